Context: an optimization exercise on an open-source flow, tuned for small area, a short achievable clock period and few clock cycles per item. The choices shown serve that exercise and are no tape-out recipe. The RTL was checked by simulation tests, not by an equivalence proof against the original design. Order is by start time. A run may have started before the one above it ended, and the first run may already hold edits. Some runs may be left out. An edit can pass the tests and still lose a function that they never use. Power and IR drop assume default switching activity.

## config.mk

```make
export PLATFORM = sky130hd
export DESIGN_NAME = edf_packet_buffer_scheduler
export DESIGN_NICKNAME = edf_packet_buffer_scheduler
export VERILOG_FILES = /design/flow/design.v
export SDC_FILE = /design/flow/constraint.sdc
export NUM_CORES = 4
export LEC_CHECK = 0
export CAP_MARGIN = 20
export CORE_MARGIN = 2
export CORE_UTILIZATION = 45
export PLACE_DENSITY = 0.6
export SLEW_MARGIN = 20
```

## design.v

```verilog
package edf_pkg;
   localparam int BUFFER_DEPTH = 64;
   localparam int IDX_W        = (BUFFER_DEPTH > 1) ? $clog2(BUFFER_DEPTH) : 1;
   localparam int CNT_W        = $clog2(BUFFER_DEPTH + 1);
   localparam int WORD_W       = 32;
   localparam logic OP_ARRIVAL = 1'b0;
   localparam logic OP_TICK    = 1'b1;
   localparam logic REG_CAPACITY = 1'b0;
   localparam logic [6:0] CAPACITY_RESET = 7'd4;
   typedef struct packed {
      logic load;
      logic append;
      logic drop_one;
      logic scan_start;
      logic vscan;
      logic replace;
      logic purge;
      logic purge_end;
      logic shift;
      logic shift_end;
      logic finish;
   } cmd_type;
   typedef struct packed {
      logic op_tick;
      logic cnt_zero;
      logic full;
      logic occ_zero;
      logic scan_done;
      logic any_left;
      logic rsp_free;
   } status_type;
endpackage
module edf_ram #(
   parameter int WIDTH = 32,
   parameter int DEPTH = 64
) (
   input  logic                                           clock,
   input  logic                                           we,
   input  logic [((DEPTH > 1) ? $clog2(DEPTH) : 1)-1:0]   waddr,
   input  logic [WIDTH-1:0]                               wdata,
   input  logic [((DEPTH > 1) ? $clog2(DEPTH) : 1)-1:0]   raddr,
   output logic [WIDTH-1:0]                               rdata
);
   logic [WIDTH-1:0] mem_ff [DEPTH];
   logic [WIDTH-1:0] rdata_ff;
   always_ff @(posedge clock) begin
      if (we) begin
         mem_ff[waddr] <= wdata;
      end
      rdata_ff <= mem_ff[raddr];
   end
   assign rdata = rdata_ff;
endmodule
module edf_ctrl (
   input  logic                 clock,
   input  logic                 reset,
   input  logic                 req_valid,
   output logic                 req_ready,
   input  edf_pkg::status_type  status,
   output edf_pkg::cmd_type     cmd
);
   typedef enum logic [8:0] {
      S_IDLE       = 9'b000000001,
      S_ARR        = 9'b000000010,
      S_VSCAN      = 9'b000000100,
      S_REPLACE    = 9'b000001000,
      S_PURGE_INIT = 9'b000010000,
      S_PURGE      = 9'b000100000,
      S_PURGE_END  = 9'b001000000,
      S_SHIFT      = 9'b010000000,
      S_DONE       = 9'b100000000
   } state_type;
   state_type state_ff, state_in;
   always_ff @(posedge clock) begin
      if (reset) begin
         state_ff <= S_IDLE;
      end else begin
         state_ff <= state_in;
      end
   end
   assign req_ready = (state_ff == S_IDLE);
   always_comb begin
      state_in = state_ff;
      cmd      = '0;
      case (state_ff)
         S_IDLE: begin
            if (req_valid) begin
               cmd.load = 1'b1;
               state_in = S_ARR;
            end
         end
         S_ARR: begin
            if (status.op_tick) begin
               state_in = S_PURGE_INIT;
            end else if (status.cnt_zero) begin
               state_in = S_DONE;
            end else if (!status.full) begin
               cmd.append = 1'b1;
            end else begin
               cmd.drop_one = 1'b1;
               if (!status.occ_zero) begin
                  cmd.scan_start = 1'b1;
                  state_in       = S_VSCAN;
               end
            end
         end
         S_VSCAN: begin
            cmd.vscan = 1'b1;
            if (status.scan_done) begin
               state_in = S_REPLACE;
            end
         end
         S_REPLACE: begin
            cmd.replace = 1'b1;
            state_in    = S_ARR;
         end
         S_PURGE_INIT: begin
            cmd.scan_start = 1'b1;
            state_in       = S_PURGE;
         end
         S_PURGE: begin
            cmd.purge = 1'b1;
            if (status.scan_done) begin
               state_in = S_PURGE_END;
            end
         end
         S_PURGE_END: begin
            cmd.purge_end = 1'b1;
            state_in      = status.any_left ? S_SHIFT : S_DONE;
         end
         S_SHIFT: begin
            cmd.shift = 1'b1;
            if (status.scan_done) begin
               cmd.shift_end = 1'b1;
               state_in      = S_DONE;
            end
         end
         S_DONE: begin
            if (status.rsp_free) begin
               cmd.finish = 1'b1;
               state_in   = S_IDLE;
            end
         end
         default: begin
            state_in = S_IDLE;
         end
      endcase
   end
endmodule
module edf_datapath (
   input  logic                       clock,
   input  logic                       reset,
   input  edf_pkg::cmd_type           cmd,
   output edf_pkg::status_type        status,
   input  logic [edf_pkg::CNT_W-1:0]  cap_eff,
   input  logic                       req_opcode,
   input  logic [7:0]                 req_packet_count,
   input  logic [15:0]                req_packet_slack,
   input  logic [15:0]                req_packet_value,
   output logic                       rsp_valid,
   input  logic                       rsp_ready,
   output logic                       rsp_sent,
   output logic [15:0]                rsp_sent_value,
   output logic                       rsp_was_empty,
   output logic [6:0]                 rsp_fill_level,
   output logic [31:0]                rsp_arrived_total,
   output logic [31:0]                rsp_dropped_total,
   output logic [31:0]                rsp_sent_total,
   output logic [47:0]                rsp_value_total
);
   function automatic logic [31:0] sat32(input logic [31:0] a, input logic [31:0] b);
      logic [32:0] s;
      s = {1'b0, a} + {1'b0, b};
      sat32 = s[32] ? 32'hFFFF_FFFF : s[31:0];
   endfunction
   function automatic logic [47:0] sat48(input logic [47:0] a, input logic [47:0] b);
      logic [48:0] s;
      s = {1'b0, a} + {1'b0, b};
      sat48 = s[48] ? 48'hFFFF_FFFF_FFFF : s[47:0];
   endfunction
   logic             op_ff;
   logic [7:0]       cnt_ff, cnt_in;
   logic [15:0]      slk_ff, val_ff;
   logic [edf_pkg::CNT_W-1:0] occ_ff, occ_in;
   logic [edf_pkg::CNT_W-1:0] rp_ff, rp_in;
   logic [edf_pkg::CNT_W-1:0] wp_ff, wp_in;
   logic [edf_pkg::CNT_W-1:0] n1_ff, n1_in;
   logic             pv_ff, pv_in;
   logic [edf_pkg::IDX_W-1:0] pidx_ff, pidx_in;
   logic             bfound_ff, bfound_in;
   logic [edf_pkg::IDX_W-1:0] best_ff, best_in;
   logic [15:0]      bslk_ff, bslk_in;
   logic [15:0]      bval_ff, bval_in;
   logic [31:0]      arr_ff, arr_in;
   logic [31:0]      drp_ff, drp_in;
   logic [31:0]      snt_ff, snt_in;
   logic [47:0]      vsum_ff, vsum_in;
   logic             rsent_ff, rsent_in;
   logic [15:0]      rval_ff, rval_in;
   logic             rempty_ff, rempty_in;
   logic             ov_ff, ov_in;
   logic             osent_ff;
   logic [15:0]      oval_ff;
   logic             oempty_ff;
   logic [6:0]       ofill_ff;
   logic [31:0]      oarr_ff, odrp_ff, osnt_ff;
   logic [47:0]      ovsum_ff;
   logic              we;
   logic [edf_pkg::IDX_W-1:0]  waddr;
   logic [edf_pkg::WORD_W-1:0] wdata;
   logic [edf_pkg::WORD_W-1:0] rdata;
   logic [15:0]       rd_slk, rd_val, dec_slk;
   logic              issue;
   logic [8:0]        cap_w;
   edf_ram #(.WIDTH(edf_pkg::WORD_W), .DEPTH(edf_pkg::BUFFER_DEPTH)) u_ram (
      .clock (clock),
      .we    (we),
      .waddr (waddr),
      .wdata (wdata),
      .raddr (rp_ff[edf_pkg::IDX_W-1:0]),
      .rdata (rdata)
   );
   assign rd_slk  = rdata[31:16];
   assign rd_val  = rdata[15:0];
   assign dec_slk = rd_slk - 16'd1;
   assign issue   = (rp_ff < occ_ff);
   assign cap_w   = 9'(cap_eff);
   assign status.op_tick   = op_ff;
   assign status.cnt_zero  = (cnt_ff == 8'd0);
   assign status.full      = (occ_ff >= cap_eff);
   assign status.occ_zero  = (occ_ff == '0);
   assign status.scan_done = !issue && !pv_ff;
   assign status.any_left  = (wp_ff != '0);
   assign status.rsp_free  = !ov_ff || rsp_ready;
   always_comb begin
      cnt_in    = cnt_ff;
      occ_in    = occ_ff;
      rp_in     = rp_ff;
      wp_in     = wp_ff;
      n1_in     = n1_ff;
      pv_in     = 1'b0;
      pidx_in   = rp_ff[edf_pkg::IDX_W-1:0];
      bfound_in = bfound_ff;
      best_in   = best_ff;
      bslk_in   = bslk_ff;
      bval_in   = bval_ff;
      arr_in    = arr_ff;
      drp_in    = drp_ff;
      snt_in    = snt_ff;
      vsum_in   = vsum_ff;
      rsent_in  = rsent_ff;
      rval_in   = rval_ff;
      rempty_in = rempty_ff;
      ov_in     = ov_ff;
      we        = 1'b0;
      waddr     = occ_ff[edf_pkg::IDX_W-1:0];
      wdata     = {slk_ff, val_ff};
      if (ov_ff && rsp_ready) begin
         ov_in = 1'b0;
      end
      if (cmd.load) begin
         rsent_in  = 1'b0;
         rval_in   = 16'd0;
         rempty_in = 1'b0;
         cnt_in    = 8'd0;
         if (req_opcode == edf_pkg::OP_ARRIVAL) begin
            arr_in = sat32(arr_ff, 32'(req_packet_count));
            if (9'(req_packet_count) > cap_w) begin
               drp_in = sat32(drp_ff, 32'(9'(req_packet_count) - cap_w));
               cnt_in = cap_w[7:0];
            end else begin
               cnt_in = req_packet_count;
            end
         end
      end
      if (cmd.append) begin
         we     = 1'b1;
         occ_in = occ_ff + 1'b1;
         cnt_in = cnt_ff - 8'd1;
      end
      if (cmd.drop_one) begin
         drp_in = sat32(drp_ff, 32'd1);
         cnt_in = cnt_ff - 8'd1;
      end
      if (cmd.scan_start) begin
         rp_in     = '0;
         wp_in     = '0;
         n1_in     = '0;
         bfound_in = 1'b0;
      end
      if (cmd.vscan || cmd.purge || cmd.shift) begin
         if (issue) begin
            pv_in = 1'b1;
            rp_in = rp_ff + 1'b1;
         end
      end
      if (cmd.vscan && pv_ff) begin
         if (!bfound_ff || rd_slk <= bslk_ff) begin
            bfound_in = 1'b1;
            best_in   = pidx_ff;
            bslk_in   = rd_slk;
         end
      end
      if (cmd.replace && bslk_ff < slk_ff) begin
         we    = 1'b1;
         waddr = best_ff;
      end
      if (cmd.purge && pv_ff) begin
         if (rd_slk != 16'd0) begin
            n1_in = n1_ff + 1'b1;
         end
         if (rd_slk == 16'd0 || rd_slk == 16'd1) begin
            drp_in = sat32(drp_ff, 32'd1);
         end else begin
            we    = 1'b1;
            waddr = wp_ff[edf_pkg::IDX_W-1:0];
            wdata = {dec_slk, rd_val};
            wp_in = wp_ff + 1'b1;
            if (!bfound_ff || dec_slk < bslk_ff) begin
               bfound_in = 1'b1;
               best_in   = wp_ff[edf_pkg::IDX_W-1:0];
               bslk_in   = dec_slk;
               bval_in   = rd_val;
            end
         end
      end
      if (cmd.purge_end) begin
         occ_in    = wp_ff;
         rempty_in = (n1_ff == '0);
         rp_in     = edf_pkg::CNT_W'(best_ff) + 1'b1;
         if (wp_ff != '0) begin
            rsent_in = 1'b1;
            rval_in  = bval_ff;
            vsum_in  = sat48(vsum_ff, 48'(bval_ff));
            snt_in   = sat32(snt_ff, 32'd1);
         end
      end
      if (cmd.shift && pv_ff) begin
         we    = 1'b1;
         waddr = pidx_ff - 1'b1;
         wdata = rdata;
      end
      if (cmd.shift_end) begin
         occ_in = occ_ff - 1'b1;
      end
      if (cmd.finish) begin
         ov_in = 1'b1;
      end
   end
   always_ff @(posedge clock) begin
      if (reset) begin
         occ_ff <= '0;
         arr_ff <= '0;
         drp_ff <= '0;
         snt_ff <= '0;
         vsum_ff <= '0;
         ov_ff  <= 1'b0;
         pv_ff  <= 1'b0;
         op_ff  <= 1'b0;
         cnt_ff <= '0;
      end else begin
         occ_ff  <= occ_in;
         arr_ff  <= arr_in;
         drp_ff  <= drp_in;
         snt_ff  <= snt_in;
         vsum_ff <= vsum_in;
         ov_ff   <= ov_in;
         pv_ff   <= pv_in;
         cnt_ff  <= cnt_in;
         if (cmd.load) begin
            op_ff <= req_opcode;
         end
      end
   end
   always_ff @(posedge clock) begin
      if (cmd.load) begin
         slk_ff <= req_packet_slack;
         val_ff <= req_packet_value;
      end
      rp_ff     <= rp_in;
      wp_ff     <= wp_in;
      n1_ff     <= n1_in;
      pidx_ff   <= pidx_in;
      bfound_ff <= bfound_in;
      best_ff   <= best_in;
      bslk_ff   <= bslk_in;
      bval_ff   <= bval_in;
      rsent_ff  <= rsent_in;
      rval_ff   <= rval_in;
      rempty_ff <= rempty_in;
      if (cmd.finish) begin
         osent_ff  <= rsent_ff;
         oval_ff   <= rval_ff;
         oempty_ff <= rempty_ff;
         ofill_ff  <= 7'(occ_ff);
         oarr_ff   <= arr_ff;
         odrp_ff   <= drp_ff;
         osnt_ff   <= snt_ff;
         ovsum_ff  <= vsum_ff;
      end
   end
   assign rsp_valid         = ov_ff;
   assign rsp_sent          = osent_ff;
   assign rsp_sent_value    = oval_ff;
   assign rsp_was_empty     = oempty_ff;
   assign rsp_fill_level    = ofill_ff;
   assign rsp_arrived_total = oarr_ff;
   assign rsp_dropped_total = odrp_ff;
   assign rsp_sent_total    = osnt_ff;
   assign rsp_value_total   = ovsum_ff;
endmodule
module edf_packet_buffer_scheduler (
   input  logic         clock,
   input  logic         reset,
   input  logic         req_valid,
   output logic         req_ready,
   input  logic         req_opcode,
   input  logic [7:0]   req_packet_count,
   input  logic [15:0]  req_packet_slack,
   input  logic [15:0]  req_packet_value,
   output logic         rsp_valid,
   input  logic         rsp_ready,
   output logic         rsp_sent,
   output logic [15:0]  rsp_sent_value,
   output logic         rsp_was_empty,
   output logic [6:0]   rsp_fill_level,
   output logic [31:0]  rsp_arrived_total,
   output logic [31:0]  rsp_dropped_total,
   output logic [31:0]  rsp_sent_total,
   output logic [47:0]  rsp_value_total,
   input  logic         psel,
   input  logic         penable,
   input  logic         pwrite,
   input  logic [2:0]   paddr,
   input  logic [31:0]  pwdata,
   output logic [31:0]  prdata,
   output logic         pready
);
   logic [6:0]       cap_ff;
   logic [edf_pkg::CNT_W-1:0] cap_eff;
   edf_pkg::cmd_type cmd;
   edf_pkg::status_type status;
   assign pready = 1'b1;
   always_ff @(posedge clock) begin
      if (reset) begin
         cap_ff <= edf_pkg::CAPACITY_RESET;
      end else if (psel && penable && pwrite && paddr[2] == edf_pkg::REG_CAPACITY) begin
         cap_ff <= pwdata[6:0];
      end
   end
   assign prdata  = (paddr[2] == edf_pkg::REG_CAPACITY) ? {25'd0, cap_ff} : 32'd0;
   assign cap_eff = (32'(cap_ff) > edf_pkg::BUFFER_DEPTH) ? edf_pkg::CNT_W'(edf_pkg::BUFFER_DEPTH) : edf_pkg::CNT_W'(cap_ff);
   edf_ctrl u_ctrl (
      .clock     (clock),
      .reset     (reset),
      .req_valid (req_valid),
      .req_ready (req_ready),
      .status    (status),
      .cmd       (cmd)
   );
   edf_datapath u_dp (
      .clock             (clock),
      .reset             (reset),
      .cmd               (cmd),
      .status            (status),
      .cap_eff           (cap_eff),
      .req_opcode        (req_opcode),
      .req_packet_count  (req_packet_count),
      .req_packet_slack  (req_packet_slack),
      .req_packet_value  (req_packet_value),
      .rsp_valid         (rsp_valid),
      .rsp_ready         (rsp_ready),
      .rsp_sent          (rsp_sent),
      .rsp_sent_value    (rsp_sent_value),
      .rsp_was_empty     (rsp_was_empty),
      .rsp_fill_level    (rsp_fill_level),
      .rsp_arrived_total (rsp_arrived_total),
      .rsp_dropped_total (rsp_dropped_total),
      .rsp_sent_total    (rsp_sent_total),
      .rsp_value_total   (rsp_value_total)
   );
endmodule
```

## run.sh

```bash
#!/bin/bash
# synth_recipe.tcl (not shown) runs the flow's synth.tcl, then flattens the netlist and writes it again
# the make line also repeats each setting of config.mk as NAME=value (left out here)
make -C /OpenROAD-flow-scripts/flow DESIGN_CONFIG=/design/flow/config.mk WORK_HOME=/design/flow/orfs CLKGATE_MAP_FILE= SYNTH_SCRIPT=/design/flow/synth_recipe.tcl finish
```

## constraint.sdc

```tcl
create_clock -name core_clock -period 10.0 [get_ports {clock}]
set_input_delay 2.0000 -clock core_clock [delete_from_list [all_inputs] [get_ports {clock}]]
set_output_delay 2.0000 -clock core_clock [all_outputs]
set_load 0.01 [all_outputs]
```

==> results of run 1 <==
-- power groups by stage --
stage               Combinational (mW)  Clock, mW  Sequential [mW]
finish                            1.20       9.88             12.0
global route                      1.32       10.5             12.0
CTS                               1.20       10.1             12.0
detailed placement                1.20          0             12.2
global placement                  1.16          0             12.2
floorplan                        0.775          0             12.2
-- worst max-delay path, delay by kind of cell --
| kind | cells | cell delay [ns] |
|---|---|---|
| xor gates and xnor gates | 1 | 0.19 |
| adders and majority gates | 3 | 0.98 |
| buffers and inverters | 3 | 0.65 |
| and+or+nand+nor | 3 | 1.00 |
| AOI/OAI and AO/OA | 11 | 2.66 |
-- routing by layer --
metal  share of wire [%]  GRT usage (%)
met5               0.012              0
met2                  48           34.2
met4                 1.7           4.53
met3                 6.6           3.88
met1                  44           30.8
-- logic make-up after synthesis --
kind of cell / Yosys count / synth area share [%]
AOI/OAI and AO/OA: 615 / 3.77
and+or+nand+nor: 915 / 4.41
DFF: 2543 / 72.0
buffers and inverters: 386 / 1.52
other: 2 / 0.00735
muxes: 712 / 15.2
adders and majority gates: 145 / 1.81
xor gates and xnor gates: 146 / 1.25
-- final timing paths --
path	startpoint	end	slack [ns]	cells after the start
min reg2reg	u_dp.rval_ff[6]	u_dp.oval_ff[6]	0.43	0
max	req_packet_count[0]	u_dp.drp_ff[31]	3.25	21
min	u_dp.rval_ff[6]	u_dp.oval_ff[6]	0.43	0
max reg2reg	u_dp.occ_ff[0]	u_dp.u_ram.mem_ff[50][13]	3.92	12
-- synthesized netlist by cell type (26+ instances only) --
cell type,number,area (µm²)
edfxtp_1,2266,68000
mux4_2,672,15100
dfxtp_1,277,5550
nand2_1,237,890
nor2_1,221,830
clkbuf_1,192,721
a21oi_1,178,891
o21ai_0,149,746
ha_1,141,1760
nand3_1,112,561
inv_1,107,402
nor3_1,91,455
xnor2_1,87,762
xor2_1,59,517
a211oi_1,52,390
buf_1,51,191
and3_1,50,313
mux2i_1,39,390
nand4_1,37,231
a31oi_1,36,225
nor2b_1,36,225
a21o_1,34,255
buf_4,26,195
-- final cells by class --
type                            instances  area, µm²
Tap cell                             2992       3740
Fill cell                           17700     108000
Timing Repair Buffer                  384       3540
Multi-Input combinational cell       2559      27800
Sequential cell                      2543      73600
Clock inverter                        114       1050
Antenna cell                            3       7.51
Clock buffer                          363       7640
Inverter                              109        409
-- metrics by stage --
step	hold WS, ns	cell area [µm²]	power, mW	instances	setup WS [ns]
global placement	0.414	109000	13.4	8587	2.21
CTS	0.430	118000	23.3	9064	3.03
floorplan	0.354	102000	13.0	5488	2.80
detailed placement	0.415	109000	13.4	8587	2.10
finish	0.430	118000	23.1	9067	3.25
global route	0.442	118000	23.9	9064	2.81
-- sequential cells by signal, indices dropped and copies added, names as in the netlist, 32 cells and up --
name and cells:
u_dp.u_ram.rdata_ff 32, u_dp.oarr_ff 32, u_dp.snt_ff 32, u_dp.u_ram.mem_ff 2048, u_dp.arr_ff 32, u_dp.ovsum_ff 48
u_dp.drp_ff 32, u_dp.vsum_ff 48, u_dp.osnt_ff 32, u_dp.odrp_ff 32
==> results.ini, run 1 <==
[logic_synthesis]
ys_seq_elements=2543
yosys_warnings=4
syn_area_mm2=0.102
synth_edf_count=2266
ys_async_sr_fraction_pct=0
avgSynthCellArea_um2=18.7
ys.flop_type=edfxtp_1
seq_area_frac_synth_pct=72.0
ys_types=87
synth_cells=5464

[placement]
hpwl_mm=145
gp_congestion=0.864
io_buffers=233

[clocking]
clkTransAtPathRegs_ns=0.06
clk_path_buf_depth=4
ctsHtreeMaxLevel=5
cts_tree=built
clk_latency_ns=0.93
root_buffer=clkbuf_16
cts_sinks=2543
post_cts_resized=0
cts_hold_buf=0
cts_buffers=283
postCtsSetupRepairBufs=0

[hold_path]
hold_class=flop to flop

[cells_and_area]
nets=6108
drive_above_1_share_pct=21.7
fin_util_pct=52.3
layout_common_cells=edfxtp_1 (2266), mux4_2 (672), clkbuf_16 (290)
synthToLayoutAreaGrowth_pct=15.3
layout_commonest_cell=edfxtp_1

[sta]
fin_skew_ns=0.0544
fin_crit_sh_pct=67.5
finalMaxSlewViolations=0
tns_ns=0
rsz0062_at_grt=no
setup_violations=0
slew-limit-headroom_pct=21.6
finalHoldViolCount=0
fmax_mhz=148
tightest_slew_ns=1.18
timing.final.crit_period_ns=6.75

[die]
die_w_um=480
die_h_um=480
ios=287
core-area_mm2=0.225
start_util_pct=45.3
dieArea_mm2=0.231
num_rows=174

[setup_path]
critPathCaptureType=flop
crit_slowest_cell=nor3_4
crit_top_cell=a21oi_1
worstPathCellList=clkdlybuf4s50_1 -> inv_1 -> ha_1 -> inv_1 -> fa_1 -> a21o_1 -> a21oi_1 -> o21bai_1 -> a21oi_1 -> nor2b_1 -> nor3_4 -> ha_1 -> a21oi_1 -> a21oi_1 -> a211oi_1 -> o21ai_0 -> and3_1 -> o41ai_1 -> o21ai_0 -> xnor2_1 -> a21oi_1
worstSetupStartpointType=input port
arrival_ns=7.51
critical_path.max_stage_delay_ns=0.58
crit_type=input port to flop
cp.required_ns=10.75
worstPathMaxFanout=14

[pwr]
switching_power_mw=4.92
intPower_mw=18.2
cellLeakagePower_nw=36.9
max-vdd-ir-drop_uv=156
p_sw_share_pct=21.3
p_per_area_mw_per_mm2=196
seqPwrFrac_pct=52.0
comb_power_share_pct=5.2
p_clk_share_pct=42.8

[job]
cap_violations=0

[grt]
grt_use_total_pct=21.4
antenna_found_initial=12
grt_pass1_wl_mm=363
grt_overflow_total=0
grt_max_degree=146
first_global_vias=53200

[detailed_routing]
first_pass_iters=6
routed_wl_mm=248
post_drt_wl_per_cell_um=27.3
via_per_inst=5.89
num_vias=53400
drt-initial-drc-count=5133
drtAntennaViolNets=0
drc=0

[outcome]
status=timing/DRC/antenna clean

Testbench counts, summed over its fixed seeds: cycles 325,940, items 3,200.
==> inputs of run 2 (changes only) <==
==> design.v (replaced) <==
package edf_pkg;
   localparam int BUFFER_DEPTH = 64;
   localparam int IDX_W        = 6;
   localparam int CNT_W        = 7;
   localparam int KEY_W        = 17;    
   localparam logic OP_ARRIVAL = 1'b0;
   localparam logic OP_TICK    = 1'b1;
   localparam logic REG_CAPACITY = 1'b0;
   localparam logic [6:0] CAPACITY_RESET = 7'd4;
endpackage
module edf_cmp #(
   parameter int W = 17
) (
   input  logic [W-1:0] a,
   input  logic [W-1:0] b,
   output logic         lt,
   output logic         eq
);
   assign lt = (a < b);
   assign eq = (a == b);
endmodule
module edf_ctrl (
   input  logic         clock,
   input  logic         reset,
   input  logic         req_valid,
   output logic         req_ready,
   input  logic         req_opcode,
   input  logic [7:0]   req_packet_count,
   input  logic [15:0]  req_packet_slack,
   input  logic [15:0]  req_packet_value,
   input  logic         pop,
   output logic         head_valid,
   output logic         head_op,
   output logic [7:0]   head_cnt,
   output logic [15:0]  head_slk,
   output logic [15:0]  head_val
);
   logic [40:0] q0, q1;
   logic [1:0]  cnt_ff;
   logic        rp_ff, wp_ff;
   logic        push;
   logic [40:0] head;
   assign req_ready  = (cnt_ff != 2'd2);
   assign push       = req_valid && req_ready;
   assign head_valid = (cnt_ff != 2'd0);
   assign head       = rp_ff ? q1 : q0;
   assign head_op    = head[40];
   assign head_cnt   = head[39:32];
   assign head_slk   = head[31:16];
   assign head_val   = head[15:0];
   always_ff @(posedge clock) begin
      if (reset) begin
         cnt_ff <= 2'd0;
         rp_ff  <= 1'b0;
         wp_ff  <= 1'b0;
      end else begin
         cnt_ff <= cnt_ff + {1'b0, push} - {1'b0, pop};
         if (push) wp_ff <= !wp_ff;
         if (pop)  rp_ff <= !rp_ff;
      end
   end
   always_ff @(posedge clock) begin
      if (push && !wp_ff) q0 <= {req_opcode, req_packet_count, req_packet_slack, req_packet_value};
      if (push &&  wp_ff) q1 <= {req_opcode, req_packet_count, req_packet_slack, req_packet_value};
   end
endmodule
module edf_datapath (
   input  logic         clock,
   input  logic         reset,
   input  logic [6:0]   cap_eff,
   input  logic         head_valid,
   input  logic         head_op,
   input  logic [7:0]   head_cnt,
   input  logic [15:0]  head_slk,
   input  logic [15:0]  head_val,
   output logic         pop,
   output logic         rsp_valid,
   input  logic         rsp_ready,
   output logic         rsp_sent,
   output logic [15:0]  rsp_sent_value,
   output logic         rsp_was_empty,
   output logic [6:0]   rsp_fill_level,
   output logic [31:0]  rsp_arrived_total,
   output logic [31:0]  rsp_dropped_total,
   output logic [31:0]  rsp_sent_total,
   output logic [47:0]  rsp_value_total
);
   localparam logic [1:0] X_FIRST = 2'd0;    
   localparam logic [1:0] X_ARR   = 2'd1;    
   localparam logic [1:0] X_TICK  = 2'd2;    
   localparam logic [1:0] S_HOLD  = 2'd0;
   localparam logic [1:0] S_LEFT  = 2'd1;    
   localparam logic [1:0] S_RIGHT = 2'd2;    
   localparam logic [1:0] S_NEW   = 2'd3;
   logic [16:0] ent_d [64];
   logic [15:0] ent_v [64];
   logic [5:0]  ent_p [64];
   logic [6:0]  occ_ff;
   logic [15:0] t_ff;
   logic [1:0]  xst_ff;
   logic [16:0] xsd_ff;
   logic [15:0] xv_ff;
   logic [6:0]  xapp_ff;     
   logic [7:0]  xrep_ff;     
   logic [6:0]  xexp_ff;
   logic        xnz_ff;
   logic        rv_ff;
   logic        rop_ff;
   logic [7:0]  rcnt_ff;
   logic [7:0]  rdrop_ff;
   logic        rsent_ff;
   logic [15:0] rval_ff;
   logic        rempty_ff;
   logic [6:0]  rocc_ff;
   logic        ov_ff;
   logic        osent_ff;
   logic [15:0] oval_ff;
   logic        oempty_ff;
   logic [6:0]  ofill_ff;
   logic [31:0] oarr_ff, odrp_ff, osnt_ff;
   logic [47:0] ovsum_ff;
   logic        r_move, go;
   assign r_move = rv_ff && (!ov_ff || rsp_ready);
   assign go     = !rv_ff || r_move;
   logic        is_first_arr, is_first_tick, in_tick, in_arr;
   logic [7:0]  n_cp;
   logic [6:0]  free_sl, app, end_sl;
   logic [7:0]  r0;
   logic [16:0] sd_bus, sd_first;
   logic [15:0] v_bus;
   logic [16:0] tp1;
   logic        occ_nz, first_lt;
   logic        want_app, want_rep;
   logic        ins_app, ins_rep, rm, expired, wrap;
   logic [6:0]  cur_exp, exp_nx;
   logic        cur_nz, nz_nx;
   logic        emit;
   assign is_first_arr  = (xst_ff == X_FIRST) && head_valid && (head_op == 1'b0);
   assign is_first_tick = (xst_ff == X_FIRST) && head_valid && (head_op == 1'b1);
   assign in_tick       = is_first_tick || (xst_ff == X_TICK);
   assign in_arr        = is_first_arr || (xst_ff == X_ARR);
   assign n_cp     = (head_cnt > 8'(cap_eff)) ? 8'(cap_eff) : head_cnt;
   assign free_sl  = (cap_eff > occ_ff) ? (cap_eff - occ_ff) : 7'd0;
   assign app      = (n_cp > 8'(free_sl)) ? free_sl : n_cp[6:0];
   assign end_sl   = occ_ff + app;
   assign r0       = n_cp - 8'(app);
   assign sd_first = 17'(head_slk) + 17'(t_ff);
   assign sd_bus   = (xst_ff == X_FIRST) ? sd_first : xsd_ff;
   assign v_bus    = (xst_ff == X_FIRST) ? head_val : xv_ff;
   assign tp1      = 17'(t_ff) + 17'd1;
   assign occ_nz   = (occ_ff != 7'd0);
   assign first_lt = (ent_d[0] < sd_bus);
   assign want_app = (xst_ff == X_FIRST) ? (app != 7'd0) : (xapp_ff != 7'd0);
   assign want_rep = !want_app && ((xst_ff == X_FIRST) ? (r0 != 8'd0) : (xrep_ff != 8'd0));
   assign ins_app = go && in_arr && want_app;
   assign ins_rep = go && in_arr && want_rep && occ_nz && first_lt;
   assign rm      = go && in_tick && occ_nz;
   assign expired = (ent_d[0] == 17'(t_ff)) || (ent_d[0] == tp1);
   assign wrap    = rm && !expired && (t_ff == 16'hFFFF);
   assign cur_exp = (xst_ff == X_TICK) ? xexp_ff : 7'd0;
   assign cur_nz  = (xst_ff == X_TICK) ? xnz_ff : 1'b0;
   assign exp_nx  = cur_exp + 7'd1;
   assign nz_nx   = cur_nz || (ent_d[0] == tp1);
   always_comb begin
      emit = 1'b0;
      if (is_first_arr) begin
         emit = 1'b1;
      end else if (in_tick) begin
         if (!occ_nz) emit = 1'b1;
         else if (!expired) emit = 1'b1;
         else if (occ_ff == 7'd1) emit = 1'b1;
      end
   end
   assign pop = go && (xst_ff == X_FIRST) && head_valid;
   logic [64:0] vld;      
   logic [64:0] m0;       
   logic [64:0] cb;       
   logic [63:0] lt_sd, eq_sd, tl;
   logic [5:0]  p_t;
   logic [5:0]  p_new;
   logic [1:0]  src [64];
   always_comb begin
      vld[64] = 1'b0;
      m0[64]  = 1'b0;
      cb[64]  = 1'b0;
      for (int j = 0; j < 64; j++) begin
         vld[j]   = (7'(j) < occ_ff);
         lt_sd[j] = (ent_d[j] < sd_bus);
         eq_sd[j] = (ent_d[j] == sd_bus);
         m0[j]    = vld[j] && (ent_d[j] == ent_d[0]);
      end
      for (int j = 0; j < 64; j++) begin
         tl[j] = m0[j] && !m0[j+1];
      end
      p_t = 6'd0;
      for (int j = 0; j < 64; j++) begin
         p_t = p_t | (tl[j] ? ent_p[j] : 6'd0);
      end
      for (int j = 0; j < 64; j++) begin
         if (want_app) cb[j] = vld[j] && (lt_sd[j] || eq_sd[j]);
         else          cb[j] = vld[j] && (lt_sd[j] || (eq_sd[j] && (ent_p[j] < p_t)));
      end
      p_new = ins_app ? 6'(occ_ff) : p_t;
      for (int j = 0; j < 64; j++) begin
         src[j] = S_HOLD;
         if (rm) begin
            src[j] = S_LEFT;
         end else if (ins_app) begin
            if (cb[j])                          src[j] = S_HOLD;
            else if (j == 0 || cb[(j+63)%64])   src[j] = S_NEW;
            else                                src[j] = S_RIGHT;
         end else if (ins_rep) begin
            if (m0[j+1])                        src[j] = S_HOLD;
            else if (cb[j+1])                   src[j] = S_LEFT;
            else if (cb[j])                     src[j] = S_NEW;
            else                                src[j] = S_HOLD;
         end
      end
   end
   always_ff @(posedge clock) begin
      for (int j = 0; j < 64; j++) begin
         case (src[j])
            S_LEFT: begin
               if (j < 63) begin
                  ent_d[j] <= ent_d[j+1];
                  ent_v[j] <= ent_v[j+1];
                  ent_p[j] <= (rm && ent_p[j+1] > ent_p[0]) ? ent_p[j+1] - 6'd1 : ent_p[j+1];
               end
            end
            S_RIGHT: begin
               if (j > 0) begin
                  ent_d[j] <= ent_d[j-1];
                  ent_v[j] <= ent_v[j-1];
                  ent_p[j] <= ent_p[j-1];
               end
            end
            S_NEW: begin
               ent_d[j] <= sd_bus;
               ent_v[j] <= v_bus;
               ent_p[j] <= p_new;
            end
            default: ;
         endcase
         if (wrap) begin
            ent_d[j][16] <= 1'b0;
         end
      end
   end
   always_ff @(posedge clock) begin
      if (reset) begin
         occ_ff <= 7'd0;
         t_ff   <= 16'd0;
         xst_ff <= X_FIRST;
         rv_ff  <= 1'b0;
      end else begin
         if (r_move) rv_ff <= 1'b0;
         if (go) begin
            if (emit) rv_ff <= 1'b1;
            if (ins_app) occ_ff <= occ_ff + 7'd1;
            if (in_arr) begin
               if (want_app) begin
                  if ((xst_ff == X_FIRST) ? (app != 7'd1 || r0 != 8'd0)
                                          : (xapp_ff != 7'd1 || xrep_ff != 8'd0))
                     xst_ff <= X_ARR;
                  else
                     xst_ff <= X_FIRST;
               end else if (want_rep && ins_rep &&
                            ((xst_ff == X_FIRST) ? (r0 != 8'd1) : (xrep_ff != 8'd1))) begin
                  xst_ff <= X_ARR;
               end else begin
                  xst_ff <= X_FIRST;
               end
            end else if (in_tick) begin
               if (occ_nz) occ_ff <= occ_ff - 7'd1;
               if (occ_nz && !expired) t_ff <= t_ff + 16'd1;
               xst_ff <= emit ? X_FIRST : X_TICK;
            end
         end
      end
   end
   always_ff @(posedge clock) begin
      if (go) begin
         if (is_first_arr) begin
            xsd_ff  <= sd_first;
            xv_ff   <= head_val;
            xapp_ff <= (app != 7'd0) ? app - 7'd1 : 7'd0;
            xrep_ff <= (app != 7'd0) ? r0 : r0 - 8'd1;
         end else if (xst_ff == X_ARR) begin
            if (want_app) xapp_ff <= xapp_ff - 7'd1;
            else          xrep_ff <= xrep_ff - 8'd1;
         end
         if (in_tick) begin
            xexp_ff <= exp_nx;
            xnz_ff  <= nz_nx;
         end
         if (emit) begin
            rcnt_ff   <= head_cnt;
            rsent_ff  <= 1'b0;
            rval_ff   <= ent_v[0];
            rempty_ff <= 1'b0;
            if (is_first_arr) begin
               rop_ff   <= 1'b0;
               rdrop_ff <= head_cnt - 8'(app);
               rocc_ff  <= end_sl;
            end else begin
               rop_ff   <= 1'b1;
               rocc_ff  <= occ_nz ? occ_ff - 7'd1 : 7'd0;
               if (!occ_nz) begin
                  rdrop_ff  <= 8'(cur_exp);
                  rempty_ff <= !cur_nz;
               end else if (expired) begin
                  rdrop_ff  <= 8'(exp_nx);
                  rempty_ff <= !nz_nx;
               end else begin
                  rdrop_ff  <= 8'(cur_exp);
                  rsent_ff  <= 1'b1;
               end
            end
         end
      end
   end
   function automatic logic [31:0] sat32(input logic [31:0] a, input logic [31:0] b);
      logic [32:0] s;
      s = {1'b0, a} + {1'b0, b};
      sat32 = s[32] ? 32'hFFFF_FFFF : s[31:0];
   endfunction
   function automatic logic [47:0] sat48(input logic [47:0] a, input logic [47:0] b);
      logic [48:0] s;
      s = {1'b0, a} + {1'b0, b};
      sat48 = s[48] ? 48'hFFFF_FFFF_FFFF : s[47:0];
   endfunction
   always_ff @(posedge clock) begin
      if (reset) begin
         ov_ff    <= 1'b0;
         oarr_ff  <= 32'd0;
         odrp_ff  <= 32'd0;
         osnt_ff  <= 32'd0;
         ovsum_ff <= 48'd0;
      end else begin
         if (ov_ff && rsp_ready) ov_ff <= 1'b0;
         if (r_move) begin
            ov_ff    <= 1'b1;
            oarr_ff  <= sat32(oarr_ff, rop_ff ? 32'd0 : 32'(rcnt_ff));
            odrp_ff  <= sat32(odrp_ff, 32'(rdrop_ff));
            osnt_ff  <= sat32(osnt_ff, 32'(rsent_ff));
            ovsum_ff <= sat48(ovsum_ff, rsent_ff ? 48'(rval_ff) : 48'd0);
         end
      end
   end
   always_ff @(posedge clock) begin
      if (r_move) begin
         osent_ff  <= rsent_ff;
         oval_ff   <= rsent_ff ? rval_ff : 16'd0;
         oempty_ff <= rempty_ff;
         ofill_ff  <= rocc_ff;
      end
   end
   assign rsp_valid         = ov_ff;
   assign rsp_sent          = osent_ff;
   assign rsp_sent_value    = oval_ff;
   assign rsp_was_empty     = oempty_ff;
   assign rsp_fill_level    = ofill_ff;
   assign rsp_arrived_total = oarr_ff;
   assign rsp_dropped_total = odrp_ff;
   assign rsp_sent_total    = osnt_ff;
   assign rsp_value_total   = ovsum_ff;
endmodule
module edf_packet_buffer_scheduler (
   input  logic         clock,
   input  logic         reset,
   input  logic         req_valid,
   output logic         req_ready,
   input  logic         req_opcode,
   input  logic [7:0]   req_packet_count,
   input  logic [15:0]  req_packet_slack,
   input  logic [15:0]  req_packet_value,
   output logic         rsp_valid,
   input  logic         rsp_ready,
   output logic         rsp_sent,
   output logic [15:0]  rsp_sent_value,
   output logic         rsp_was_empty,
   output logic [6:0]   rsp_fill_level,
   output logic [31:0]  rsp_arrived_total,
   output logic [31:0]  rsp_dropped_total,
   output logic [31:0]  rsp_sent_total,
   output logic [47:0]  rsp_value_total,
   input  logic         psel,
   input  logic         penable,
   input  logic         pwrite,
   input  logic [2:0]   paddr,
   input  logic [31:0]  pwdata,
   output logic [31:0]  prdata,
   output logic         pready
);
   logic [6:0]  cap_ff;
   logic [6:0]  cap_eff;
   logic        pop;
   logic        head_valid, head_op;
   logic [7:0]  head_cnt;
   logic [15:0] head_slk, head_val;
   assign pready = 1'b1;
   always_ff @(posedge clock) begin
      if (reset) begin
         cap_ff <= edf_pkg::CAPACITY_RESET;
      end else if (psel && penable && pwrite && paddr[2] == edf_pkg::REG_CAPACITY) begin
         cap_ff <= pwdata[6:0];
      end
   end
   assign prdata  = (paddr[2] == edf_pkg::REG_CAPACITY) ? {25'd0, cap_ff} : 32'd0;
   assign cap_eff = (cap_ff > 7'd64) ? 7'd64 : cap_ff;
   edf_ctrl u_ctrl (
      .clock            (clock),
      .reset            (reset),
      .req_valid        (req_valid),
      .req_ready        (req_ready),
      .req_opcode       (req_opcode),
      .req_packet_count (req_packet_count),
      .req_packet_slack (req_packet_slack),
      .req_packet_value (req_packet_value),
      .pop              (pop),
      .head_valid       (head_valid),
      .head_op          (head_op),
      .head_cnt         (head_cnt),
      .head_slk         (head_slk),
      .head_val         (head_val)
   );
   edf_datapath u_dp (
      .clock             (clock),
      .reset             (reset),
      .cap_eff           (cap_eff),
      .head_valid        (head_valid),
      .head_op           (head_op),
      .head_cnt          (head_cnt),
      .head_slk          (head_slk),
      .head_val          (head_val),
      .pop               (pop),
      .rsp_valid         (rsp_valid),
      .rsp_ready         (rsp_ready),
      .rsp_sent          (rsp_sent),
      .rsp_sent_value    (rsp_sent_value),
      .rsp_was_empty     (rsp_was_empty),
      .rsp_fill_level    (rsp_fill_level),
      .rsp_arrived_total (rsp_arrived_total),
      .rsp_dropped_total (rsp_dropped_total),
      .rsp_sent_total    (rsp_sent_total),
      .rsp_value_total   (rsp_value_total)
   );
endmodule
==> run 2 against run 1 <==
  * Still clean
  * Fmax decreased by 29%
  * Utilization decreased by 0.99 points
  * Sequential share of layout area decreased by 27 points
  * Critical path type is now flop to flop
  * Highest routed layer unchanged
==> results.ini, run 2 <==
[detailed_routing]
drtAntennaViolNets=0
drt-initial-drc-count=26500
first_pass_iters=7
drc=0
post_drt_wl_per_cell_um=34.4
num_vias=184000
routed_wl_mm=965
via_per_inst=6.56

[sta]
rsz0062_at_grt=no
finalHoldViolCount=0
finalMaxSlewViolations=0
fin_crit_sh_pct=95.5
setup_violations=0
timing.final.crit_period_ns=9.55
hold_slack_ns=0.420
tightest_slew_ns=1.25
fin_skew_ns=0.0766
slew-limit-headroom_pct=16.9
fmax_mhz=105

[logic_synthesis]
avgSynthCellArea_um2=9.97
ys_types=118
ys_seq_elements=2883
synth_area_leader_cell=edfxtp_1
ys.flop_type=edfxtp_1
syn_area_mm2=0.211
synth_top_cell_area_share_pct=37.5
synth_edf_count=2637
yosys_warnings=7
synthTopCellsByArea=edfxtp_1 (37%), mux2i_1 (12%), ha_1 (11%), a21oi_1 (4.6%), o21ai_0 (3.6%)
synth_cells=21200
ys_async_sr_fraction_pct=0
seq_area_frac_synth_pct=39.8
ys_top_cells_by_count=edfxtp_1 (2637), mux2i_1 (2435), a21oi_1 (1921)
synth_most_common_cell=edfxtp_1

[die]
dieArea_mm2=0.475
num_rows=251
die_w_um=689
start_util_pct=45.2
core-area_mm2=0.467
ios=287
die_h_um=689

[setup_path]
path_buf_inv=3
arrival_ns=10.29
worstSetupStartpointType=flop
r2r_slack_ns=0.45
crit_top_cell=a21oi_1
cp.depth=20
r2r-start=u_dp.occ_ff[1]
critical-path-top-delay-family=compound AO/OA/AOI/OAI gates
critical_path.max_stage_delay_ns=0.85
crit_slowest_cell=dfxtp_1
worstPathMaxFanout=44
cp-startpoint=u_dp.occ_ff[1]
worstPathCellList=buf_4 -> and4_1 -> a21oi_1 -> or4_1 -> o2111a_1 -> a22o_1 -> a221oi_1 -> nand4_1 -> nor4_4 -> buf_12 -> ha_1 -> a21o_1 -> a21o_1 -> a21oi_1 -> o21bai_1 -> a2111o_1 -> and2_1 -> o41ai_4 -> buf_4 -> a21oi_1
rr_worst_depth=20
r2r_end=u_dp.ent_v[59][10]
critPathCaptureType=flop
crit_type=flop to flop
cp.required_ns=10.73

[clocking]
cts_buffers=349
postCtsSetupRepairBufs=0
root_buffer=clkbuf_16
clk_path_buf_depth=4
clk_latency_ns=1.06
cts_tree=built
clkTransAtPathRegs_ns=0.07
cts_sinks=2883
ctsHtreeMaxLevel=5

[grt]
antenna_found_initial=80
grt_overflow_total=0
grt_max_degree=101
first_global_vias=169000
grt_use_total_pct=39.2
grt_pass1_wl_mm=1330

[outcome]
status=timing/DRC/antenna clean

[hold_path]
hold_depth=0
hold_start=u_dp.rocc_ff[5]
worstHoldEndpoint=u_dp.ofill_ff[5]
hold_class=flop to flop

[cells_and_area]
largest_reg_flops=1088
nets=23500
drive_above_1_share_pct=9.31
synthToLayoutAreaGrowth_pct=13.5
layout_common_cells=edfxtp_1 (2637), mux2i_1 (2425), ha_1 (1892)
design_area_mm2=0.240
largest_register=u_dp.ent_d
nFillCells=42800
reg_top3=u_dp.ent_d (1088), u_dp.ent_v (1024), u_dp.ent_p (384)
layout_commonest_cell=edfxtp_1

[placement]
gp_congestion=1.05
placed_area_mm2=0.228
io_buffers=233
hpwl_mm=719

[job]
cap_violations=0

run 2: changes by cell type in the layout (fill, tap and decap cells not counted), moves of 1369 or more:
cell | previous run | this run
a21oi_1 | 177 | 1887
nand2_1 | 232 | 1670
mux2i_1 | 39 | 2425
nor2_1 | 182 | 1639
ha_1 | 141 | 1892
o21ai_0 | 136 | 1505
run 2: layout make-up:
class	instances	area, µm²	area share [%]
clock buffers	479	9640	4.02
well taps	6198	7750	3.24
multi-input cells	16500	121000	50.3
clock inverters	167	2080	0.866
inverters	518	1990	0.831
flip-flops and latches	2883	84100	35.1
repair buffers	1281	13300	5.56
diodes	51	128	0.0533
run 2: through the flow:
stage,setup slack [ns],TNS (ns),std cells,util [%]
finish,0.445,0,28000,51.3
global placement,0.725,0,27300,48.7
global route,0.0286,0,28000,51.3
detailed placement,0.685,0,27300,48.7
CTS,0.597,0,28000,51.2
floorplan,-0.209,-47.52,21200,-
run 2: worst max-delay path by stage:
stage / endpoint / slack, ns
CTS: u_dp.ent_v[32][8] / 0.60
detailed placement: u_dp.ent_v[32][8] / 0.68
global route: u_dp.ent_d[0][2] / 0.03
floorplan: u_dp.ent_d[1][0] / -0.21
global placement: u_dp.ent_v[15][10] / 0.73
finish: u_dp.ent_v[59][10] / 0.45
run 2: cell families after synthesis:
logic type / Yosys count / share of synthesized area (%)
and+or+nand+nor: 5359 / 11.8
AOI/OAI and AO/OA: 4938 / 13.7
DFF: 2883 / 39.8
muxes: 2585 / 12.6
adders and majority gates: 1928 / 11.4
buffers and inverters: 1873 / 3.97
xor gates and xnor gates: 1615 / 6.70
other: 2 / 0.00356
run 2: worst reg2reg max path, cell delays in order (launching register included):
cell	delay, ns
dfxtp_1	0.85
buf_4	0.39
and4_1	0.77
a21oi_1	0.45
or4_1	0.76
o2111a_1	0.70
a22o_1	0.44
a221oi_1	0.66
nand4_1	0.30
nor4_4	0.43
buf_12	0.33
ha_1	0.33
a21o_1	0.16
a21o_1	0.20
a21oi_1	0.15
o21bai_1	0.24
a2111o_1	0.57
and2_1	0.28
o41ai_4	0.62
buf_4	0.49
a21oi_1	0.13
run 2: per-layer routing:
layer / track usage [%] / routed length (µm) / up-vias
met5: 0.286 / 929 / -
met4: 20.9 / 60200 / 51
met3: 11.0 / 122000 / 2433
met2: 54.1 / 383000 / 12200
met1: 55.1 / 398000 / 90600
li1: - / - / 78700
run 2: timing repair:
item / 4_1_cts / 5_1_grt
endpoints found under the setup margin: 0 / 268
endpoints found under the hold margin: 0 / 0
resized for setup: 0 / 3
hold buffers: 0 / 0
Testbench counts for the RTL of run 2, summed over its fixed seeds: cycles 5,663, items 3,200.
Power of run 2 is left out: the tool's default activity adds up to more than one toggle a clock period on the data nets, which glitch-free logic cannot reach.
==> inputs of run 3 (changes only) <==
==> design.v (replaced) <==
package edf_pkg;
   localparam int BUFFER_DEPTH = 64;
   localparam int IDX_W        = 6;
   localparam int CNT_W        = 7;
   localparam int KEY_W        = 17;    
   localparam logic OP_ARRIVAL = 1'b0;
   localparam logic OP_TICK    = 1'b1;
   localparam logic REG_CAPACITY = 1'b0;
   localparam logic [6:0] CAPACITY_RESET = 7'd4;
endpackage
module edf_cmp (
   input  logic [16:0] a,
   input  logic [16:0] b,
   output logic        lt,
   output logic        eq
);
   logic [31:0] l, e;
   always_comb begin
      for (int i = 0; i < 32; i++) begin
         if (i < 17) begin
            l[i] = !a[i] && b[i];
            e[i] = !(a[i] ^ b[i]);
         end else begin
            l[i] = 1'b0;
            e[i] = 1'b1;
         end
      end
      for (int w = 1; w < 32; w = w * 2) begin
         for (int i = 0; i < 32; i += 2 * w) begin
            l[i] = l[i+w] || (e[i+w] && l[i]);
            e[i] = e[i+w] && e[i];
         end
      end
   end
   assign lt = l[0];
   assign eq = e[0];
endmodule
module edf_ctrl (
   input  logic         clock,
   input  logic         reset,
   input  logic         req_valid,
   output logic         req_ready,
   input  logic         req_opcode,
   input  logic [7:0]   req_packet_count,
   input  logic [15:0]  req_packet_slack,
   input  logic [15:0]  req_packet_value,
   input  logic         pop,
   output logic         head_valid,
   output logic         head_op,
   output logic [7:0]   head_cnt,
   output logic [15:0]  head_slk,
   output logic [15:0]  head_val
);
   logic [40:0] q0, q1;
   logic [1:0]  cnt_ff;
   logic        rp_ff, wp_ff;
   logic        push;
   logic [40:0] head;
   assign req_ready  = (cnt_ff != 2'd2);
   assign push       = req_valid && req_ready;
   assign head_valid = (cnt_ff != 2'd0);
   assign head       = rp_ff ? q1 : q0;
   assign head_op    = head[40];
   assign head_cnt   = head[39:32];
   assign head_slk   = head[31:16];
   assign head_val   = head[15:0];
   always_ff @(posedge clock) begin
      if (reset) begin
         cnt_ff <= 2'd0;
         rp_ff  <= 1'b0;
         wp_ff  <= 1'b0;
      end else begin
         cnt_ff <= cnt_ff + {1'b0, push} - {1'b0, pop};
         if (push) wp_ff <= !wp_ff;
         if (pop)  rp_ff <= !rp_ff;
      end
   end
   always_ff @(posedge clock) begin
      if (push && !wp_ff) q0 <= {req_opcode, req_packet_count, req_packet_slack, req_packet_value};
      if (push &&  wp_ff) q1 <= {req_opcode, req_packet_count, req_packet_slack, req_packet_value};
   end
endmodule
module edf_datapath (
   input  logic         clock,
   input  logic         reset,
   input  logic [6:0]   cap_eff,
   input  logic         head_valid,
   input  logic         head_op,
   input  logic [7:0]   head_cnt,
   input  logic [15:0]  head_slk,
   input  logic [15:0]  head_val,
   output logic         pop,
   output logic         rsp_valid,
   input  logic         rsp_ready,
   output logic         rsp_sent,
   output logic [15:0]  rsp_sent_value,
   output logic         rsp_was_empty,
   output logic [6:0]   rsp_fill_level,
   output logic [31:0]  rsp_arrived_total,
   output logic [31:0]  rsp_dropped_total,
   output logic [31:0]  rsp_sent_total,
   output logic [47:0]  rsp_value_total
);
   logic [16:0] raw_d [64];
   logic [15:0] raw_v [64];
   logic [16:0] ent_d [64];
   logic [15:0] ent_v [64];
   logic [5:0]  ent_p [64];      
   logic [2:0]  ent_m [64];      
   logic [63:0] ent_e;           
   logic [63:0] vld_ff;          
   logic [6:0]  occ_ff;          
   logic        room_ff;         
   logic [6:0]  free_ff;         
   logic [15:0] t_ff;
   logic        ppend_ff;
   logic [5:0]  ppos_ff;         
   logic [5:0]  adj_p [64];      
   logic        cv_ff;           
   logic        cop_ff;
   logic        cfirst_ff;       
   logic [7:0]  ccnt_ff;
   logic [16:0] csd_ff;          
   logic [15:0] cv16_ff;
   logic [6:0]  crep_ff;         
   logic        crep_nz_ff;
   logic [6:0]  cexp_ff;         
   logic        cnz_ff;          
   logic        rv_ff;
   logic        rop_ff;
   logic [7:0]  rcnt_ff;
   logic [7:0]  rdrop_ff;
   logic        rsent_ff;
   logic [15:0] rval_ff;
   logic        rempty_ff;
   logic [6:0]  rocc_ff;
   logic        ov_ff;
   logic        osent_ff;
   logic [15:0] oval_ff;
   logic        oempty_ff;
   logic [6:0]  ofill_ff;
   logic [31:0] oarr_ff, odrp_ff, osnt_ff;
   logic [47:0] ovsum_ff;
   logic        r_move, go;
   assign r_move = rv_ff && (!ov_ff || rsp_ready);
   assign go     = !rv_ff || r_move;
   logic [64:0] vld;      
   logic [64:0] m0;       
   logic [64:0] cb;       
   logic [63:0] lt_sd, eq_sd, tl;
   logic [63:0] sel_l, sel_r, sel_n;
   logic [63:0] pa, pb;
   logic [5:0]  p_t;
   logic [2:0]  m_t;
   logic [15:0] v_t;
   logic        mt_nz;
   logic [63:0] tg, tv, tg2, tv2;
   always_comb begin
      for (int j = 0; j < 64; j++) begin
         ent_d[j] = raw_d[j] ^ {17{(j % 2 == 1)}};
         ent_v[j] = raw_v[j] ^ {16{(j % 2 == 1)}};
         adj_p[j] = (ppend_ff && ent_p[j] > ppos_ff) ? ent_p[j] - 6'd1 : ent_p[j];
      end
   end
   for (genvar j = 0; j < 64; j++) begin : g_cmp
      edf_cmp u_cmp (.a(ent_d[j]), .b(csd_ff), .lt(lt_sd[j]), .eq(eq_sd[j]));
   end
   always_comb begin
      vld     = {1'b0, vld_ff};
      m0[64]  = 1'b0;
      pa[0] = vld[0];
      for (int j = 1; j < 64; j++) begin
         pa[j] = ent_e[j] && vld[j];
      end
      for (int w = 1; w < 64; w = w * 2) begin
         pb = pa;
         for (int j = w; j < 64; j++) begin
            pa[j] = pb[j] && pb[j-w];
         end
      end
      m0[63:0] = pa;
      for (int j = 0; j < 64; j++) begin
         tl[j] = m0[j] && !m0[j+1];
      end
      for (int j = 0; j < 64; j++) begin
         tg[j] = (j < 63) ? (ent_e[(j+1)%64] && vld[j+1]) : 1'b0;
         tv[j] = (ent_m[j] != 3'd0);
      end
      for (int w = 1; w < 64; w = w * 2) begin
         tg2 = tg;
         tv2 = tv;
         for (int j = 0; j < 64; j += 2 * w) begin
            tg[j] = tg2[j] && tg2[j+w];
            tv[j] = tg2[j] ? tv2[j+w] : tv2[j];
         end
      end
      mt_nz = tv[0];
      p_t   = 6'd0;
      m_t   = 3'd0;
      v_t   = 16'd0;
      for (int j = 0; j < 64; j++) begin
         p_t   = p_t | (tl[j] ? adj_p[j] : 6'd0);
         m_t   = m_t | (tl[j] ? ent_m[j] : 3'd0);
         v_t   = v_t | (tl[j] ? ent_v[j] : 16'd0);
      end
   end
   logic        is_arr, is_tick;
   logic        want_app, want_rep, rep_ok, split;
   logic        ins_app, ins_rep, ins_r, ins_l, rm, rm_slot, expired, send, wrap;
   logic        occ_nz, occ_is1;
   logic [16:0] tp1;
   logic [6:0]  exp_nx;
   logic        nz_nx;
   logic        emit, done;
   logic [6:0]  occ_nx;
   logic [15:0] t_nx;
   logic [6:0]  f_free, f_app, f_rest;
   logic [5:0]  p_new;
   logic [2:0]  m_new;
   logic [2:0]  m_t_dec;
   assign m_t_dec = m_t - 3'd1;
   assign is_arr   = cv_ff && !cop_ff;
   assign is_tick  = cv_ff && cop_ff;
   assign occ_nz   = vld_ff[0];
   assign occ_is1  = (occ_ff == 7'd1);
   assign tp1      = 17'(t_ff) + 17'd1;
   assign want_app = is_arr && room_ff && crep_nz_ff;
   assign want_rep = is_arr && !want_app && crep_nz_ff;
   assign rep_ok   = occ_nz && lt_sd[0];
   assign split    = (crep_ff <= 7'(ent_m[0]));      
   assign ins_app  = go && want_app;
   assign ins_rep  = go && want_rep && rep_ok;
   assign ins_r    = ins_app || (ins_rep && split);   
   assign ins_l    = ins_rep && !split;               
   assign rm       = go && is_tick && occ_nz;
   assign rm_slot  = rm && !mt_nz;
   assign expired  = (ent_d[0] == 17'(t_ff)) || (ent_d[0] == tp1);
   assign send     = rm && !expired;
   assign wrap     = send && (t_ff == 16'hFFFF);
   assign exp_nx   = cexp_ff + 7'd1;
   assign nz_nx    = cnz_ff || (ent_d[0] == tp1);
   logic        fits, more_app;
   logic [6:0]  f_all;
   assign fits     = (crep_ff <= free_ff);
   assign f_all    = fits ? crep_ff : free_ff;
   assign f_app    = (f_all > 7'd8) ? 7'd8 : f_all;
   assign f_rest   = crep_ff - f_app;
   assign more_app = (f_all > 7'd8);
   always_comb begin
      emit = 1'b0;
      done = 1'b0;
      if (is_arr) begin
         emit = cfirst_ff;
         if (want_app)      done = (fits && !more_app) || (!more_app && !rep_ok);
         else if (want_rep) done = !rep_ok || (crep_ff <= 7'(ent_m[0]) + 7'd1) ||
                                   !(vld[1] && lt_sd[1]);
         else               done = 1'b1;
      end else if (is_tick) begin
         if (!occ_nz)       emit = 1'b1;
         else if (!expired) emit = 1'b1;
         else if (occ_is1)  emit = 1'b1;
         done = emit;
      end
   end
   assign occ_nx = ins_app ? occ_ff + f_app : (rm ? occ_ff - 7'd1 : occ_ff);
   assign t_nx   = send ? t_inc : t_ff;
   logic [6:0]  free_nx;
   always_comb begin
      if (ins_app)  free_nx = free_ff - f_app;
      else if (rm)  free_nx = (occ_ff <= cap_eff) ? cap_eff - occ_ff + 7'd1 : 7'd0;
      else          free_nx = (occ_ff < cap_eff) ? cap_eff - occ_ff : 7'd0;
   end
   logic [16:0] sd_t0, sd_t1;
   assign sd_t0 = 17'(head_slk) + 17'(t_ff);
   logic [15:0] t_inc;
   assign t_inc = t_ff + 16'd1;
   assign sd_t1 = 17'(head_slk) + 17'(t_inc);
   always_comb begin
      if (want_app) begin
         p_new = 6'(occ_ff);
         m_new = 3'(f_app - 7'd1);
      end else begin
         p_new = split ? adj_p[0] + 6'(ent_m[0]) - 6'(crep_ff) + 6'd1 : adj_p[0];
         m_new = split ? 3'(crep_ff - 7'd1) : ent_m[0];
      end
   end
   logic        load;
   logic [7:0]  ld_n;
   assign load    = go && head_valid && (!cv_ff || done);
   assign pop     = load;
   assign ld_n    = (head_cnt > 8'(cap_eff)) ? 8'(cap_eff) : head_cnt;
   always_comb begin
      cb[64] = 1'b0;
      for (int j = 0; j < 64; j++) begin
         if (want_app) cb[j] = vld[j] && lt_sd[j];
         else          cb[j] = vld[j] && (lt_sd[j] || (eq_sd[j] && (ent_p[j] > ent_p[0])));
      end
      for (int j = 0; j < 64; j++) begin
         sel_l[j] = 1'b0;
         sel_r[j] = 1'b0;
         sel_n[j] = 1'b0;
         if (rm_slot) begin
            sel_l[j] = !m0[j+1];
         end else if (ins_r) begin
            sel_n[j] = !cb[j] && (j == 0 || cb[(j+63)%64]);
            sel_r[j] = !cb[j] && !(j == 0 || cb[(j+63)%64]);
         end else if (ins_l) begin
            sel_l[j] = cb[j+1];
            sel_n[j] = !cb[j+1] && cb[j];
         end
      end
   end
   always_ff @(posedge clock) begin
      for (int j = 0; j < 64; j++) begin
         if (sel_l[j] || sel_r[j] || sel_n[j]) begin
            raw_d[j] <= ~(({17{sel_l[j]}} & raw_d[(j+1)%64]) |
                          ({17{sel_r[j]}} & raw_d[(j+63)%64]) |
                          ({17{sel_n[j]}} & (csd_ff ^ {17{(j % 2 == 0)}})));
            raw_v[j] <= ~(({16{sel_l[j]}} & raw_v[(j+1)%64]) |
                          ({16{sel_r[j]}} & raw_v[(j+63)%64]) |
                          ({16{sel_n[j]}} & (cv16_ff ^ {16{(j % 2 == 0)}})));
         end
         if (wrap) begin
            raw_d[j][16] <= (j % 2 == 1);
         end
      end
   end
   always_ff @(posedge clock) begin
      for (int j = 0; j < 64; j++) begin
         if (sel_l[j]) begin
            ent_p[j] <= adj_p[(j+1)%64];
            ent_m[j] <= ent_m[(j+1)%64];
         end else if (sel_r[j]) begin
            ent_p[j] <= adj_p[(j+63)%64];
            ent_m[j] <= ent_m[(j+63)%64];
         end else if (sel_n[j]) begin
            ent_p[j] <= p_new;
            ent_m[j] <= m_new;
         end else if (j == 0 && ins_r && !want_app) begin
            ent_p[j] <= adj_p[j];
            ent_m[j] <= ent_m[j] - 3'(crep_ff);
         end else if (rm && !rm_slot && tl[j]) begin
            ent_p[j] <= adj_p[j];
            ent_m[j] <= m_t_dec;
         end else begin
            ent_p[j] <= adj_p[j];
         end
      end
      ppos_ff <= p_t;
   end
   always_ff @(posedge clock) begin
      if (reset) ppend_ff <= 1'b0;
      else       ppend_ff <= rm;
   end
   always_ff @(posedge clock) begin
      for (int j = 0; j < 64; j++) begin
         if (rm_slot) begin
            if (sel_l[j])      ent_e[j] <= tl[j] ? 1'b0 : ent_e[(j+1)%64];
         end else if (ins_r) begin
            if (sel_n[j])      ent_e[j] <= (j == 0) ? 1'b0 : eq_sd[(j+63)%64];
            else if (sel_r[j]) ent_e[j] <= sel_n[(j+63)%64] ? eq_sd[(j+63)%64] : ent_e[(j+63)%64];
         end else if (ins_l) begin
            if (sel_l[j])      ent_e[j] <= (j == 0) ? 1'b0 : ent_e[(j+1)%64];
            else if (sel_n[j]) ent_e[j] <= (j == 0) ? 1'b0 : eq_sd[j];
            else if (j > 0 && sel_n[(j+63)%64]) ent_e[j] <= eq_sd[j];
         end
      end
   end
   always_ff @(posedge clock) begin
      if (reset) begin
         occ_ff  <= 7'd0;
         room_ff <= 1'b0;
         free_ff <= 7'd0;
         vld_ff  <= 64'd0;
         t_ff    <= 16'd0;
         cv_ff   <= 1'b0;
         rv_ff   <= 1'b0;
      end else begin
         if (r_move) rv_ff <= 1'b0;
         if (go) begin
            if (emit) rv_ff <= 1'b1;
            occ_ff  <= occ_nx;
            room_ff <= (free_nx != 7'd0);
            free_ff <= free_nx;
            t_ff    <= t_nx;
            if (ins_r)        vld_ff <= {vld_ff[62:0], 1'b1};
            else if (rm_slot) vld_ff <= {1'b0, vld_ff[63:1]};
            if (load)         cv_ff <= 1'b1;
            else if (done)    cv_ff <= 1'b0;
         end
      end
   end
   always_ff @(posedge clock) begin
      if (go) begin
         if (load) begin
            cop_ff     <= head_op;
            cfirst_ff  <= 1'b1;
            ccnt_ff    <= head_cnt;
            csd_ff     <= send ? sd_t1 : sd_t0;
            cv16_ff    <= head_val;
            crep_ff    <= head_op ? 7'd0 : ld_n[6:0];
            crep_nz_ff <= !head_op && (ld_n != 8'd0);
            cexp_ff    <= 7'd0;
            cnz_ff     <= 1'b0;
         end else begin
            cfirst_ff <= 1'b0;
            if (rm) begin
               cexp_ff <= exp_nx;
               cnz_ff  <= nz_nx;
            end
            if (want_app) begin
               crep_ff    <= f_rest;
               crep_nz_ff <= (f_rest != 7'd0) && (more_app || rep_ok);
            end else if (want_rep) begin
               crep_ff    <= (rep_ok && !split) ? crep_ff - 7'(ent_m[0]) - 7'd1 : 7'd0;
               crep_nz_ff <= rep_ok && !split && (crep_ff != 7'(ent_m[0]) + 7'd1) &&
                             vld[1] && lt_sd[1];
            end
         end
         if (emit) begin
            rcnt_ff   <= ccnt_ff;
            rsent_ff  <= 1'b0;
            rval_ff   <= v_t;
            rempty_ff <= 1'b0;
            if (is_arr) begin
               rop_ff   <= 1'b0;
               rdrop_ff <= ccnt_ff - 8'(want_app ? f_all : 7'd0);
               rocc_ff  <= want_app ? occ_ff + f_all : occ_ff;
            end else begin
               rop_ff   <= 1'b1;
               rocc_ff  <= occ_nx;
               if (!occ_nz) begin
                  rdrop_ff  <= 8'(cexp_ff);
                  rempty_ff <= !cnz_ff;
               end else if (expired) begin
                  rdrop_ff  <= 8'(exp_nx);
                  rempty_ff <= !nz_nx;
               end else begin
                  rdrop_ff  <= 8'(cexp_ff);
                  rsent_ff  <= 1'b1;
               end
            end
         end
      end
   end
   function automatic logic [31:0] sat32(input logic [31:0] a, input logic [31:0] b);
      logic [32:0] s;
      s = {1'b0, a} + {1'b0, b};
      sat32 = s[32] ? 32'hFFFF_FFFF : s[31:0];
   endfunction
   function automatic logic [47:0] sat48(input logic [47:0] a, input logic [47:0] b);
      logic [48:0] s;
      s = {1'b0, a} + {1'b0, b};
      sat48 = s[48] ? 48'hFFFF_FFFF_FFFF : s[47:0];
   endfunction
   always_ff @(posedge clock) begin
      if (reset) begin
         ov_ff    <= 1'b0;
         oarr_ff  <= 32'd0;
         odrp_ff  <= 32'd0;
         osnt_ff  <= 32'd0;
         ovsum_ff <= 48'd0;
      end else begin
         if (ov_ff && rsp_ready) ov_ff <= 1'b0;
         if (r_move) begin
            ov_ff    <= 1'b1;
            oarr_ff  <= sat32(oarr_ff, rop_ff ? 32'd0 : 32'(rcnt_ff));
            odrp_ff  <= sat32(odrp_ff, 32'(rdrop_ff));
            osnt_ff  <= sat32(osnt_ff, 32'(rsent_ff));
            ovsum_ff <= sat48(ovsum_ff, rsent_ff ? 48'(rval_ff) : 48'd0);
         end
      end
   end
   always_ff @(posedge clock) begin
      if (r_move) begin
         osent_ff  <= rsent_ff;
         oval_ff   <= rsent_ff ? rval_ff : 16'd0;
         oempty_ff <= rempty_ff;
         ofill_ff  <= rocc_ff;
      end
   end
   assign rsp_valid         = ov_ff;
   assign rsp_sent          = osent_ff;
   assign rsp_sent_value    = oval_ff;
   assign rsp_was_empty     = oempty_ff;
   assign rsp_fill_level    = ofill_ff;
   assign rsp_arrived_total = oarr_ff;
   assign rsp_dropped_total = odrp_ff;
   assign rsp_sent_total    = osnt_ff;
   assign rsp_value_total   = ovsum_ff;
endmodule
module edf_packet_buffer_scheduler (
   input  logic         clock,
   input  logic         reset,
   input  logic         req_valid,
   output logic         req_ready,
   input  logic         req_opcode,
   input  logic [7:0]   req_packet_count,
   input  logic [15:0]  req_packet_slack,
   input  logic [15:0]  req_packet_value,
   output logic         rsp_valid,
   input  logic         rsp_ready,
   output logic         rsp_sent,
   output logic [15:0]  rsp_sent_value,
   output logic         rsp_was_empty,
   output logic [6:0]   rsp_fill_level,
   output logic [31:0]  rsp_arrived_total,
   output logic [31:0]  rsp_dropped_total,
   output logic [31:0]  rsp_sent_total,
   output logic [47:0]  rsp_value_total,
   input  logic         psel,
   input  logic         penable,
   input  logic         pwrite,
   input  logic [2:0]   paddr,
   input  logic [31:0]  pwdata,
   output logic [31:0]  prdata,
   output logic         pready
);
   logic [6:0]  cap_ff;
   logic [6:0]  cap_eff;
   logic        pop;
   logic        head_valid, head_op;
   logic [7:0]  head_cnt;
   logic [15:0] head_slk, head_val;
   assign pready = 1'b1;
   always_ff @(posedge clock) begin
      if (reset) begin
         cap_ff <= edf_pkg::CAPACITY_RESET;
      end else if (psel && penable && pwrite && paddr[2] == edf_pkg::REG_CAPACITY) begin
         cap_ff <= pwdata[6:0];
      end
   end
   assign prdata  = (paddr[2] == edf_pkg::REG_CAPACITY) ? {25'd0, cap_ff} : 32'd0;
   assign cap_eff = (cap_ff > 7'd64) ? 7'd64 : cap_ff;
   edf_ctrl u_ctrl (
      .clock            (clock),
      .reset            (reset),
      .req_valid        (req_valid),
      .req_ready        (req_ready),
      .req_opcode       (req_opcode),
      .req_packet_count (req_packet_count),
      .req_packet_slack (req_packet_slack),
      .req_packet_value (req_packet_value),
      .pop              (pop),
      .head_valid       (head_valid),
      .head_op          (head_op),
      .head_cnt         (head_cnt),
      .head_slk         (head_slk),
      .head_val         (head_val)
   );
   edf_datapath u_dp (
      .clock             (clock),
      .reset             (reset),
      .cap_eff           (cap_eff),
      .head_valid        (head_valid),
      .head_op           (head_op),
      .head_cnt          (head_cnt),
      .head_slk          (head_slk),
      .head_val          (head_val),
      .pop               (pop),
      .rsp_valid         (rsp_valid),
      .rsp_ready         (rsp_ready),
      .rsp_sent          (rsp_sent),
      .rsp_sent_value    (rsp_sent_value),
      .rsp_was_empty     (rsp_was_empty),
      .rsp_fill_level    (rsp_fill_level),
      .rsp_arrived_total (rsp_arrived_total),
      .rsp_dropped_total (rsp_dropped_total),
      .rsp_sent_total    (rsp_sent_total),
      .rsp_value_total   (rsp_value_total)
   );
endmodule
--- a/config.mk
+++ b/config.mk
@@ -6,7 +6,10 @@
 export NUM_CORES = 4
 export LEC_CHECK = 0
+export ABC_CLOCK_PERIOD_IN_PS = 5000
 export CAP_MARGIN = 20
 export CORE_MARGIN = 2
-export CORE_UTILIZATION = 45
-export PLACE_DENSITY = 0.6
+export CORE_UTILIZATION = 30
+export PLACE_DENSITY = 0.4
+export SETUP_SLACK_MARGIN = 5
 export SLEW_MARGIN = 20
+export TNS_END_PERCENT = 5
==> run 3 against run 2 <==
  * Utilization is 15 points lower
  * First-iteration DRC count increased by 31%
  * Largest cell class unchanged
  * Clock skew up 0.027 ns
  * Register-to-register slack improved by 3.5 ns
  * Hold slack got worse by 0.0018 ns
  * Flip-flop and latch count rose by 337
  * Sequential share of layout area fell by 0.15 points
  * Still clean on timing, DRC and antenna
  * Non-clock buffer count rose by 317
  * Wire length is 36% higher
  * Synthesized cell count up 5.1%
  * Die area rose by 52%
  * Highest routed layer unchanged
  * Via count is 15% higher
==> results.ini, run 3 <==
[setup_path]
critical_path.max_stage_delay_ns=0.85
r2r-start=u_dp.ent_e[3]
critPathCaptureType=flop
worstSetupStartpointType=flop
crit_type=flop to flop
cp.required_ns=10.86
r2r_end=u_dp.ent_m[13][2]
crit_slowest_cell=a222oi_1
cp-endpoint=u_dp.ent_m[13][2]
rr_worst_depth=22
cp-startpoint=u_dp.ent_e[3]
r2r_slack_ns=3.91
worstPathMaxFanout=7
worstPathCellList=nand4_1 -> buf_6 -> or4_4 -> buf_8 -> or4_4 -> buf_12 -> nor3_4 -> nor2_1 -> buf_6 -> a222oi_1 -> o211a_1 -> nand3_2 -> nor3_4 -> and2_4 -> ha_4 -> inv_2 -> a31oi_1 -> buf_4 -> or2_4 -> buf_12 -> a222oi_1 -> mux2_4
arrival_ns=6.95

[placement]
io_buffers=233
gp_congestion=1.05
placed_area_mm2=0.233
hpwl_mm=955
placed_cells=31300

[cells_and_area]
design_area_mm2=0.257
largest_register=u_dp.raw_d
reg_top3=u_dp.raw_d (1088), u_dp.raw_v (1024), u_dp.ent_p (384)
multi_input_area_mm2=0.122
layout_common_cells=edfxtp_1 (2512), nor2_1 (2373), ha_1 (2030)
synthToLayoutAreaGrowth_pct=20.0
drive_above_1_share_pct=13.9
final-instance-count-excl-fill=32600
nets=24800
seq_area_mm2=0.0897
largest_reg_flops=1088
layout_commonest_cell=edfxtp_1
nFillCells=71700

[die]
start_util_pct=30.1
num_rows=310
die_h_um=848
ios=287
die_w_um=848
core-area_mm2=0.712
dieArea_mm2=0.720

[logic_synthesis]
ys_types=93
ys_top_cells_by_count=edfxtp_1 (2512), nor2_1 (2482), ha_1 (2043)
ys_async_sr_fraction_pct=0
synth_cells=22300
yosys_warnings=18
synthTopCellsByArea=edfxtp_1 (35%), ha_1 (12%), dfxtp_1 (6.6%), a222oi_1 (5.1%), a221oi_1 (4.6%)
syn_area_mm2=0.214
synth_top_cell_area_share_pct=35.3
avgSynthCellArea_um2=9.61
synth_edf_count=2512
ys.flop_type=edfxtp_1
synth_area_leader_cell=edfxtp_1
synth_most_common_cell=edfxtp_1
seq_area_frac_synth_pct=41.9
ys_seq_elements=3220

[grt]
grt_max_degree=93
grt_use_total_pct=34.7
grt_overflow_total=0
antenna_found_initial=141
grt_pass1_wl_mm=1750
first_global_vias=195000

[detailed_routing]
drt-initial-drc-count=34600
drc=0
via_per_inst=6.50
first_pass_iters=14
num_vias=212000
post_drt_wl_per_cell_um=40.2
routed_wl_mm=1310
drtAntennaViolNets=0

[sta]
tightest_slew_ns=1.33
fmax_mhz=164
tns_ns=0
setup_violations=0
hold_slack_ns=0.418
fin_skew_ns=0.104
finalHoldViolCount=0
finalMaxSlewViolations=0
slew-limit-headroom_pct=11.0
timing.final.crit_period_ns=6.09
fin_crit_sh_pct=60.9
rsz0062_at_grt=yes

[job]
cap_violations=0

[hold_path]
hold_class=flop to flop

[clocking]
clkTransAtPathRegs_ns=0.07
cts_hold_buf=0
cts_tree=built
clk_latency_ns=1.16
cts_buffers=416
ctsHtreeMaxLevel=5
root_buffer=clkbuf_16
clk_path_buf_depth=4
cts_sinks=3220

[pwr]
max-vdd-ir-drop_uv=241
cellLeakagePower_nw=91.7
p_per_area_mw_per_mm2=226

[outcome]
status=timing/DRC/antenna clean

==> run 3: cell types whose count changed in the layout (fill, tap and decap cells not counted), sizes merged, moves of 462 or more <==
cell | before | now
mux2i | 2435 | 277
a222oi | 3 | 1096
a221oi | 76 | 1128
nor2 | 1654 | 2486
xor2 | 805 | 229
xnor2 | 810 | 328
inv | 519 | 986
dfxtp | 246 | 708
==> run 3: layout make-up <==
class | count | area share [%]
timing repair buffer | 1598 | 6.22
tap | 9516 | 4.64
clock buffer | 560 | 4.45
multi-input combinational | 16400 | 47.4
antenna | 84 | 0.0819
sequential | 3220 | 35.0
inverter | 995 | 1.49
clock inverter | 210 | 0.804
==> run 3: timing repair <==
item,CTS,global route
setup buffers,265,94
cloned,42,7
gates resized for setup,946,399
pin swaps,202,110
setup endpoints to repair,5197,4230
==> run 3: stage by stage <==
stage	power (mW)	utilization [%]	worst slack [ns]
global placement	40.3	32.7	1.08
detailed placement	40.7	32.7	1.75
CTS	57.2	35.6	4.38
global route	60.3	36.0	4.16
finish	58.0	36.1	3.91
floorplan	29.7	-	4.62
==> run 3: cells by family (layout without fill, tap and decap cells) <==
family	count (synthesis)	after routing	share of synthesized area [%]
AO/OA/AOI/OAI	7227	7246	24.4
AND/OR/NAND/NOR	6142	6148	12.8
other	2	116	0.00351
XOR/XNOR	557	557	2.28
flip-flops	3220	3220	41.9
buffers and inverters	2685	3363	4.77
adder cells (fa/ha/maj)	2057	2057	12.1
multiplexers	366	367	1.77
==> run 3: routing by layer <==
metal | routed length, µm | vias to the layer above | global-route usage [%]
met5 | 1110 | - | 0.800
met4 | 96900 | 74 | 21.3
met3 | 148000 | 2706 | 10.5
met2 | 538000 | 13200 | 49.9
met1 | 525000 | 108000 | 45.3
li1 | - | 88400 | -
==> run 3: worst min-delay path by stage <==
| stage | start | to | slack, ns | cells past startpoint |
|---|---|---|---|---|
| global placement | u_dp.rocc_ff[2] | u_dp.ofill_ff[2] | 0.40 | 0 |
| global route | u_dp.rocc_ff[2] | u_dp.ofill_ff[2] | 0.43 | 0 |
| CTS | u_dp.rocc_ff[2] | u_dp.ofill_ff[2] | 0.42 | 0 |
| finish | u_dp.rocc_ff[2] | u_dp.ofill_ff[2] | 0.42 | 0 |
| detailed placement | u_dp.rocc_ff[2] | u_dp.ofill_ff[2] | 0.41 | 0 |
| floorplan | u_dp.rempty_ff | u_dp.oempty_ff | 0.40 | 0 |
==> run 3: worst max-delay path, delay by kind of cell, from the launching register on <==
family | cells | cell delay [ns]
AO/OA/AOI/OAI | 4 | 1.43
adder cells (fa/ha/maj) | 1 | 0.12
buffers and inverters | 7 | 1.14
AND/OR/NAND/NOR | 9 | 2.29
flip-flops | 1 | 0.41
multiplexers | 1 | 0.30
==> run 3: power breakdown <==
group | total, mW | internal, mW | switching [mW]
Sequential | 18.2 | 16.0 | 2.23
Combinational | 24.1 | 7.74 | 16.4
Clock | 15.7 | 8.76 | 6.93
Testbench counts for the RTL of run 3, summed over its fixed seeds: cycles 4,065, items 3,200.
==> inputs of run 4 (changes only) <==
--- a/design.v
+++ b/design.v
@@ -123,4 +123,6 @@
    logic [16:0] csd_ff;          
    logic [15:0] cv16_ff;
+   logic [16:0] csdn_ff;
+   logic [15:0] cv16n_ff;
    logic [6:0]  crep_ff;         
    logic        crep_nz_ff;
@@ -152,5 +154,4 @@
    logic [63:0] pa, pb;
    logic [5:0]  p_t;
-   logic [2:0]  m_t;
    logic [15:0] v_t;
    logic        mt_nz;
@@ -164,5 +165,5 @@
    end
    for (genvar j = 0; j < 64; j++) begin : g_cmp
-      edf_cmp u_cmp (.a(ent_d[j]), .b(csd_ff), .lt(lt_sd[j]), .eq(eq_sd[j]));
+      edf_cmp u_cmp (.a(ent_d[j]), .b((j % 2 == 0) ? ~csdn_ff : csd_ff), .lt(lt_sd[j]), .eq(eq_sd[j]));
    end
    always_comb begin
@@ -197,9 +198,7 @@
       mt_nz = tv[0];
       p_t   = 6'd0;
-      m_t   = 3'd0;
       v_t   = 16'd0;
       for (int j = 0; j < 64; j++) begin
          p_t   = p_t | (tl[j] ? adj_p[j] : 6'd0);
-         m_t   = m_t | (tl[j] ? ent_m[j] : 3'd0);
          v_t   = v_t | (tl[j] ? ent_v[j] : 16'd0);
       end
@@ -218,6 +217,4 @@
    logic [5:0]  p_new;
    logic [2:0]  m_new;
-   logic [2:0]  m_t_dec;
-   assign m_t_dec = m_t - 3'd1;
    assign is_arr   = cv_ff && !cop_ff;
    assign is_tick  = cv_ff && cop_ff;
@@ -316,8 +313,8 @@
             raw_d[j] <= ~(({17{sel_l[j]}} & raw_d[(j+1)%64]) |
                           ({17{sel_r[j]}} & raw_d[(j+63)%64]) |
-                          ({17{sel_n[j]}} & (csd_ff ^ {17{(j % 2 == 0)}})));
+                          ({17{sel_n[j]}} & ((j % 2 == 0) ? csdn_ff : csd_ff)));
             raw_v[j] <= ~(({16{sel_l[j]}} & raw_v[(j+1)%64]) |
                           ({16{sel_r[j]}} & raw_v[(j+63)%64]) |
-                          ({16{sel_n[j]}} & (cv16_ff ^ {16{(j % 2 == 0)}})));
+                          ({16{sel_n[j]}} & ((j % 2 == 0) ? cv16n_ff : cv16_ff)));
          end
          if (wrap) begin
@@ -342,5 +339,5 @@
          end else if (rm && !rm_slot && tl[j]) begin
             ent_p[j] <= adj_p[j];
-            ent_m[j] <= m_t_dec;
+            ent_m[j] <= ent_m[j] - 3'd1;
          end else begin
             ent_p[j] <= adj_p[j];
@@ -398,5 +395,7 @@
             ccnt_ff    <= head_cnt;
             csd_ff     <= send ? sd_t1 : sd_t0;
+            csdn_ff    <= ~(send ? sd_t1 : sd_t0);
             cv16_ff    <= head_val;
+            cv16n_ff   <= ~head_val;
             crep_ff    <= head_op ? 7'd0 : ld_n[6:0];
             crep_nz_ff <= !head_op && (ld_n != 8'd0);
@@ -429,5 +428,5 @@
             end else begin
                rop_ff   <= 1'b1;
-               rocc_ff  <= occ_nx;
+               rocc_ff  <= occ_nz ? occ_ff - 7'd1 : occ_ff;
                if (!occ_nz) begin
                   rdrop_ff  <= 8'(cexp_ff);
--- a/config.mk
+++ b/config.mk
@@ -8,7 +8,9 @@
 export ABC_CLOCK_PERIOD_IN_PS = 5000
 export CAP_MARGIN = 20
+export CELL_PAD_IN_SITES_DETAIL_PLACEMENT = 1
+export CELL_PAD_IN_SITES_GLOBAL_PLACEMENT = 1
 export CORE_MARGIN = 2
 export CORE_UTILIZATION = 30
-export PLACE_DENSITY = 0.4
+export PLACE_DENSITY = 0.45
 export SETUP_SLACK_MARGIN = 5
 export SLEW_MARGIN = 20
==> run 4 against run 3 <==
  * Sequential share of layout area fell by 0.22 points
  * Setup slack improved by 0.45 ns
  * Wire length is 19% higher
  * First-iteration DRC count increased by 33%
  * Fmax is 8.1% higher
  * Non-clock buffer count is 202 higher
  * Clock power increased by 5%
  * Global-route usage is 5.7 points higher
  * Combinational power up 31%
  * Critical path type unchanged
  * Critical endpoint is now u_dp.ppos_ff[2]
  * Largest power group unchanged
  * Highest routed layer unchanged
==> results.ini, run 4 <==
[sta]
timing.final.crit_period_ns=5.63
worst_slack_ns=4.37
setup_violations=0
fin_skew_ns=0.106
tightest_slew_ns=1.37
rsz0062_at_grt=yes
hold_slack_ns=0.420
fin_crit_sh_pct=56.3
fmax_mhz=178
tns_ns=0
finalMaxSlewViolations=0
slew-limit-headroom_pct=7.56
finalHoldViolCount=0

[grt]
grt_max_degree=92
first_global_vias=205000
antenna_found_initial=217
grt_pass1_wl_mm=1990
grt_overflow_total=0
grt_use_total_pct=40.4

[logic_synthesis]
yosys_warnings=18
seq_area_frac_synth_pct=42.2
ys.flop_type=edfxtp_1
synth_edf_count=2545
ys_async_sr_fraction_pct=0
synth_most_common_cell=edfxtp_1
synth_area_leader_cell=edfxtp_1
syn_area_mm2=0.215
avgSynthCellArea_um2=10.1
ys_top_cells_by_count=edfxtp_1 (2545), ha_1 (2169), a222oi_1 (2080)
synth_cells=21400
ys_seq_elements=3253
ys_types=92
synth_top_cell_area_share_pct=35.6
synthTopCellsByArea=edfxtp_1 (36%), ha_1 (13%), a222oi_1 (9.7%), dfxtp_1 (6.6%), a21oi_1 (3.3%)

[setup_path]
crit_type=flop to flop
critical-path-top-delay-family=compound AO/OA/AOI/OAI gates
worstPathMaxFanout=30
crit_top_cell=nand3_1
worstSetupStartpointType=flop
critPathCaptureType=flop
critical_path.max_stage_delay_ns=0.62
cp.required_ns=11.04
crit_slowest_cell=or3_4
path_buf_inv=2
arrival_ns=6.67
worstPathCellList=clkinvlp_4 -> buf_12 -> ha_1 -> nand3_1 -> o21bai_1 -> a21oi_2 -> nand2_1 -> xor2_1 -> o22ai_2 -> or3_4 -> a221oi_2 -> o2111ai_4 -> nor3_1 -> nand3_1

[cells_and_area]
drive_above_1_share_pct=15.5
largest_reg_flops=1088
nets=24300
layout_common_cells=edfxtp_1 (2545), ha_1 (2159), a222oi_1 (2080)
largest_register=u_dp.raw_d
final-instance-count-excl-fill=32000
reg_top3=u_dp.raw_d (1088), u_dp.raw_v (1024), u_dp.ent_p (384)
synthToLayoutAreaGrowth_pct=21.7
layout_commonest_cell=edfxtp_1
design_area_mm2=0.261

[clocking]
cts_tree=built
cts_buffers=431
ctsHtreeMaxLevel=5
clk_path_buf_depth=4
clkTransAtPathRegs_ns=0.06
cts_sinks=3253
root_buffer=clkbuf_16
clk_latency_ns=1.19

[detailed_routing]
routed_wl_mm=1550
via_per_inst=6.91
num_vias=221000
first_pass_iters=15
drtAntennaViolNets=0
post_drt_wl_per_cell_um=48.4
drc=0
drt-initial-drc-count=46200

[die]
die_h_um=850
num_rows=310
ios=287
die_w_um=850
start_util_pct=30.1
core-area_mm2=0.713
dieArea_mm2=0.723

[hold_path]
hold_class=flop to flop

[placement]
gp_congestion=1.04
io_buffers=233
dp_slack_ns=2.01
placed_cells=30500
hpwl_mm=1110
placed_area_mm2=0.234

[pwr]
max-vdd-ir-drop_uv=357
p_per_area_mw_per_mm2=257
cellLeakagePower_nw=94.1

[outcome]
status=timing/DRC/antenna clean

[job]
cap_violations=0

run 4: cell types whose count changed in the layout (fill, tap and decap cells not counted), sizes merged, moves of 101 or more:
| cell | previous run | this run |
|---|---|---|
| a21oi | 1528 | 1427 |
| a221oi | 1128 | 158 |
| a222oi | 1096 | 2080 |
| buf | 1359 | 1539 |
| ha | 2043 | 2169 |
| inv | 986 | 1195 |
| nand2 | 1617 | 1435 |
| nor2 | 2486 | 1414 |
| o21ai | 1245 | 1131 |
run 4: cell type report:
type | instances | area, µm²
sequential | 3253 | 90800
multi-input combinational | 15300 | 121000
clock buffer | 563 | 11800
timing repair buffer | 1800 | 18000
clock inverter | 239 | 2470
inverter | 1203 | 4840
tap | 9516 | 11900
fill | 78300 | 452000
antenna | 142 | 355
run 4: worst paths after layout:
check	to	slack (ns)	depth (start not counted)	from
setup / recovery	u_dp.ppos_ff[2]	4.37	14	u_dp.ppos_ff[5]
hold / removal	u_dp.ofill_ff[4]	0.42	0	u_dp.rocc_ff[4]
setup reg to reg	u_dp.ppos_ff[2]	4.37	14	u_dp.ppos_ff[5]
hold reg to reg	u_dp.ofill_ff[4]	0.42	0	u_dp.rocc_ff[4]
run 4: worst register-to-register path, stage by stage, from the launching register on:
cell and delay (ns):
dfxtp_1 0.36, clkinvlp_4 0.15, buf_12 0.19, ha_1 0.85
nand3_1 0.10, o21bai_1 0.17, a21oi_2 0.41, nand2_1 0.13
xor2_1 0.59, o22ai_2 0.45, or3_4 0.64, a221oi_2 0.50
o2111ai_4 0.40, nor3_1 0.45, nand3_1 0.12
run 4: stage by stage:
step	utilization [%]	power (mW)
2_1_floorplan	-	30.8
3_3_place_gp	32.9	46.1
3_5_place_dp	32.9	46.5
4_1_cts	36.1	64.6
5_1_grt	36.6	68.4
6_report	36.6	67.0
run 4: repair_timing:
| item | CTS | global route |
|---|---|---|
| endpoints found under the setup margin | 5286 | 4073 |
| cloned | 43 | 22 |
| pin swaps | 178 | 141 |
| setup buffers | 337 | 161 |
| hold buffers | 0 | 0 |
| gates resized for setup | 1029 | 422 |
run 4: power breakdown:
group	internal (mW)	switching (mW)	total [mW]	leakage, nW
clock network	9.33	7.21	16.5	6.94
registers	16.4	2.55	19.0	27.5
logic	8.99	22.5	31.5	59.6
run 4: cells by family after synthesis:
group	count (synthesis)	synth area share, %
flops	3253	42.2
buf+inv	2849	5.04
compound gates	7126	24.8
mux	357	1.73
fa+ha+maj	2184	12.8
simple gates	4978	11.0
other cells	2	0.00350
xor+xnor	616	2.51
run 4: layer usage:
metal  wire, µm  global-route usage, %  up-vias  part of all wire, %
li1           -                      -    87200                    -
met1     614000                   54.0   115000                   40
met2     609000                   55.3    16000                   39
met3     213000                   14.1     2851                   14
met4     116000                   24.7      112                  7.5
met5        772                 0.0525        -                0.050
Testbench counts for the RTL of run 4, summed over its fixed seeds: cycles 4,065, items 3,200.
==> inputs of run 5 (changes only) <==
--- a/config.mk
+++ b/config.mk
@@ -8,9 +8,8 @@
 export ABC_CLOCK_PERIOD_IN_PS = 5000
 export CAP_MARGIN = 20
-export CELL_PAD_IN_SITES_DETAIL_PLACEMENT = 1
-export CELL_PAD_IN_SITES_GLOBAL_PLACEMENT = 1
 export CORE_MARGIN = 2
 export CORE_UTILIZATION = 30
-export PLACE_DENSITY = 0.45
+export CTS_BUF_LIST = sky130_fd_sc_hd__clkbuf_4 sky130_fd_sc_hd__clkbuf_8
+export PLACE_DENSITY = 0.4
 export SETUP_SLACK_MARGIN = 5
 export SLEW_MARGIN = 20
==> run 5 against run 4 <==
  * Via count fell by 4.2%
  * Non-clock buffer count fell by 268
  * Combinational power fell by 15%
  * Clock power fell by 9%
  * Sequential power barely moved
  * Area after synthesis did not move
  * Utilization fell by 0.65 points
  * Critical path depth rose by 1
  * First-iteration DRC count fell by 11%
  * Critical path type unchanged
  * Largest cell class unchanged
==> results.ini, run 5 <==
[sta]
fin_skew_ns=0.123
tightest_slew_ns=1.31
timing.final.crit_period_ns=5.47
finalHoldViolCount=0
fin_crit_sh_pct=54.7
slew-limit-headroom_pct=10.0
tns_ns=0
setup_violations=0
fmax_mhz=183
rsz0062_at_grt=yes
finalMaxSlewViolations=0

[setup_path]
crit_type=flop to flop
worstPathMaxFanout=21
crit_top_cell=a21oi_2
critPathCaptureType=flop
cp.required_ns=11.24
arrival_ns=6.71
rr_worst_depth=15
crit_slowest_cell=or3_4
critical_path.max_stage_delay_ns=0.61
worstSetupStartpointType=flop
worstPathCellList=clkinvlp_4 -> buf_6 -> clkbuf_8 -> ha_1 -> o21a_1 -> o21bai_1 -> a21oi_2 -> nand3_1 -> xor2_2 -> o22ai_2 -> a21oi_2 -> o221ai_1 -> or3_4 -> nor3_1 -> nand4_1

[cells_and_area]
reg_top3=u_dp.raw_d (1088), u_dp.raw_v (1024), u_dp.ent_p (384)
multi_input_area_mm2=0.120
synthToLayoutAreaGrowth_pct=19.5
seq_area_mm2=0.0907
nets=24300
layout_commonest_cell=edfxtp_1
largest_reg_flops=1088
nFillCells=72200
final-instance-count-excl-fill=32100
drive_above_1_share_pct=15.8
largest_register=u_dp.raw_d
design_area_mm2=0.257
layout_common_cells=edfxtp_1 (2545), ha_1 (2160), a222oi_1 (2080)

[placement]
placed_cells=30400
io_buffers=233
hpwl_mm=943
placed_area_mm2=0.233
gp_congestion=1.00

[outcome]
status=timing/DRC/antenna clean

[detailed_routing]
drc=0
via_per_inst=6.61
routed_wl_mm=1310
num_vias=212000
first_pass_iters=17
post_drt_wl_per_cell_um=40.6
drtAntennaViolNets=0
drt-initial-drc-count=41100

[pwr]
cellLeakagePower_nw=92.2
max-vdd-ir-drop_uv=411
p_per_area_mw_per_mm2=236

[logic_synthesis]
ys_types=92
ys_async_sr_fraction_pct=0
yosys_warnings=18
synth_edf_count=2545
avgSynthCellArea_um2=10.1
synth_cells=21400
synth_most_common_cell=edfxtp_1
synth_top_cell_area_share_pct=35.6
syn_area_mm2=0.215
ys.flop_type=edfxtp_1
synthTopCellsByArea=edfxtp_1 (36%), ha_1 (13%), a222oi_1 (9.7%), dfxtp_1 (6.6%), a21oi_1 (3.3%)
ys_top_cells_by_count=edfxtp_1 (2545), ha_1 (2169), a222oi_1 (2080)
seq_area_frac_synth_pct=42.2
synth_area_leader_cell=edfxtp_1
ys_seq_elements=3253

[die]
core-area_mm2=0.713
ios=287
dieArea_mm2=0.723
num_rows=310
start_util_pct=30.1
die_h_um=850
die_w_um=850

[grt]
grt_use_total_pct=34.2
grt_pass1_wl_mm=1740
grt_overflow_total=0
grt_max_degree=100
first_global_vias=198000
antenna_found_initial=104

[clocking]
cts_tree=built
cts_sinks=3253
root_buffer=clkbuf_8
cts_hold_buf=0
ctsHtreeMaxLevel=6
clk_latency_ns=1.47
cts_buffers=664
clk_path_buf_depth=4
clkTransAtPathRegs_ns=0.06

[hold_path]
hold_class=flop to flop
hold_depth=0

[job]
cap_violations=0

-- run 5: cell types whose count changed in the layout (fill, tap and decap cells not counted), sizes merged, moves of 5 or more --
cell	change
buf	-266
bufinv	-33
clkbuf	+435
clkinv	+21
clkinvlp	-10
diode	-79
inv	+9
o21ai	+5
-- run 5: power breakdown --
group,internal (mW),total [mW],switching [mW]
clock,7.90,15.0,7.11
sequential,16.4,18.7,2.23
combinational,8.00,26.8,18.8
-- run 5: critical path: cells and delay by family (launching register included) --
family	cells	cell delay (ns)
flip-flops	1	0.34
adder cells (fa/ha/maj)	1	0.41
XOR/XNOR	1	0.46
AND/OR/NAND/NOR	4	1.26
buffers and inverters	3	0.73
AO/OA/AOI/OAI	6	1.97
-- run 5: final timing paths --
| path | startpoint | endpoint | slack (ns) |
|---|---|---|---|
| min | u_dp.rocc_ff[3] | u_dp.ofill_ff[3] | 0.42 |
| max | u_dp.ppos_ff[2] | u_dp.ppos_ff[4] | 4.53 |
| min reg2reg | u_dp.rocc_ff[3] | u_dp.ofill_ff[3] | 0.42 |
| max reg2reg | u_dp.ppos_ff[2] | u_dp.ppos_ff[4] | 4.53 |
-- run 5: stage by stage --
stage	hold WS [ns]	utilization [%]	worst slack, ns	power (mW)
2_1_floorplan	0.400	-	4.71	30.8
3_3_place_gp	0.407	32.6	1.81	43.2
3_5_place_dp	0.411	32.6	1.77	43.5
4_1_cts	0.410	35.6	4.74	59.0
5_1_grt	0.419	36.0	4.60	62.5
6_report	0.420	36.0	4.53	60.5
-- run 5: area by class of cell --
class                   instances  area share [%]
diodes                         63          0.0614
clock buffers                1002            4.69
clock inverters               225           0.571
inverters                    1203            1.87
multi-input cells           15300            46.7
flip-flops and latches       3253            35.3
well taps                    9516            4.64
repair buffers               1532            6.11
repair inverters                1         0.00293
-- run 5: timing repair --
action,CTS,global route
pin swaps,166,125
gates resized for setup,983,416
endpoints found under the hold margin,0,0
setup endpoints to repair,5235,3865
setup buffers,277,99
gates cloned,49,8
-- run 5: kinds of logic after synthesis --
logic type | Yosys count | synth area share, %
adder cells (fa/ha/maj) | 2184 | 12.8
AO/OA/AOI/OAI | 7126 | 24.8
buffers and inverters | 2849 | 5.04
flip-flops | 3253 | 42.2
multiplexers | 357 | 1.73
other | 2 | 0.00350
XOR/XNOR | 616 | 2.51
AND/OR/NAND/NOR | 4978 | 11.0
-- run 5: metal layers --
layer,global-route usage (%),wire length [µm],vias up
li1,-,-,87200
met4,20.6,93000,88
met1,44.3,513000,108000
met3,9.70,151000,3038
met5,0.0197,868,-
met2,50.4,548000,14100

[port drivers added, routing unchanged]
The results above use ideal ports. As a check the final layouts listed here were re-extracted and re-timed, cells and wires unchanged. Step 1: set_driving_cell puts a clkbuf_16 on clock and a buf_2 on each other input, an assumption about the parent block. Step 2 moves the port delays by t, midway between the first and last clock arrival at a register: inputs arrive t later, outputs are due t later. That takes back most of the time a late clock gives input paths. a / b / c = ideal ports / drivers / drivers and shift; a / b = the first two.
run	t, ns	setup WS [ns]	latest minus earliest clock arrival (ns)	worst register clock-pin slew, ns	worst data-port slew with drivers (ns)
run 1	0.995	3.246 / 3.307 / 2.311	0.055 / 0.055	0.07 / 0.07	0.12
run 2	1.159	0.445 / 0.445 / 0.445	0.077 / 0.077	0.07 / 0.07	0.25
run 3	1.272	3.913 / 3.913 / 3.349	0.104 / 0.104	0.07 / 0.07	0.17
run 4	1.281	4.368 / 4.368 / 3.731	0.107 / 0.108	0.07 / 0.07	0.20
run 5	1.541	4.533 / 4.533 / 3.392	0.129 / 0.130	0.07 / 0.07	0.15
After both steps setup and hold are still met in every run listed. The setup slack of run 5, which loses most, moves by 0.000 ns with the drivers and by -1.141 ns with both steps.
